Background: an optimization exercise with open tools, aiming at small area. Do not read the settings as production practice.
RTL that was checked went through simulation tests only; none was proved equivalent to the original.
Runs are listed by start time; runs that overlapped did not see each other's results, and the first one shown may already differ from the original design.
The series may have gaps, and a smaller design here may also do less where the tests do not look.
For runs 1 and 3, only the layout was checked, not whether the RTL still works.

$ cat run.sh
#!/bin/bash
# synth_recipe.tcl (not shown) runs the flow's synth.tcl, then flattens the netlist and writes it again
# the make line also repeats each setting of config.mk as NAME=value (left out here)
make -C /OpenROAD-flow-scripts/flow DESIGN_CONFIG=/design/flow/config.mk WORK_HOME=/design/flow/orfs CLKGATE_MAP_FILE= SYNTH_SCRIPT=/design/flow/synth_recipe.tcl finish
$ cat config.mk
export PLATFORM = sky130hd
export DESIGN_NAME = adc_rx_top
export DESIGN_NICKNAME = adc_rx_top
export VERILOG_FILES = /design/flow/design.v
export SDC_FILE = /design/flow/constraint.sdc
export NUM_CORES = 4
export LEC_CHECK = 0
export CAP_MARGIN = 20
export CORE_MARGIN = 2
export CORE_UTILIZATION = 40
export SLEW_MARGIN = 20
$ cat constraint.sdc
create_clock -name core_clock -period 6.0 [get_ports {clk}]
set_input_delay 1.2000 -clock core_clock [delete_from_list [all_inputs] [get_ports {clk}]]
set_output_delay 1.2000 -clock core_clock [all_outputs]
set_load 0.01 [all_outputs]
$ cat design.v
`default_nettype none
package adc_rx_pkg;
  typedef logic [16-1:0] sample_t;
  typedef sample_t [64/16-1:0] word_t;
  typedef logic [4-1:0] ch_mask_t;
  typedef enum logic [12-1:0] {
    REG_CTRL   = 12'h000,
    REG_STATUS = 12'h004,
    REG_COUNT  = 12'h008
  } reg_addr_e;
endpackage
`default_nettype wire
`timescale 1ns/10ps
`default_nettype none
module adc_ctrl_regs (
  input  wire logic                          clk,
  input  wire logic                          rst_n,
  input  wire logic                          psel,
  input  wire logic                          penable,
  input  wire logic                          pwrite,
  input  wire logic [12-1:0] paddr,
  input  wire logic [31:0]                   pwdata,
  input  wire logic                          overflow,
  input  wire logic                          word_sent,
  output logic      [31:0]                   prdata,
  output logic                               pready,
  output logic                               pslverr,
  output adc_rx_pkg::ch_mask_t               ch_mask,
  output logic                               offset_binary,
  output logic                               run
);
  localparam int FMT_BIT = 4;
  localparam int RUN_BIT = 8;
  adc_rx_pkg::reg_addr_e addr;
  logic                  access;
  logic                  addr_ok;
  logic [31:0]           rd_data;
  logic                  ctrl_wr;
  logic                  status_wr;
  logic                  count_clr;
  logic                  ovf_flag;
  logic [31:0]           word_count;
  assign addr   = adc_rx_pkg::reg_addr_e'(paddr);
  assign access = psel & penable;
  always_comb begin
    addr_ok = 1'b1;
    rd_data = '0;
    case (addr)
      adc_rx_pkg::REG_CTRL:   rd_data = {23'd0, run, 3'd0, offset_binary, ch_mask};
      adc_rx_pkg::REG_STATUS: rd_data = {31'd0, ovf_flag};
      adc_rx_pkg::REG_COUNT:  rd_data = word_count;
      default:                addr_ok = 1'b0;
    endcase
  end
  assign pready  = access;
  assign pslverr = access & ~addr_ok;
  assign prdata  = (access & addr_ok) ? rd_data : '0;
  assign ctrl_wr   = access & pwrite & (addr == adc_rx_pkg::REG_CTRL);
  assign status_wr = access & pwrite & (addr == adc_rx_pkg::REG_STATUS);
  assign count_clr = ctrl_wr & pwdata[RUN_BIT] & ~run;
  always_ff @(posedge clk or negedge rst_n) begin
    if (!rst_n) begin
      ch_mask       <= '0;
      offset_binary <= 1'b0;
      run           <= 1'b0;
    end else if (ctrl_wr) begin
      ch_mask       <= pwdata[4-1:0];
      offset_binary <= pwdata[FMT_BIT];
      run           <= pwdata[RUN_BIT];
    end
  end
  always_ff @(posedge clk or negedge rst_n) begin
    if (!rst_n) begin
      ovf_flag <= 1'b0;
    end else if (overflow) begin
      ovf_flag <= 1'b1;
    end else if (status_wr && pwdata[0]) begin
      ovf_flag <= 1'b0;
    end
  end
  always_ff @(posedge clk or negedge rst_n) begin
    if (!rst_n) begin
      word_count <= '0;
    end else if (count_clr) begin
      word_count <= '0;
    end else if (word_sent) begin
      word_count <= word_count + 32'd1;
    end
  end
endmodule
`default_nettype wire
`timescale 1ns/10ps
`default_nettype none
module adc_sample_capture (
  input  wire logic                 clk,
  input  wire logic                 rst_n,
  input  wire logic                 run,
  input  wire adc_rx_pkg::ch_mask_t ch_mask,
  input  wire logic                 offset_binary,
  input  wire logic                 s_valid,
  input  wire adc_rx_pkg::sample_t  s_data_0,
  input  wire adc_rx_pkg::sample_t  s_data_1,
  input  wire adc_rx_pkg::sample_t  s_data_2,
  input  wire adc_rx_pkg::sample_t  s_data_3,
  output logic                      cap_valid,
  output adc_rx_pkg::sample_t       cap_data_0,
  output adc_rx_pkg::sample_t       cap_data_1,
  output adc_rx_pkg::sample_t       cap_data_2,
  output adc_rx_pkg::sample_t       cap_data_3,
  output adc_rx_pkg::ch_mask_t      cap_mask
);
  logic                take;
  adc_rx_pkg::sample_t msb_flip;
  assign take = s_valid & run;
  assign msb_flip = {offset_binary, {(16-1){1'b0}}};
  always_ff @(posedge clk or negedge rst_n) begin
    if (!rst_n) begin
      cap_valid <= 1'b0;
    end else begin
      cap_valid <= take & (|ch_mask);
    end
  end
  always_ff @(posedge clk) begin
    if (take) begin
      cap_data_0 <= s_data_0 ^ msb_flip;
      cap_data_1 <= s_data_1 ^ msb_flip;
      cap_data_2 <= s_data_2 ^ msb_flip;
      cap_data_3 <= s_data_3 ^ msb_flip;
      cap_mask   <= ch_mask;
    end
  end
endmodule
`default_nettype wire
`timescale 1ns/10ps
`default_nettype none
module adc_channel_pack (
  input  wire logic                 clk,
  input  wire logic                 rst_n,
  input  wire logic                 run,
  input  wire logic                 cap_valid,
  input  wire adc_rx_pkg::sample_t  cap_data_0,
  input  wire adc_rx_pkg::sample_t  cap_data_1,
  input  wire adc_rx_pkg::sample_t  cap_data_2,
  input  wire adc_rx_pkg::sample_t  cap_data_3,
  input  wire adc_rx_pkg::ch_mask_t cap_mask,
  output logic                      pk_valid,
  output adc_rx_pkg::word_t         pk_word
);
  localparam int NUM_CH = 4;
  localparam int LANES  = 64 / 16;
  adc_rx_pkg::sample_t                              chan [NUM_CH];
  logic [NUM_CH-1:0][16-1:0]          comp;
  logic [2:0]                                       n_en;
  logic [2*LANES-2:0][16-1:0]         merged;
  logic [2:0]                                       total;
  logic [LANES-1:0][16-1:0]           acc;
  logic [1:0]                                       lvl;
  assign chan[0] = cap_data_0;
  assign chan[1] = cap_data_1;
  assign chan[2] = cap_data_2;
  assign chan[3] = cap_data_3;
  always_comb begin
    comp = '0;
    n_en = '0;
    for (int c = 0; c < NUM_CH; c++) begin
      if (cap_mask[c]) begin
        comp[n_en[1:0]] = chan[c];
        n_en = n_en + 3'd1;
      end
    end
  end
  always_comb begin
    merged = '0;
    for (int j = 0; j < NUM_CH; j++) begin
      merged[lvl + j] = comp[j];
    end
    for (int i = 0; i < LANES - 1; i++) begin
      if (i < lvl) begin
        merged[i] = acc[i];
      end
    end
  end
  assign total = {1'b0, lvl} + n_en;
  always_ff @(posedge clk or negedge rst_n) begin
    if (!rst_n) begin
      lvl      <= '0;
      pk_valid <= 1'b0;
    end else if (!run) begin
      lvl      <= '0;
      pk_valid <= 1'b0;
    end else begin
      pk_valid <= cap_valid & total[2];
      if (cap_valid) begin
        lvl <= total[1:0];
      end
    end
  end
  always_ff @(posedge clk) begin
    if (cap_valid) begin
      if (total[2]) begin
        pk_word <= merged[LANES-1:0];
        acc     <= {{16{1'b0}}, merged[2*LANES-2:LANES]};
      end else begin
        acc <= merged[LANES-1:0];
      end
    end
  end
endmodule
`default_nettype wire
`timescale 1ns/10ps
`default_nettype none
module adc_output_fifo #(
  parameter int DEPTH = 8
) (
  input  wire logic               clk,
  input  wire logic               rst_n,
  input  wire logic               pk_valid,
  input  wire adc_rx_pkg::word_t  pk_word,
  input  wire logic               m_ready,
  output logic                    m_valid,
  output adc_rx_pkg::word_t       m_data,
  output logic                    overflow,
  output logic                    word_sent
);
  localparam int AW = $clog2(DEPTH);
  adc_rx_pkg::word_t mem [DEPTH];
  logic [AW:0]       wr_ptr;
  logic [AW:0]       rd_ptr;
  logic              empty;
  logic              full;
  logic              push;
  logic              pop;
  assign empty = (wr_ptr == rd_ptr);
  assign full  = (wr_ptr[AW] != rd_ptr[AW]) && (wr_ptr[AW-1:0] == rd_ptr[AW-1:0]);
  assign push = pk_valid & ~full;
  assign pop  = m_valid & m_ready;
  assign m_valid = ~empty;
  assign m_data  = mem[rd_ptr[AW-1:0]];
  assign overflow  = pk_valid & full;
  assign word_sent = pop;
  always_ff @(posedge clk or negedge rst_n) begin
    if (!rst_n) begin
      wr_ptr <= '0;
      rd_ptr <= '0;
    end else begin
      if (push) begin
        wr_ptr <= wr_ptr + 1'b1;
      end
      if (pop) begin
        rd_ptr <= rd_ptr + 1'b1;
      end
    end
  end
  always_ff @(posedge clk) begin
    if (push) begin
      mem[wr_ptr[AW-1:0]] <= pk_word;
    end
  end
endmodule
`default_nettype wire
`timescale 1ns/10ps
`default_nettype none
module adc_rx_top (
  input  wire logic                          clk,
  input  wire logic                          rst_n,
  input  wire logic                          psel,
  input  wire logic                          penable,
  input  wire logic                          pwrite,
  input  wire logic [12-1:0] paddr,
  input  wire logic [31:0]                   pwdata,
  output logic      [31:0]                   prdata,
  output logic                               pready,
  output logic                               pslverr,
  input  wire logic                          s_valid,
  input  wire adc_rx_pkg::sample_t           s_data_0,
  input  wire adc_rx_pkg::sample_t           s_data_1,
  input  wire adc_rx_pkg::sample_t           s_data_2,
  input  wire adc_rx_pkg::sample_t           s_data_3,
  output logic                               m_valid,
  output adc_rx_pkg::word_t                  m_data,
  input  wire logic                          m_ready
);
  adc_rx_pkg::ch_mask_t ch_mask;
  logic                 offset_binary;
  logic                 run;
  logic                 cap_valid;
  adc_rx_pkg::sample_t  cap_data_0;
  adc_rx_pkg::sample_t  cap_data_1;
  adc_rx_pkg::sample_t  cap_data_2;
  adc_rx_pkg::sample_t  cap_data_3;
  adc_rx_pkg::ch_mask_t cap_mask;
  logic                 pk_valid;
  adc_rx_pkg::word_t    pk_word;
  logic                 overflow;
  logic                 word_sent;
  adc_ctrl_regs regs_i (
    .clk           (clk),
    .rst_n         (rst_n),
    .psel          (psel),
    .penable       (penable),
    .pwrite        (pwrite),
    .paddr         (paddr),
    .pwdata        (pwdata),
    .overflow      (overflow),
    .word_sent     (word_sent),
    .prdata        (prdata),
    .pready        (pready),
    .pslverr       (pslverr),
    .ch_mask       (ch_mask),
    .offset_binary (offset_binary),
    .run           (run)
  );
  adc_sample_capture capture_i (
    .clk           (clk),
    .rst_n         (rst_n),
    .run           (run),
    .ch_mask       (ch_mask),
    .offset_binary (offset_binary),
    .s_valid       (s_valid),
    .s_data_0      (s_data_0),
    .s_data_1      (s_data_1),
    .s_data_2      (s_data_2),
    .s_data_3      (s_data_3),
    .cap_valid     (cap_valid),
    .cap_data_0    (cap_data_0),
    .cap_data_1    (cap_data_1),
    .cap_data_2    (cap_data_2),
    .cap_data_3    (cap_data_3),
    .cap_mask      (cap_mask)
  );
  adc_channel_pack pack_i (
    .clk        (clk),
    .rst_n      (rst_n),
    .run        (run),
    .cap_valid  (cap_valid),
    .cap_data_0 (cap_data_0),
    .cap_data_1 (cap_data_1),
    .cap_data_2 (cap_data_2),
    .cap_data_3 (cap_data_3),
    .cap_mask   (cap_mask),
    .pk_valid   (pk_valid),
    .pk_word    (pk_word)
  );
  adc_output_fifo #(
    .DEPTH (8)
  ) fifo_i (
    .clk       (clk),
    .rst_n     (rst_n),
    .pk_valid  (pk_valid),
    .pk_word   (pk_word),
    .m_ready   (m_ready),
    .m_valid   (m_valid),
    .m_data    (m_data),
    .overflow  (overflow),
    .word_sent (word_sent)
  );
endmodule
`default_nettype wire
==> results of run 1 <==
==> cell type report <==
class                   count  share of cell area
repair buffers            252              0.0657
multi-input cells        1188               0.264
inverters                  21             0.00205
flip-flops and latches    743               0.573
clock inverters            43              0.0100
clock buffers              92              0.0509
well taps                1060              0.0344
==> synthesized netlist by cell type (all sizes together) (40+ instances only) <==
| cell type | instances |
|---|---|
| edfxtp | 692 |
| mux4 | 128 |
| a21oi | 65 |
| o22ai | 40 |
| nand2 | 85 |
| buf | 41 |
| o21ai | 63 |
| dfrtp | 51 |
| and2 | 41 |
| nand3 | 75 |
| nor2 | 130 |
| mux2 | 71 |
| a221oi | 42 |
| clkbuf | 104 |
==> metal layers <==
| layer | vias to the layer above | wire length (um) | global-route usage |
|---|---|---|---|
| met1 | 10100 | 38800 | 0.291 |
| li1 | 8776 | - | - |
| met2 | 737 | 41100 | 0.332 |
| met5 | - | 0 | 0 |
| met4 | 0 | 2220 | 0.0606 |
| met3 | 125 | 5900 | 0.0395 |
==> registers in the layout, indices dropped and copies added, names as in the netlist <==
name,cells
capture_i.cap_valid,1
capture_i.cap_mask,4
regs_i.ch_mask,4
pack_i.pk_word,64
pack_i.pk_valid,1
fifo_i.mem,512
fifo_i.rd_ptr,4
regs_i.run,1
fifo_i.wr_ptr,4
capture_i.cap_data_2,16
regs_i.offset_binary,1
capture_i.cap_data_0,16
regs_i.ovf_flag,1
pack_i.acc,48
capture_i.cap_data_1,16
regs_i.word_count,32
capture_i.cap_data_3,16
pack_i.lvl,2
==> worst max-delay path, cell delays in order <==
cell	delay, ps
clkdlybuf4s50_1	410
nor4_1	270
nand3_1	210
or3_1	560
nor2_1	160
buf_4	210
and2_1	150
clkdlybuf4s50_1	560
==> path summary, 6_finish.rpt <==
| check | depth (start not counted) | slack (ps) | startpoint | endpoint |
|---|---|---|---|---|
| setup reg to reg | 13 | 1380 | capture_i.cap_mask[0] | pack_i.acc[14] |
| setup / recovery | 8 | 1050 | paddr[0] | prdata[12] |
| hold / removal | 1 | 490 | fifo_i.rd_ptr[3] | fifo_i.rd_ptr[3] |
| min in group asynchronous | 2 | 690 | rst_n | regs_i.word_count[17] |
| max in group asynchronous | 2 | 4810 | rst_n | fifo_i.rd_ptr[1] |
| hold reg to reg | 1 | 490 | fifo_i.rd_ptr[3] | fifo_i.rd_ptr[3] |
==> per-stage QoR <==
step                      utilization  hold WS (ps)  setup WS (ps)  cells  cell area, sq um
after CTS                       0.477           495           1050   3399             38500
final                           0.477           490           1050   3399             38500
after global placement          0.447           480           1080   3264             36200
after floorplan                     -           462           24.0   2097             32800
after detailed placement        0.447           485           1050   3264             36200
after global routing            0.477           526            861   3399             38500
==> cells by family after synthesis <==
kind of cell	Yosys count	share of synthesized area
DFF	743	0.673
and+or+nand+nor	506	0.0789
AOI/OAI and AO/OA	406	0.0910
muxes	206	0.115
buffers and inverters	166	0.0206
xor gates and xnor gates	49	0.0137
adders and majority gates	21	0.00825
==> cells in the final DEF (no fill, tap or decap), types with 17 or more instances in the layout <==
cell,count
clkdlybuf4s50_1,186
edfxtp_1,692
inv_1,17
nand3b_1,19
a221oi_1,31
xor2_1,30
nand4_1,23
dfrtp_1,47
nand2_1,85
o21ai_0,48
and2_1,38
nor2b_1,20
mux4_2,128
nand3_1,75
nor3_1,27
nand2b_1,35
a31oi_1,19
buf_4,51
mux2_2,71
a21oi_1,65
nor2_1,124
o22ai_1,40
ha_1,20
clkbuf_16,76
a22oi_1,38
a22o_1,19
==> impl_metrics.env, run 1 <==
export IMPL_status="finished clean"
export IMPL_worstSkewPairLatency_ps=630
export IMPL_routedWlPerCell_um=25.9
export IMPL_max_slew_margin=0.251
export IMPL_fillCellCount=6822
export IMPL_multi_input_area_sq_mm=0.0102
export IMPL_grt_start_max_net_pins=65
export IMPL_cts_buffers=75
export IMPL_synth_seq_area_share=0.673
export IMPL_fin_crit_sh=0.825
export IMPL_antenna_found_initial=3
export IMPL_cp_arrival_ps=3750
export IMPL_coreArea_sq_mm=0.0808
export IMPL_synth_edf_count=692
export IMPL_start_kind="primary input"
export IMPL_place_hpwl_mm=57.6
export IMPL_finalSetupTns_ps=0
export IMPL_tightest_slew_ps=1120
export IMPL_cp_max_fo=22
export IMPL_netlist_instances=2097
export IMPL_drcViolationCount=0
export IMPL_post_drt_via_cell_ratio=5.82
export IMPL_setup_viol=0
export IMPL_grt_pass1_vias=19900
export IMPL_die_area_sq_mm=0.0842
export IMPL_end_kind="output port"
export IMPL_clkSinkCount=743
export IMPL_required_ps=4800
export IMPL_synth_nets=2233
export IMPL_ys_ff_latch=743
export IMPL_dr_pass1_iters=6
export IMPL_async_reset_ff_frac=0.0686
export IMPL_path_class="primary input to output port"
export IMPL_fmax_mhz=202
export IMPL_cap_violations=0
export IMPL_hold_viol=0
export IMPL_seq_area_sq_mm=0.0221
export IMPL_hp_class="flop to flop"
export IMPL_die_y_um=290
export IMPL_ys_warnings_count=5
export IMPL_drive_above_1_share=0.186
export IMPL_port_buffers=187
export IMPL_rsz0062_at_grt="no"
export IMPL_clock_path_buffers=3
export IMPL_period_needed_ps=4950
export IMPL_yosysTopAreaCellShare=0.634
export IMPL_synth_area_sq_mm=0.0328
export IMPL_yosys_top_cells_area="edfxtp_1 63%, mux4_2 8.8%, dfrtp_1 3.9%"
export IMPL_rows=104
export IMPL_cts_resized=0
export IMPL_syn2layout_area_growth_pct=17.5
export IMPL_vias=19800
export IMPL_drtAntennaViolNets=0
export IMPL_initial_core_util=0.405
export IMPL_slew_viol_final=0
export IMPL_htreeDepth=3
export IMPL_syn_avg_cell_area_sq_um=15.6
export IMPL_root_buffer="clkbuf_16"
export IMPL_track_usage=0.208
export IMPL_synthDistinctLibCells=85
export IMPL_cts_tree="done"
export IMPL_io_pins=214
export IMPL_globalplace_congestion=1.00
export IMPL_yosysTopAreaCell="edfxtp_1"
export IMPL_diodes=0
export IMPL_ctsHoldBuffers=0
export IMPL_grt_ovfl_total=0
export IMPL_post_cts_buffers=0
export IMPL_fin_skew_ps=19.7
export IMPL_clk_pin_slew_ps=60
export IMPL_drt_iter0_drc=1944
export IMPL_dieWidth_um=290
export IMPL_ys_flop_type="edfxtp_1"
export IMPL_nets=2417
export IMPL_finalWirelength_mm=88.0
export IMPL_grt_pass1_wl_mm=132
Power of run 1 is not shown: the default activity estimate is doubtful for this run.
==> inputs of run 2 (changes only) <==
==> design.v (replaced) <==
`default_nettype none
package adc_rx_pkg;
  typedef logic [16-1:0] sample_t;
  typedef sample_t [64/16-1:0] word_t;
  typedef logic [4-1:0] ch_mask_t;
  typedef enum logic [12-1:0] {
    REG_CTRL   = 12'h000,
    REG_STATUS = 12'h004,
    REG_COUNT  = 12'h008
  } reg_addr_e;
endpackage
`default_nettype wire
`timescale 1ns/10ps
`default_nettype none
module adc_ctrl_regs (
  input  wire logic                          clk,
  input  wire logic                          rst_n,
  input  wire logic                          psel,
  input  wire logic                          penable,
  input  wire logic                          pwrite,
  input  wire logic [12-1:0] paddr,
  input  wire logic [31:0]                   pwdata,
  input  wire logic                          overflow,
  input  wire logic                          word_sent,
  output logic      [31:0]                   prdata,
  output logic                               pready,
  output logic                               pslverr,
  output adc_rx_pkg::ch_mask_t               ch_mask,
  output logic                               offset_binary,
  output logic                               run
);
  localparam int FMT_BIT = 4;
  localparam int RUN_BIT = 8;
  logic        base_ok;
  logic        sel_ctrl;
  logic        sel_status;
  logic        sel_count;
  logic        wr;
  logic        ctrl_wr;
  logic        status_wr;
  logic        count_clr;
  logic        ovf_flag;
  logic [31:0] word_count;
  assign base_ok    = ~|paddr[11:4] & ~|paddr[1:0];
  assign sel_ctrl   = base_ok & ~paddr[3] & ~paddr[2];
  assign sel_status = base_ok & ~paddr[3] &  paddr[2];
  assign sel_count  = base_ok &  paddr[3] & ~paddr[2];
  assign pready  = 1'b1;
  assign pslverr = ~(sel_ctrl | sel_status | sel_count);
  assign prdata  = ({32{sel_count}} & word_count)
                 | {23'd0, sel_ctrl & run, 3'd0, sel_ctrl & offset_binary,
                    {4{sel_ctrl}} & ch_mask}
                 | {31'd0, sel_status & ovf_flag};
  assign wr        = psel & penable & pwrite;
  assign ctrl_wr   = wr & sel_ctrl;
  assign status_wr = wr & sel_status;
  assign count_clr = ctrl_wr & pwdata[RUN_BIT] & ~run;
  always_ff @(posedge clk or negedge rst_n) begin
    if (!rst_n) begin
      ch_mask       <= '0;
      offset_binary <= 1'b0;
      run           <= 1'b0;
    end else if (ctrl_wr) begin
      ch_mask       <= pwdata[4-1:0];
      offset_binary <= pwdata[FMT_BIT];
      run           <= pwdata[RUN_BIT];
    end
  end
  always_ff @(posedge clk or negedge rst_n) begin
    if (!rst_n) begin
      ovf_flag <= 1'b0;
    end else if (overflow) begin
      ovf_flag <= 1'b1;
    end else if (status_wr && pwdata[0]) begin
      ovf_flag <= 1'b0;
    end
  end
  always_ff @(posedge clk or negedge rst_n) begin
    if (!rst_n) begin
      word_count <= '0;
    end else if (count_clr) begin
      word_count <= '0;
    end else if (word_sent) begin
      word_count <= word_count + 32'd1;
    end
  end
endmodule
`default_nettype wire
`timescale 1ns/10ps
`default_nettype none
module adc_sample_capture (
  input  wire logic                 clk,
  input  wire logic                 rst_n,
  input  wire logic                 run,
  input  wire adc_rx_pkg::ch_mask_t ch_mask,
  input  wire logic                 offset_binary,
  input  wire logic                 s_valid,
  input  wire adc_rx_pkg::sample_t  s_data_0,
  input  wire adc_rx_pkg::sample_t  s_data_1,
  input  wire adc_rx_pkg::sample_t  s_data_2,
  input  wire adc_rx_pkg::sample_t  s_data_3,
  input  wire logic [1:0]           lvl_nxt,
  output logic                      cap_valid,
  output logic [63:0]               cap_lanes,
  output logic [3:0]                cap_land,
  output logic [2:0]                cap_total
);
  localparam int NUM_CH = 4;
  localparam int SW     = 16;
  logic [SW-1:0] chan [NUM_CH];
  logic [1:0]    pos  [NUM_CH];
  logic [3:0]    hit  [NUM_CH];
  logic [SW-1:0] lane [NUM_CH];
  logic [3:0]    land;
  logic [2:0]    total;
  assign chan[0] = s_data_0;
  assign chan[1] = s_data_1;
  assign chan[2] = s_data_2;
  assign chan[3] = s_data_3;
  always_comb begin
    logic [1:0] p;
    p = lvl_nxt;
    for (int c = 0; c < NUM_CH; c++) begin
      pos[c] = p;
      if (ch_mask[c]) p = p + 2'd1;
    end
    for (int j = 0; j < NUM_CH; j++) begin
      for (int c = 0; c < NUM_CH; c++) begin
        hit[j][c] = ch_mask[c] & (pos[c] == j[1:0]);
      end
      lane[j] = '0;
      for (int c = 0; c < NUM_CH; c++) begin
        lane[j] = lane[j] | ({SW{hit[j][c]}} & chan[c]);
      end
      lane[j][SW-1] = lane[j][SW-1] ^ offset_binary;
      land[j] = |hit[j];
    end
  end
  assign total = {1'b0, lvl_nxt} + {2'b0, ch_mask[0]} + {2'b0, ch_mask[1]}
               + {2'b0, ch_mask[2]} + {2'b0, ch_mask[3]};
  always_ff @(posedge clk or negedge rst_n) begin
    if (!rst_n) begin
      cap_valid <= 1'b0;
    end else begin
      cap_valid <= s_valid & run & (|ch_mask);
    end
  end
  always_ff @(posedge clk) begin
    cap_lanes <= {lane[3], lane[2], lane[1], lane[0]};
    cap_land  <= land;
    cap_total <= total;
  end
endmodule
`default_nettype wire
`timescale 1ns/10ps
`default_nettype none
module adc_channel_pack (
  input  wire logic                 clk,
  input  wire logic                 rst_n,
  input  wire logic                 run,
  input  wire logic                 cap_valid,
  input  wire logic [63:0]          cap_lanes,
  input  wire logic [3:0]           cap_land,
  input  wire logic [2:0]           cap_total,
  output logic [1:0]                lvl_nxt,
  output logic                      pk_done,
  output logic [63:0]               pk_word
);
  localparam int SW = 16;
  logic [SW-1:0] acc [3];
  logic [1:0]    lvl;
  assign pk_done = run & cap_valid & cap_total[2];
  assign lvl_nxt = !run ? 2'd0 : cap_valid ? cap_total[1:0] : lvl;
  assign pk_word = {cap_lanes[4*SW-1:3*SW],
                    (lvl > 2'd2) ? acc[2] : cap_lanes[3*SW-1:2*SW],
                    (lvl > 2'd1) ? acc[1] : cap_lanes[2*SW-1:SW],
                    (lvl > 2'd0) ? acc[0] : cap_lanes[SW-1:0]};
  always_ff @(posedge clk or negedge rst_n) begin
    if (!rst_n) begin
      lvl <= '0;
    end else begin
      lvl <= lvl_nxt;
    end
  end
  always_ff @(posedge clk) begin
    for (int k = 0; k < 3; k++) begin
      if (cap_valid & cap_land[k]) begin
        acc[k] <= cap_lanes[k*SW +: SW];
      end
    end
  end
endmodule
`default_nettype wire
`timescale 1ns/10ps
`default_nettype none
module adc_output_fifo #(
  parameter int DEPTH = 8
) (
  input  wire logic               clk,
  input  wire logic               rst_n,
  input  wire logic               pk_done,
  input  wire logic [63:0]        pk_word,
  input  wire logic               m_ready,
  output logic                    m_valid,
  output logic [63:0]             m_data,
  output logic                    overflow,
  output logic                    word_sent
);
  localparam int AW = $clog2(DEPTH);
  logic [63:0] mem [DEPTH];
  logic [AW:0] wr_ptr;
  logic [AW:0] rd_ptr;
  logic [AW:0] wr_nxt;
  logic [AW:0] rd_nxt;
  logic        hid_valid;
  logic        ovf_pend;
  logic        full_nxt;
  logic        pop;
  logic [DEPTH-1:0] rd_sel;
  assign m_valid = (wr_ptr != rd_ptr);
  always_comb begin
    m_data = '0;
    for (int s = 0; s < DEPTH; s++) begin
      m_data = m_data | ({64{rd_sel[s]}} & mem[s]);
    end
  end
  assign pop     = m_valid & m_ready;
  assign word_sent = pop;
  assign overflow  = ovf_pend;
  assign wr_nxt   = wr_ptr + {{AW{1'b0}}, hid_valid};
  assign rd_nxt   = rd_ptr + {{AW{1'b0}}, pop};
  assign full_nxt = (wr_nxt[AW] != rd_nxt[AW]) && (wr_nxt[AW-1:0] == rd_nxt[AW-1:0]);
  always_ff @(posedge clk or negedge rst_n) begin
    if (!rst_n) begin
      wr_ptr    <= '0;
      rd_ptr    <= '0;
      hid_valid <= 1'b0;
      ovf_pend  <= 1'b0;
      rd_sel    <= {{(DEPTH-1){1'b0}}, 1'b1};
    end else begin
      if (pop) begin
        rd_sel <= {rd_sel[DEPTH-2:0], rd_sel[DEPTH-1]};
      end
      wr_ptr    <= wr_nxt;
      rd_ptr    <= rd_nxt;
      hid_valid <= pk_done & ~full_nxt;
      ovf_pend  <= pk_done & full_nxt;
    end
  end
  always_ff @(posedge clk) begin
    if (!full_nxt) begin
      mem[wr_nxt[AW-1:0]] <= pk_word;
    end
  end
endmodule
`default_nettype wire
`timescale 1ns/10ps
`default_nettype none
module adc_rx_top (
  input  wire logic                          clk,
  input  wire logic                          rst_n,
  input  wire logic                          psel,
  input  wire logic                          penable,
  input  wire logic                          pwrite,
  input  wire logic [12-1:0] paddr,
  input  wire logic [31:0]                   pwdata,
  output logic      [31:0]                   prdata,
  output logic                               pready,
  output logic                               pslverr,
  input  wire logic                          s_valid,
  input  wire adc_rx_pkg::sample_t           s_data_0,
  input  wire adc_rx_pkg::sample_t           s_data_1,
  input  wire adc_rx_pkg::sample_t           s_data_2,
  input  wire adc_rx_pkg::sample_t           s_data_3,
  output logic                               m_valid,
  output adc_rx_pkg::word_t                  m_data,
  input  wire logic                          m_ready
);
  adc_rx_pkg::ch_mask_t ch_mask;
  logic                 offset_binary;
  logic                 run;
  logic                 cap_valid;
  logic [63:0]          cap_lanes;
  logic [3:0]           cap_land;
  logic [2:0]           cap_total;
  logic [1:0]           lvl_nxt;
  logic                 pk_done;
  logic [63:0]          pk_word;
  logic                 overflow;
  logic                 word_sent;
  adc_ctrl_regs regs_i (
    .clk           (clk),
    .rst_n         (rst_n),
    .psel          (psel),
    .penable       (penable),
    .pwrite        (pwrite),
    .paddr         (paddr),
    .pwdata        (pwdata),
    .overflow      (overflow),
    .word_sent     (word_sent),
    .prdata        (prdata),
    .pready        (pready),
    .pslverr       (pslverr),
    .ch_mask       (ch_mask),
    .offset_binary (offset_binary),
    .run           (run)
  );
  adc_sample_capture capture_i (
    .clk           (clk),
    .rst_n         (rst_n),
    .run           (run),
    .ch_mask       (ch_mask),
    .offset_binary (offset_binary),
    .s_valid       (s_valid),
    .s_data_0      (s_data_0),
    .s_data_1      (s_data_1),
    .s_data_2      (s_data_2),
    .s_data_3      (s_data_3),
    .lvl_nxt       (lvl_nxt),
    .cap_valid     (cap_valid),
    .cap_lanes     (cap_lanes),
    .cap_land      (cap_land),
    .cap_total     (cap_total)
  );
  adc_channel_pack pack_i (
    .clk        (clk),
    .rst_n      (rst_n),
    .run        (run),
    .cap_valid  (cap_valid),
    .cap_lanes  (cap_lanes),
    .cap_land   (cap_land),
    .cap_total  (cap_total),
    .lvl_nxt    (lvl_nxt),
    .pk_done    (pk_done),
    .pk_word    (pk_word)
  );
  adc_output_fifo #(
    .DEPTH (8)
  ) fifo_i (
    .clk       (clk),
    .rst_n     (rst_n),
    .pk_done   (pk_done),
    .pk_word   (pk_word),
    .m_ready   (m_ready),
    .m_valid   (m_valid),
    .m_data    (m_data),
    .overflow  (overflow),
    .word_sent (word_sent)
  );
endmodule
`default_nettype wire
==> run 2 against run 1 <==
Net effect: hold slack worse by 70 ps; synthesized cell count down 22%; core utilization up 0.74 points; first-iteration DRC count down 27%; synthesized area down 19%; sequential share of layout area up 4.8 points; highest routed layer is now met5; still clean on timing, DRC and antenna; critical path depth down 1; routed wire length down 17%; clock skew up 11 ps.
==> impl_metrics.env, run 2 <==
export IMPL_globalplace_congestion=0.810
export IMPL_cts_resized=0
export IMPL_reg2reg_depth=12
export IMPL_layout_commonest_cell="edfxtp_1"
export IMPL_root_buffer="clkbuf_16"
export IMPL_dieWidth_um=261
export IMPL_rows=94
export IMPL_clock_path_buffers=3
export IMPL_drt_iter0_drc=1413
export IMPL_dr_pass1_iters=5
export IMPL_worstSkewPairLatency_ps=610
export IMPL_cp_arrival_ps=3680
export IMPL_syn2layout_area_growth_pct=20.1
export IMPL_setup_viol=0
export IMPL_post_drt_via_cell_ratio=5.86
export IMPL_max_stage_delay_ps=540
export IMPL_synth_area_sq_mm=0.0264
export IMPL_nets=1951
export IMPL_synth_most_common_cell="edfxtp_1"
export IMPL_path_cells="clkdlybuf4s50_1, nor4_1, nand3_1, nor3b_2, buf_4, and2_1, clkdlybuf4s50_1"
export IMPL_drcViolationCount=0
export IMPL_r2r_setup_slack_ps=1820
export IMPL_grt_pass1_wl_mm=108
export IMPL_cts_buffers=69
export IMPL_rsz0062_at_grt="no"
export IMPL_drive_above_1_share=0.119
export IMPL_worst_slack_ps=1120
export IMPL_required_ps=4800
export IMPL_clkSinkCount=690
export IMPL_antenna_found_initial=5
export IMPL_tightest_slew_ps=1130
export IMPL_async_reset_ff_frac=0.0870
export IMPL_yosys_top_cells_area="edfxtp_1 64%, a22oi_1 7.4%, dfrtp_1 5.6%"
export IMPL_fmax_mhz=205
export IMPL_yosysTopAreaCellShare=0.636
export IMPL_min_delay_start="capture_i.cap_lanes[39]"
export IMPL_drtAntennaViolNets=0
export IMPL_die_area_sq_mm=0.0682
export IMPL_max_slew_margin=0.249
export IMPL_grt_start_max_net_pins=65
export IMPL_pre_cts_ws_ps=1080
export IMPL_fin_skew_ps=30.9
export IMPL_rr_endpoint="capture_i.cap_lanes[57]"
export IMPL_track_usage=0.215
export IMPL_netlist_top_cells_count="560 x edfxtp_1, 260 x a22oi_1, 73 x clkbuf_1, 72 x nand4_1, 70 x dfxtp_1"
export IMPL_slowest_stage="nor3b_2"
export IMPL_ctsHoldBuffers=0
export IMPL_finalWirelength_mm=73.2
export IMPL_crit_top_cell="clkdlybuf4s50_1"
export IMPL_period_needed_ps=4880
export IMPL_holdPathStages=0
export IMPL_synthDistinctLibCells=56
export IMPL_cts_tree="done"
export IMPL_synth_nets=1773
export IMPL_hold_viol=0
export IMPL_die_y_um=261
export IMPL_ys_flop_type="edfxtp_1"
export IMPL_ys_ff_latch=690
export IMPL_htreeDepth=3
export IMPL_grt_pass1_vias=16300
export IMPL_cp_max_fo=21
export IMPL_netlist_instances=1637
export IMPL_coreArea_sq_mm=0.0656
export IMPL_hp_class="flop to flop"
export IMPL_synth_seq_area_share=0.746
export IMPL_status="finished clean"
export IMPL_start_kind="primary input"
export IMPL_yosysTopAreaCell="edfxtp_1"
export IMPL_place_hpwl_mm=42.3
export IMPL_finalNonFillerCells=2736
export IMPL_post_route_util=0.484
export IMPL_post_place_cells=2608
export IMPL_fin_crit_sh=0.814
export IMPL_syn_avg_cell_area_sq_um=16.2
export IMPL_grt_ovfl_total=0
export IMPL_synth_edf_count=560
export IMPL_r2r_start="capture_i.cap_valid"
export IMPL_vias=16000
export IMPL_post_cts_buffers=0
export IMPL_cap_violations=0
export IMPL_largest_reg_flops=512
export IMPL_layout_common_cells="560 x edfxtp_1, 260 x a22oi_1, 185 x clkdlybuf4s50_1"
export IMPL_path_class="primary input to output port"
export IMPL_initial_core_util=0.403
export IMPL_slew_viol_final=0
export IMPL_ys_warnings_count=9
export IMPL_end_kind="output port"
export IMPL_routedWlPerCell_um=26.7
export IMPL_io_pins=214
export IMPL_hold_end="pack_i.acc[2][7]"
export IMPL_port_buffers=186
export IMPL_clk_pin_slew_ps=70
-- run 2: cell count changes after synthesis, sizes merged, moves of 42 or more --
cell / change
nand4: +50
edfxtp: -132
a21oi: -50
a22oi: +222
o21ai: -54
nand3: -59
nor2: -98
a22o: +46
a221oi: -42
mux4: -128
dfxtp: +70
-- run 2: cell type report --
| type | count | area, sq um |
|---|---|---|
| sequential | 690 | 19700 |
| multi-input combinational | 820 | 6300 |
| clock inverter | 30 | 343 |
| fill | 5525 | 33900 |
| tap | 864 | 1080 |
| antenna | 1 | 2.50 |
| inverter | 15 | 57.6 |
| timing repair buffer | 219 | 2230 |
| clock buffer | 97 | 2020 |
-- run 2: per-layer routing --
| layer | up-vias | global-route usage | part of all wire |
|---|---|---|---|
| met5 | - | 0 | 0.00085 |
| met4 | 10 | 0.0676 | 0.022 |
| li1 | 7009 | - | - |
| met3 | 108 | 0.0432 | 0.078 |
| met1 | 8205 | 0.289 | 0.42 |
| met2 | 688 | 0.351 | 0.48 |
-- run 2: worst max-delay path: cells and delay by family --
kind | cells | cell delay (ps)
and+or+nand+nor | 4 | 1250
buffers and inverters | 3 | 1230
-- run 2: stage by stage --
| step | hold WS [ps] | TNS, ps | instance area (sq um) |
|---|---|---|---|
| final | 420 | 0 | 31800 |
| after global routing | 438 | 0 | 31800 |
| after CTS | 413 | 0 | 31800 |
| after detailed placement | 415 | 0 | 29400 |
| after global placement | 414 | 0 | 29400 |
| after floorplan | 403 | -226470 | 26500 |
-- run 2: cells by family (layout without fill, tap and decap cells) --
| logic type | after synthesis | in the layout | share of synthesized area |
|---|---|---|---|
| flip-flops | 690 | 690 | 0.746 |
| AO/OA/AOI/OAI | 429 | 429 | 0.129 |
| AND/OR/NAND/NOR | 275 | 275 | 0.0576 |
| buffers and inverters | 127 | 361 | 0.0198 |
| multiplexers | 54 | 54 | 0.0229 |
| XOR/XNOR | 40 | 40 | 0.0143 |
| adder cells (fa/ha/maj) | 21 | 21 | 0.0108 |
| other | 1 | 2 | 0.000142 |
-- run 2: how the worst max path moves through the flow --
stage | startpoint | endpoint | slack (ps) | cells past startpoint
6_report | paddr[5] | prdata[25] | 1120 | 7
3_3_place_gp | paddr[5] | prdata[30] | 1100 | 7
3_5_place_dp | m_ready | fifo_i.mem[7][25] | 1080 | 12
5_1_grt | paddr[5] | prdata[28] | 850 | 7
4_1_cts | paddr[5] | prdata[25] | 1090 | 7
2_1_floorplan | m_ready | fifo_i.mem[1][0] | -1750 | 10
Power of run 2 is not shown: the default activity estimate is doubtful for this run.
==> inputs of run 3 (changes only) <==
--- a/design.v
+++ b/design.v
@@ -78,10 +78,8 @@
   always_ff @(posedge clk or negedge rst_n) begin
     if (!rst_n) begin
       word_count <= '0;
-    end else if (count_clr) begin
-      word_count <= '0;
-    end else if (word_sent) begin
-      word_count <= word_count + 32'd1;
+    end else begin
+      word_count <= {32{~count_clr}} & (word_count + {31'd0, word_sent});
     end
   end
 endmodule
==> flow/run.sh (new file) <==
#!/bin/bash
# The standard layout (standard.sh), with two changes to how it is
# made: the port buffers are sky130_fd_sc_hd__buf_1 instead of the flow's
# default pick, and the clock tree uses clkbuf_8 buffers over larger sink
# clusters without dummy loads. Everything else is the standard flow.
# standard.sh's output, which holds every tool's log, goes to standard.log;
# the per-step logs stay under orfs/logs/.
set -euo pipefail
cat >> "$FLOW_CONFIG" <<'CFG'
export BUFFER_PORTS_ARGS = -buffer_cell sky130_fd_sc_hd__buf_1
export CTS_ARGS = -sink_clustering_enable -repair_clock_nets -dont_use_dummy_load -buf_list sky130_fd_sc_hd__clkbuf_8 -sink_clustering_size 18 -sink_clustering_max_diameter 70
CFG
bash standard.sh > standard.log 2>&1
==> standard.sh (new file) <==
#!/bin/bash
# synth_recipe.tcl (not shown) runs the flow's synth.tcl, then flattens the netlist and writes it again
# the make line also repeats each setting of config.mk as NAME=value (left out here)
make -C /OpenROAD-flow-scripts/flow DESIGN_CONFIG=/design/flow/config.mk WORK_HOME=/design/flow/orfs CLKGATE_MAP_FILE= SYNTH_SCRIPT=/design/flow/synth_recipe.tcl "${@:-finish}"
--- a/config.mk
+++ b/config.mk
@@ -7,5 +7,7 @@
 export LEC_CHECK = 0
 export CAP_MARGIN = 20
 export CORE_MARGIN = 2
-export CORE_UTILIZATION = 40
+export CORE_UTILIZATION = 55
 export SLEW_MARGIN = 20
+export BUFFER_PORTS_ARGS = -buffer_cell sky130_fd_sc_hd__buf_1
+export CTS_ARGS = -sink_clustering_enable -repair_clock_nets -dont_use_dummy_load -buf_list sky130_fd_sc_hd__clkbuf_8 -sink_clustering_size 18 -sink_clustering_max_diameter 70
removed: run.sh
==> run 3 against run 2 <==
Net effect: still clean; fmax is 17% higher; clock skew up 13 ps; final cell count is 13% lower; register-to-register slack gained 40 ps; routed wire length is 7.3% lower; die area is 27% lower; largest cell class unchanged.
==> impl_metrics.env, run 3 <==
export IMPL_yosysTopAreaCell="edfxtp_1"
export IMPL_r2r_start="fifo_i.rd_ptr[2]"
export IMPL_cap_violations=0
export IMPL_multi_input_area_sq_mm=0.00626
export IMPL_ctsHoldBuffers=0
export IMPL_netlist_top_cells_count="560 x edfxtp_1, 259 x a22oi_1, 74 x nand4_1, 73 x clkbuf_1, 70 x dfxtp_1"
export IMPL_cp_max_fo=34
export IMPL_initial_core_util=0.555
export IMPL_dieWidth_um=223
export IMPL_finalNonFillerCells=2388
export IMPL_synth_seq_area_share=0.747
export IMPL_syn_avg_cell_area_sq_um=16.5
export IMPL_end_kind="output port"
export IMPL_clkSinkCount=690
export IMPL_antenna_found_initial=20
export IMPL_ys_ff_latch=690
export IMPL_syn2layout_area_growth_pct=7.80
export IMPL_seq_area_sq_mm=0.0197
export IMPL_post_cts_buffers=0
export IMPL_layout_commonest_cell="edfxtp_1"
export IMPL_rsz0062_at_grt="no"
export IMPL_ys_warnings_count=9
export IMPL_max_slew_margin=0.294
export IMPL_post_place_cells=2331
export IMPL_vias=15400
export IMPL_cts_buffers=45
export IMPL_grt_ovfl_total=0
export IMPL_die_area_sq_mm=0.0498
export IMPL_worstSkewPairLatency_ps=660
export IMPL_place_hpwl_mm=39.1
export IMPL_layout_common_cells="560 x edfxtp_1, 259 x a22oi_1, 185 x buf_1"
export IMPL_synthDistinctLibCells=51
export IMPL_synth_edf_count=560
export IMPL_hold_end="pack_i.acc[1][1]"
export IMPL_period_needed_ps=4160
export IMPL_dr_pass1_iters=5
export IMPL_post_route_util=0.598
export IMPL_synth_area_sq_mm=0.0264
export IMPL_drtAntennaViolNets=0
export IMPL_hold_slack_ps=431
export IMPL_synth_nets=1740
export IMPL_yosysTopAreaCellShare=0.637
export IMPL_cp_arrival_ps=2960
export IMPL_fin_crit_sh=0.694
export IMPL_hold_viol=0
export IMPL_start_kind="flop"
export IMPL_drcViolationCount=0
export IMPL_fmax_mhz=240
export IMPL_post_drt_via_cell_ratio=6.44
export IMPL_ys_flop_type="edfxtp_1"
export IMPL_yosys_top_cells_area="edfxtp_1 64%, a22oi_1 7.4%, dfrtp_1 5.6%"
export IMPL_status="finished clean"
export IMPL_fillCellCount=3657
export IMPL_slew_viol_final=0
export IMPL_setup_viol=0
export IMPL_fin_skew_ps=43.7
export IMPL_port_buffers=186
export IMPL_rows=80
export IMPL_cts_resized=0
export IMPL_min_delay_start="capture_i.cap_lanes[17]"
export IMPL_htreeDepth=2
export IMPL_finalWirelength_mm=67.8
export IMPL_clk_pin_slew_ps=110
export IMPL_reg2reg_depth=12
export IMPL_required_ps=4800
export IMPL_track_usage=0.274
export IMPL_r2r_setup_slack_ps=1860
export IMPL_root_buffer="clkbuf_8"
export IMPL_path_class="flop to output port"
export IMPL_cts_tree="done"
export IMPL_nets=1901
export IMPL_finalSetupTns_ps=0
export IMPL_clock_path_buffers=3
export IMPL_drt_iter0_drc=1423
export IMPL_netlist_instances=1603
export IMPL_drive_above_1_share=0.0982
export IMPL_tightest_slew_ps=1060
export IMPL_die_y_um=223
export IMPL_globalplace_congestion=0.816
export IMPL_grt_pass1_vias=15400
export IMPL_coreArea_sq_mm=0.0475
export IMPL_hp_class="flop to flop"
export IMPL_grt_start_max_net_pins=65
export IMPL_holdPathStages=0
export IMPL_routedWlPerCell_um=28.4
export IMPL_io_pins=214
export IMPL_async_reset_ff_frac=0.0870
export IMPL_largest_reg_flops=512
export IMPL_rr_endpoint="fifo_i.mem[7][54]"
export IMPL_synth_most_common_cell="edfxtp_1"
export IMPL_grt_pass1_wl_mm=99.6
-- run 3: cell types whose count changed after synthesis, sizes merged, moves of 5 or more --
cell,previous run,this run
o31ai,8,0
buf,39,32
nand2,57,32
or4,11,3
nor3,16,11
a21oi,15,6
mux2,53,59
nor2,32,44
xnor2,25,34
-- run 3: worst max-delay path by stage --
stage	cells past startpoint	from	end	slack (ps)
6_report	4	fifo_i.rd_sel[2]	m_data[60]	1840
5_1_grt	12	fifo_i.rd_ptr[2]	fifo_i.mem[7][41]	1580
4_1_cts	4	fifo_i.rd_sel[2]	m_data[60]	1800
3_5_place_dp	11	m_ready	fifo_i.mem[7][41]	1410
3_3_place_gp	11	m_ready	fifo_i.mem[7][41]	1470
2_1_floorplan	9	m_ready	fifo_i.mem[1][0]	-1420
-- run 3: layout make-up --
type                       instances  share of cell area
antenna                           11            0.000967
timing repair buffer             219              0.0349
sequential                       690               0.693
multi-input combinational        793               0.220
tap                              615              0.0270
clock buffer                      45              0.0218
inverter                          15             0.00198
-- run 3: cell families after synthesis --
group / after synthesis / synth area share
fa+ha+maj: 22 / 0.0113
compound gates: 410 / 0.125
mux: 60 / 0.0256
simple gates: 251 / 0.0558
xor+xnor: 49 / 0.0168
other cells: 1 / 0.000142
flops: 690 / 0.747
buf+inv: 120 / 0.0186
-- run 3: per-layer routing --
metal  share of wire  wire length (um)  track usage
met1            0.42             28600        0.385
met2            0.48             32500        0.437
met3           0.076              5160       0.0594
met4           0.021              1440       0.0736
met5          0.0017               116            0
-- run 3: per-stage QoR --
stage                     setup slack [ps]  instance area (sq um)
final                                 1840                  28500
after detailed placement              1410                  27800
after global placement                1470                  27800
after floorplan                      -1420                  26400
after global routing                  1580                  28400
after CTS                             1800                  28400
-- run 3: worst max-delay path, cell delays in order, from the launching register on --
cell     delay (ps)
dfrtp_2        1020
buf_4           630
a22oi_1         190
nand4_1         230
buf_1           180
Power of run 3 is not shown: the default activity estimate is doubtful for this run.
==> inputs of run 4 (changes only) <==
--- a/design.v
+++ b/design.v
@@ -204,50 +204,51 @@
   output logic                    overflow,
   output logic                    word_sent
 );
-  localparam int AW = $clog2(DEPTH);
-  logic [63:0] mem [DEPTH];
-  logic [AW:0] wr_ptr;
-  logic [AW:0] rd_ptr;
-  logic [AW:0] wr_nxt;
-  logic [AW:0] rd_nxt;
-  logic        hid_valid;
-  logic        ovf_pend;
-  logic        full_nxt;
-  logic        pop;
-  logic [DEPTH-1:0] rd_sel;
-  assign m_valid = (wr_ptr != rd_ptr);
+  logic [63:0]      mem [DEPTH];
+  logic [DEPTH-1:0] occ;
+  logic [DEPTH-1:0] head;
+  logic             hid_valid;
+  logic             ovf_pend;
+  logic             full_nxt;
+  logic             push;
+  logic             pop;
+  assign m_valid = hid_valid ? occ[1] : occ[0];
+  assign pop     = m_valid & m_ready;
   always_comb begin
+    for (int s = 0; s < DEPTH - 1; s++) begin
+      head[s] = occ[s] & ~occ[s+1];
+    end
+    head[DEPTH-1] = occ[DEPTH-1];
     m_data = '0;
     for (int s = 0; s < DEPTH; s++) begin
-      m_data = m_data | ({64{rd_sel[s]}} & mem[s]);
+      m_data = m_data | ({64{head[s]}} & mem[s]);
     end
   end
-  assign pop     = m_valid & m_ready;
   assign word_sent = pop;
   assign overflow  = ovf_pend;
-  assign wr_nxt   = wr_ptr + {{AW{1'b0}}, hid_valid};
-  assign rd_nxt   = rd_ptr + {{AW{1'b0}}, pop};
-  assign full_nxt = (wr_nxt[AW] != rd_nxt[AW]) && (wr_nxt[AW-1:0] == rd_nxt[AW-1:0]);
+  assign full_nxt = occ[DEPTH-1] & ~pop;
+  assign push     = pk_done & ~full_nxt;
   always_ff @(posedge clk or negedge rst_n) begin
     if (!rst_n) begin
-      wr_ptr    <= '0;
-      rd_ptr    <= '0;
+      occ       <= '0;
       hid_valid <= 1'b0;
       ovf_pend  <= 1'b0;
-      rd_sel    <= {{(DEPTH-1){1'b0}}, 1'b1};
     end else begin
-      if (pop) begin
-        rd_sel <= {rd_sel[DEPTH-2:0], rd_sel[DEPTH-1]};
+      if (push & ~pop) begin
+        occ <= {occ[DEPTH-2:0], 1'b1};
+      end else if (pop & ~push) begin
+        occ <= {1'b0, occ[DEPTH-1:1]};
       end
-      wr_ptr    <= wr_nxt;
-      rd_ptr    <= rd_nxt;
-      hid_valid <= pk_done & ~full_nxt;
+      hid_valid <= push;
       ovf_pend  <= pk_done & full_nxt;
     end
   end
   always_ff @(posedge clk) begin
-    if (!full_nxt) begin
-      mem[wr_nxt[AW-1:0]] <= pk_word;
+    if (push) begin
+      mem[0] <= pk_word;
+      for (int s = 1; s < DEPTH; s++) begin
+        mem[s] <= mem[s-1];
+      end
     end
   end
 endmodule
--- a/flow/run.sh
+++ b/flow/run.sh
@@ -8,6 +8,6 @@
 set -euo pipefail
 cat >> "$FLOW_CONFIG" <<'CFG'
 export BUFFER_PORTS_ARGS = -buffer_cell sky130_fd_sc_hd__buf_1
-export CTS_ARGS = -sink_clustering_enable -repair_clock_nets -dont_use_dummy_load -buf_list sky130_fd_sc_hd__clkbuf_8 -sink_clustering_size 18 -sink_clustering_max_diameter 70
+export CTS_ARGS = -sink_clustering_enable -repair_clock_nets -dont_use_dummy_load -buf_list sky130_fd_sc_hd__clkbuf_8 -sink_clustering_size 14 -sink_clustering_max_diameter 60
 CFG
 bash standard.sh > standard.log 2>&1
--- a/config.mk
+++ b/config.mk
@@ -10,4 +10,4 @@
 export CORE_UTILIZATION = 55
 export SLEW_MARGIN = 20
 export BUFFER_PORTS_ARGS = -buffer_cell sky130_fd_sc_hd__buf_1
-export CTS_ARGS = -sink_clustering_enable -repair_clock_nets -dont_use_dummy_load -buf_list sky130_fd_sc_hd__clkbuf_8 -sink_clustering_size 18 -sink_clustering_max_diameter 70
+export CTS_ARGS = -sink_clustering_enable -repair_clock_nets -dont_use_dummy_load -buf_list sky130_fd_sc_hd__clkbuf_8 -sink_clustering_size 14 -sink_clustering_max_diameter 60
==> run 4 against run 3 <==
Net effect: via count is 2.8% lower; register-to-register slack worse by 300 ps; hold slack worse by 16 ps; core utilization is 0.63 points higher; clock skew is 31 ps higher; routed wire length is 11% lower; highest routed layer is now met4.
==> impl_metrics.env, run 4 <==
export IMPL_port_buffers=186
export IMPL_cts_tree="done"
export IMPL_path_cells="mux2i_1, nand2b_1, ha_1, nand2_1, o21ai_0, ha_1, nand2_1, and2_1, ha_1, a22oi_1, nor3b_2, buf_4, or4_1"
export IMPL_rows=79
export IMPL_globalplace_congestion=0.875
export IMPL_clk_pin_slew_ps=90
export IMPL_synth_nets=1729
export IMPL_finalWirelength_mm=60.5
export IMPL_initial_core_util=0.559
export IMPL_routedWlPerCell_um=25.7
export IMPL_vias=15000
export IMPL_cp_arrival_ps=5000
export IMPL_synthDistinctLibCells=47
export IMPL_antenna_found_initial=0
export IMPL_dieWidth_um=222
export IMPL_fin_skew_ps=74.9
export IMPL_layout_common_cells="560 x edfxtp_1, 185 x buf_1, 131 x a22oi_1"
export IMPL_netlist_top_cells_count="560 x edfxtp_1, 131 x a22oi_1, 127 x a22o_1, 81 x clkbuf_1, 77 x nand3_1"
export IMPL_slowest_stage="dfrtp_1"
export IMPL_place_hpwl_mm=36.2
export IMPL_ctsHoldBuffers=0
export IMPL_cts_resized=0
export IMPL_grt_ovfl_total=0
export IMPL_seq_area_sq_mm=0.0195
export IMPL_die_y_um=222
export IMPL_yosysTopAreaCell="edfxtp_1"
export IMPL_reg2reg_depth=13
export IMPL_grt_pass1_vias=14400
export IMPL_syn_avg_cell_area_sq_um=16.4
export IMPL_worstSkewPairLatency_ps=680
export IMPL_setup_viol=0
export IMPL_synth_seq_area_share=0.747
export IMPL_synth_area_sq_mm=0.0261
export IMPL_track_usage=0.243
export IMPL_cts_buffers=56
export IMPL_drive_above_1_share=0.0853
export IMPL_layout_commonest_cell="edfxtp_1"
export IMPL_yosysTopAreaCellShare=0.643
export IMPL_die_area_sq_mm=0.0493
export IMPL_hp_class="flop to flop"
export IMPL_post_place_cells=2296
export IMPL_fmax_mhz=225
export IMPL_fillCellCount=3619
export IMPL_fin_crit_sh=0.741
export IMPL_hold_viol=0
export IMPL_max_stage_delay_ps=900
export IMPL_path_class="flop to flop"
export IMPL_syn2layout_area_growth_pct=8.16
export IMPL_status="finished clean"
export IMPL_drt_iter0_drc=1544
export IMPL_post_cts_buffers=0
export IMPL_netlist_instances=1595
export IMPL_holdPathStages=0
export IMPL_synth_most_common_cell="edfxtp_1"
export IMPL_end_kind="flop"
export IMPL_cap_violations=0
export IMPL_root_buffer="clkbuf_8"
export IMPL_synth_edf_count=560
export IMPL_multi_input_area_sq_mm=0.00619
export IMPL_period_needed_ps=4440
export IMPL_diodes=0
export IMPL_ys_warnings_count=10
export IMPL_io_pins=214
export IMPL_grt_start_max_net_pins=128
export IMPL_drtAntennaViolNets=0
export IMPL_async_reset_ff_frac=0.0762
export IMPL_required_ps=6560
export IMPL_grt_pass1_wl_mm=90.8
export IMPL_finalSetupTns_ps=0
export IMPL_max_slew_margin=0.222
export IMPL_hold_slack_ps=415
export IMPL_clkSinkCount=682
export IMPL_drcViolationCount=0
export IMPL_htreeDepth=2
export IMPL_ys_ff_latch=682
export IMPL_ys_flop_type="edfxtp_1"
export IMPL_nets=1882
export IMPL_clock_path_buffers=3
export IMPL_start_kind="flop"
export IMPL_crit_top_cell="ha_1"
export IMPL_yosys_top_cells_area="edfxtp_1 64%, dfxtp_1 5.4%, dfrtp_1 5.0%"
export IMPL_coreArea_sq_mm=0.0468
export IMPL_largest_reg_flops=512
export IMPL_tightest_slew_ps=1170
export IMPL_rsz0062_at_grt="no"
export IMPL_dr_pass1_iters=7
export IMPL_slew_viol_final=0
export IMPL_post_drt_via_cell_ratio=6.35
export IMPL_finalNonFillerCells=2353
export IMPL_cp_max_fo=19
## run 4: cell types whose count changed in the layout (fill, tap and decap cells not counted), moves of 19 or more
cell	change
nand4_1	-67
a221oi_1	+64
buf_4	-19
nand3_1	+65
a22o_1	+58
a22oi_1	-128
## run 4: through the flow
stage                     cell area [sq um]  utilization  setup WS (ps)
after global routing                  28300        0.605           1270
final                                 28300        0.605           1560
after detailed placement              27500        0.588           1570
after CTS                             28200        0.604           1550
after global placement                27500        0.587           1670
after floorplan                       26200            -          -4980
## run 4: worst paths after layout
kind	from	end	slack (ps)
min in group asynchronous	rst_n	regs_i.word_count[16]	670
worst min register to register	capture_i.cap_lanes[61]	fifo_i.mem[0][61]	410
worst max register to register	pack_i.lvl[1]	capture_i.cap_land[2]	1560
worst min-delay path	capture_i.cap_lanes[61]	fifo_i.mem[0][61]	410
worst max-delay path	pack_i.lvl[1]	capture_i.cap_land[2]	1560
max in group asynchronous	rst_n	regs_i.offset_binary	4830
## run 4: final cells by class
class | count | area share
inverter | 13 | 0.00177
sequential | 682 | 0.690
multi-input combinational | 788 | 0.219
timing repair buffer | 207 | 0.0347
clock buffer | 56 | 0.0273
tap | 607 | 0.0269
## run 4: cell families (layout without fill, tap and decap cells)
| logic type | Yosys count | after routing | synth area share |
|---|---|---|---|
| buffers and inverters | 125 | 276 | 0.0198 |
| DFF | 682 | 682 | 0.747 |
| xor gates and xnor gates | 39 | 39 | 0.0141 |
| other | 1 | 1 | 0.000143 |
| and+or+nand+nor | 258 | 258 | 0.0520 |
| muxes | 65 | 65 | 0.0276 |
| adders and majority gates | 19 | 19 | 0.00996 |
| AOI/OAI and AO/OA | 406 | 406 | 0.130 |
## run 4: layer usage
| layer | up-vias | global-route usage | share of wire |
|---|---|---|---|
| met4 | 0 | 0.0538 | 0.016 |
| met2 | 569 | 0.354 | 0.44 |
| met5 | - | 0 | 0 |
| met3 | 73 | 0.0530 | 0.076 |
| met1 | 7622 | 0.378 | 0.47 |
| li1 | 6687 | - | - |
## run 4: worst max-delay path: cells and delay by family (launching register included)
family / cells / cell delay, ps
AO/OA/AOI/OAI: 2 / 810
adder cells (fa/ha/maj): 3 / 930
buffers and inverters: 1 / 260
flip-flops: 1 / 900
multiplexers: 1 / 210
AND/OR/NAND/NOR: 6 / 1230
Power of run 4 is not shown: the default activity estimate is doubtful for this run.
==> inputs of run 5 (changes only) <==
==> flow/run.sh (replaced) <==
#!/bin/bash
# The standard layout (standard.sh) with three changes to how it is made:
#  - synthesis is the standard flow's own script (synth_recipe.tcl) unchanged except that
#    ABC maps the logic with an area-oriented script (flow/abc_area.script);
#    registers are mapped before ABC runs, so they are the same as in the
#    standard synthesis;
#  - the port buffers are sky130_fd_sc_hd__buf_1 instead of the flow's
#    default pick;
#  - the clock tree uses clkbuf_8 buffers over larger sink clusters, without
#    dummy loads.
# Logs: synth.log (synthesis), standard.log (every later step); the
# per-step logs stay under orfs/logs/.
set -euo pipefail
here=$(pwd)

cat >> "$FLOW_CONFIG" <<'CFG'
export BUFFER_PORTS_ARGS = -buffer_cell sky130_fd_sc_hd__buf_1
export CTS_ARGS = -sink_clustering_enable -repair_clock_nets -dont_use_dummy_load -buf_list sky130_fd_sc_hd__clkbuf_8 -sink_clustering_size 14 -sink_clustering_max_diameter 60
CFG

# Synthesis script: synth_recipe.tcl behind an abc wrapper that swaps the
# ABC script
{
  cat <<TCL
proc abc {args} {
  set i [lsearch \$args -script]
  if { \$i >= 0 } {
    set args [lreplace \$args [expr {\$i + 1}] [expr {\$i + 1}] $here/flow/abc_area.script]
  }
  yosys abc {*}\$args
}
TCL
  cat synth_recipe.tcl
} > synth_area.tcl

# standard.sh's make command, run for the synthesis step only with the
# script above
mk=$(grep '^make ' standard.sh)
mk=${mk//synth_recipe.tcl/synth_area.tcl}
mk=${mk%\"\$\{@:-finish\}\"}
eval "$mk synth" > synth.log 2>&1

# The rest of the standard flow; make keeps the synthesis above
bash standard.sh > standard.log 2>&1
==> flow/abc_area.script (new file) <==
&get -n
&st
&syn2
&dch
&nf -a -R 1000
&st
&dch
&nf -a -R 1000
&put
topo
stime -c
==> run 5 against run 4 <==
Net effect: hold slack worse by 12 ps; routed wire length is 0.32% lower; worst setup slack better by 170 ps.
==> impl_metrics.env, run 5 <==
export IMPL_synth_compound_area_share=0.120
export IMPL_fin_skew_ps=43.6
export IMPL_drcViolationCount=0
export IMPL_layout_commonest_cell="edfxtp_1"
export IMPL_post_route_util=0.614
export IMPL_drt_iter0_drc=2267
export IMPL_ctsHoldBuffers=0
export IMPL_rsz0062_at_grt="no"
export IMPL_cp_max_fo=12
export IMPL_async_reset_ff_frac=0.0762
export IMPL_cts_buffers=55
export IMPL_netlist_instances=1438
export IMPL_port_buffers=186
export IMPL_cap_violations=0
export IMPL_place_hpwl_mm=36.3
export IMPL_routedWlPerCell_um=26.0
export IMPL_htreeDepth=2
export IMPL_final_area_sq_mm=0.0278
export IMPL_dieWidth_um=218
export IMPL_path_class="flop to flop"
export IMPL_required_ps=6520
export IMPL_finalWirelength_mm=60.3
export IMPL_vias=15100
export IMPL_globalplace_congestion=0.834
export IMPL_hp_class="flop to flop"
export IMPL_post_cts_buffers=0
export IMPL_pre_cts_ws_ps=1580
export IMPL_slew_viol_final=0
export IMPL_io_pins=214
export IMPL_synth_nets=1572
export IMPL_period_needed_ps=4270
export IMPL_syn_avg_cell_area_sq_um=17.4
export IMPL_yosysTopAreaCell="edfxtp_1"
export IMPL_grt_start_max_net_pins=148
export IMPL_grt_pass1_vias=14500
export IMPL_post_drt_via_cell_ratio=6.50
export IMPL_synth_most_common_cell="edfxtp_1"
export IMPL_synth_comb_area_leader="compound AO/OA/AOI/OAI gates"
export IMPL_layout_common_cells="560 x edfxtp_1, 185 x buf_1, 142 x a222oi_1"
export IMPL_grt_pass1_wl_mm=90.1
export IMPL_antenna_found_initial=10
export IMPL_synth_seq_area_share=0.778
export IMPL_worst_slack_ps=1730
export IMPL_coreArea_sq_mm=0.0452
export IMPL_netlist_top_cells_count="560 x edfxtp_1, 142 x a222oi_1, 110 x nand2_1, 70 x dfxtp_1, 63 x nand3_1"
export IMPL_die_y_um=218
export IMPL_worstSkewPairLatency_ps=680
export IMPL_hold_viol=0
export IMPL_synth_mux_area_frac=0.0253
export IMPL_fin_crit_sh=0.712
export IMPL_yosys_top_cells_area="edfxtp_1 67%, a222oi_1 5.7%, dfxtp_1 5.6%"
export IMPL_end_kind="flop"
export IMPL_ys_ff_latch=682
export IMPL_cp_arrival_ps=4790
export IMPL_setup_viol=0
export IMPL_initial_core_util=0.555
export IMPL_synthAdderAreaFrac=0.0104
export IMPL_clk_pin_slew_ps=90
export IMPL_synth_simple_gate_area_share=0.0581
export IMPL_ys_warnings_count=10
export IMPL_cts_tree="done"
export IMPL_synth_xor_area_share=0.00489
export IMPL_max_slew_margin=0.225
export IMPL_fmax_mhz=234
export IMPL_drtAntennaViolNets=0
export IMPL_synth_edf_count=560
export IMPL_tightest_slew_ps=1160
export IMPL_ys_flop_type="edfxtp_1"
export IMPL_dr_pass1_iters=7
export IMPL_grt_ovfl_total=0
export IMPL_die_area_sq_mm=0.0473
export IMPL_yosysTopAreaCellShare=0.670
export IMPL_dpl_cell_area_sq_mm=0.0270
export IMPL_clock_path_buffers=3
export IMPL_nets=1846
export IMPL_largest_reg_flops=512
export IMPL_synthDistinctLibCells=36
export IMPL_clkSinkCount=682
export IMPL_root_buffer="clkbuf_8"
export IMPL_hold_slack_ps=403
export IMPL_cts_resized=0
export IMPL_start_kind="flop"
export IMPL_synth_area_sq_mm=0.0251
export IMPL_syn2layout_area_growth_pct=10.6
export IMPL_drive_above_1_share=0.0579
export IMPL_status="finished clean"
export IMPL_rows=78
export IMPL_track_usage=0.253
-- run 5: cell count changes after synthesis, sizes merged, moves of 21 or more --
cell | previous run | this run
a221oi | 64 | 27
buf | 31 | 1
and3 | 6 | 44
and2 | 44 | 20
clkbuf | 81 | 0
nand2 | 38 | 110
a222oi | 0 | 142
a22o | 127 | 56
a22oi | 131 | 40
a221o | 60 | 30
nor2 | 45 | 24
-- run 5: worst max-delay path, stage by stage (launching register included) --
cell and delay [ps]:
dfrtp_1 520, o21ai_0 150, a21oi_1 510, clkinv_1 210
ha_1 330, nand2_1 60, o21ai_0 180, ha_1 340
nand2_1 40, o21ai_0 210, clkinv_1 190, ha_1 330
a21oi_1 210, nor2_1 150, buf_4 220, a222oi_1 260
nand2_1 200
-- run 5: logic make-up (layout without fill, tap and decap cells) --
kind of cell / Yosys count / in the layout
mux: 57 / 57
xor+xnor: 14 / 14
flops: 682 / 682
other cells: 1 / 8
simple gates: 302 / 302
fa+ha+maj: 19 / 19
compound gates: 342 / 342
buf+inv: 21 / 293
-- run 5: final cells by class --
| class | instances | area [sq um] |
|---|---|---|
| clock buffers | 55 | 757 |
| inverters | 20 | 75.1 |
| well taps | 600 | 751 |
| repair buffers | 218 | 1060 |
| fillers | 3400 | 17400 |
| multi-input cells | 735 | 5570 |
| diodes | 7 | 17.5 |
| flip-flops and latches | 682 | 19500 |
-- run 5: per-stage QoR --
| stage | instances | setup TNS, ps |
|---|---|---|
| after floorplan | 1438 | -2152910 |
| after global placement | 2255 | 0 |
| after detailed placement | 2255 | 0 |
| after CTS | 2310 | 0 |
| after global routing | 2311 | 0 |
| final | 2317 | 0 |
-- run 5: worst paths after layout --
| kind | start | slack, ps | cells past startpoint | endpoint |
|---|---|---|---|---|
| min in group asynchronous | rst_n | 670 | 2 | regs_i.word_count[31] |
| max in group asynchronous | rst_n | 4860 | 2 | fifo_i.occ[7] |
| max reg2reg | capture_i.cap_valid | 1730 | 16 | capture_i.cap_lanes[60] |
| min | capture_i.cap_lanes[51] | 400 | 0 | fifo_i.mem[0][51] |
| max | capture_i.cap_valid | 1730 | 16 | capture_i.cap_lanes[60] |
| min reg2reg | capture_i.cap_lanes[51] | 400 | 0 | fifo_i.mem[0][51] |
-- run 5: layer usage --
metal | GRT usage | wire [um]
met4 | 0.0591 | 1230
met5 | 0 | 49
met1 | 0.387 | 26400
met3 | 0.0515 | 5770
met2 | 0.377 | 26900
Power of run 5 is not shown: the default activity estimate is doubtful for this run.
==> inputs of run 6 (changes only) <==
--- a/design.v
+++ b/design.v
@@ -41,6 +41,7 @@
   logic        count_clr;
   logic        ovf_flag;
   logic [31:0] word_count;
+  logic [31:0] cnt_low1;
   assign base_ok    = ~|paddr[11:4] & ~|paddr[1:0];
   assign sel_ctrl   = base_ok & ~paddr[3] & ~paddr[2];
   assign sel_status = base_ok & ~paddr[3] &  paddr[2];
@@ -55,6 +56,12 @@
   assign ctrl_wr   = wr & sel_ctrl;
   assign status_wr = wr & sel_status;
   assign count_clr = ctrl_wr & pwdata[RUN_BIT] & ~run;
+  always_comb begin
+    cnt_low1[0] = 1'b1;
+    for (int i = 1; i < 32; i++) begin
+      cnt_low1[i] = cnt_low1[i-1] & word_count[i-1];
+    end
+  end
   always_ff @(posedge clk or negedge rst_n) begin
     if (!rst_n) begin
       ch_mask       <= '0;
@@ -79,7 +86,7 @@
     if (!rst_n) begin
       word_count <= '0;
     end else begin
-      word_count <= {32{~count_clr}} & (word_count + {31'd0, word_sent});
+      word_count <= {32{~count_clr}} & (word_count ^ ({32{word_sent}} & cnt_low1));
     end
   end
 endmodule
--- a/flow/run.sh
+++ b/flow/run.sh
@@ -6,7 +6,7 @@
 #    standard synthesis;
 #  - the port buffers are sky130_fd_sc_hd__buf_1 instead of the flow's
 #    default pick;
-#  - the clock tree uses clkbuf_8 buffers over larger sink clusters, without
+#  - the clock tree uses clkbuf_4 buffers over sink clusters of up to 10, without
 #    dummy loads.
 # Logs: synth.log (synthesis), standard.log (every later step); the
 # per-step logs stay under orfs/logs/.
@@ -15,7 +15,7 @@
 
 cat >> "$FLOW_CONFIG" <<'CFG'
 export BUFFER_PORTS_ARGS = -buffer_cell sky130_fd_sc_hd__buf_1
-export CTS_ARGS = -sink_clustering_enable -repair_clock_nets -dont_use_dummy_load -buf_list sky130_fd_sc_hd__clkbuf_8 -sink_clustering_size 14 -sink_clustering_max_diameter 60
+export CTS_ARGS = -sink_clustering_enable -repair_clock_nets -dont_use_dummy_load -buf_list sky130_fd_sc_hd__clkbuf_4 -sink_clustering_size 10 -sink_clustering_max_diameter 40
 CFG
 
 # Synthesis script: synth_recipe.tcl behind an abc wrapper that swaps the
==> config.mk (replaced) <==
export PLATFORM = sky130hd
export DESIGN_NAME = adc_rx_top
export DESIGN_NICKNAME = adc_rx_top
export VERILOG_FILES = /design/flow/design.v
export SDC_FILE = /design/flow/constraint.sdc
export NUM_CORES = 4
export LEC_CHECK = 0
export CAP_MARGIN = 20
export CORE_MARGIN = 2
export CORE_UTILIZATION = 65
export SLEW_MARGIN = 20
export BUFFER_PORTS_ARGS = -buffer_cell sky130_fd_sc_hd__buf_1
export CTS_ARGS = -sink_clustering_enable -repair_clock_nets -dont_use_dummy_load -buf_list sky130_fd_sc_hd__clkbuf_4 -sink_clustering_size 10 -sink_clustering_max_diameter 40
==> run 6 against run 5 <==
Net effect: non-clock buffer count shrank 4; synthesized cell count increased by 0.56%; synthesized area fell by 0.31%; critical path depth is 4 higher; sequential share of layout area increased by 0.88 points; highest routed layer unchanged; worst setup slack worse by 840 ps; flip-flop and latch count did not move; register-to-register slack got worse by 840 ps; core utilization is 11 points higher; clock skew is 0.86 ps higher.
==> impl_metrics.env, run 6 <==
export IMPL_status="finished clean"
export IMPL_path_class="flop to flop"
export IMPL_netlist_instances=1446
export IMPL_root_buffer="clkbuf_4"
export IMPL_antenna_found_initial=12
export IMPL_place_hpwl_mm=34.3
export IMPL_cts_resized=0
export IMPL_die_area_sq_mm=0.0401
export IMPL_hold_slack_ps=401
export IMPL_vias=15300
export IMPL_cp_max_fo=6
export IMPL_grt_pass1_vias=14800
export IMPL_finalNonFillerCells=2265
export IMPL_period_needed_ps=5110
export IMPL_ys_flop_type="edfxtp_1"
export IMPL_fin_crit_sh=0.852
export IMPL_multi_input_area_sq_mm=0.00553
export IMPL_dr_pass1_iters=9
export IMPL_r2r_start="fifo_i.occ[0]"
export IMPL_grt_start_max_net_pins=191
export IMPL_synth_nets=1579
export IMPL_nets=1878
export IMPL_ys_ff_latch=682
export IMPL_clock_path_buffers=3
export IMPL_setup_viol=0
export IMPL_end_kind="flop"
export IMPL_fmax_mhz=196
export IMPL_dieWidth_um=200
export IMPL_crit_top_cell="and3_1"
export IMPL_worstSkewPairLatency_ps=800
export IMPL_clkSinkCount=682
export IMPL_min_delay_start="fifo_i.mem[4][58]"
export IMPL_slew_viol_final=0
export IMPL_synthDistinctLibCells=35
export IMPL_clk_pin_slew_ps=100
export IMPL_grt_ovfl_total=0
export IMPL_fin_skew_ps=44.5
export IMPL_drtAntennaViolNets=0
export IMPL_synth_most_common_cell="edfxtp_1"
export IMPL_reg2reg_depth=20
export IMPL_ys_warnings_count=10
export IMPL_required_ps=6670
export IMPL_cp_arrival_ps=5780
export IMPL_post_cts_buffers=0
export IMPL_port_buffers=186
export IMPL_largest_reg_flops=512
export IMPL_cts_buffers=84
export IMPL_r2r_setup_slack_ps=890
export IMPL_cts_tree="done"
export IMPL_die_y_um=200
export IMPL_fillCellCount=2423
export IMPL_post_drt_via_cell_ratio=6.73
export IMPL_drive_above_1_share=0.0711
export IMPL_slowest_stage="o21ai_0"
export IMPL_syn_avg_cell_area_sq_um=17.3
export IMPL_synth_area_sq_mm=0.0250
export IMPL_coreArea_sq_mm=0.0378
export IMPL_layout_commonest_cell="edfxtp_1"
export IMPL_ctsHoldBuffers=0
export IMPL_max_stage_delay_ps=610
export IMPL_synth_seq_area_share=0.780
export IMPL_layout_common_cells="560 x edfxtp_1, 185 x buf_1, 137 x a222oi_1"
export IMPL_track_usage=0.290
export IMPL_io_pins=214
export IMPL_seq_area_sq_mm=0.0195
export IMPL_async_reset_ff_frac=0.0762
export IMPL_cap_violations=0
export IMPL_finalWirelength_mm=58.1
export IMPL_yosysTopAreaCell="edfxtp_1"
export IMPL_netlist_top_cells_count="560 x edfxtp_1, 137 x a222oi_1, 132 x nand2_1, 70 x dfxtp_1, 62 x nand3_1"
export IMPL_yosys_top_cells_area="edfxtp_1 67%, dfxtp_1 5.6%, a222oi_1 5.5%"
export IMPL_globalplace_congestion=0.837
export IMPL_tightest_slew_ps=1210
export IMPL_drcViolationCount=0
export IMPL_drt_iter0_drc=2479
export IMPL_rr_endpoint="regs_i.word_count[31]"
export IMPL_finalSetupTns_ps=0
export IMPL_rsz0062_at_grt="no"
export IMPL_path_cells="clkinv_1, o21ai_0, nand2_8, clkinv_1, and4_1, and3_1, and3_1, and2_0, and3_1, and3_1, and3_1, and4_1, and3_1, and4_1, and2_0, and3_1, and3_1, and3_1, a21oi_1, o21a_1"
export IMPL_routedWlPerCell_um=25.7
export IMPL_post_route_util=0.726
export IMPL_worst_path_buf_inv=2
export IMPL_syn2layout_area_growth_pct=9.60
export IMPL_rows=71
export IMPL_synth_edf_count=560
export IMPL_start_kind="flop"
export IMPL_max_slew_margin=0.192
export IMPL_initial_core_util=0.663
export IMPL_hp_class="flop to flop"
export IMPL_critPathTopFamily="simple AND/OR/NAND/NOR gates"
export IMPL_holdPathStages=0
export IMPL_yosysTopAreaCellShare=0.672
export IMPL_hold_viol=0
export IMPL_post_place_cells=2168
export IMPL_htreeDepth=3
export IMPL_grt_pass1_wl_mm=88.5
export IMPL_hold_end="fifo_i.mem[5][58]"
## run 6: changes by cell type in the layout (fill, tap and decap cells not counted), sizes merged, moves of 5 or more
| cell | before | now |
|---|---|---|
| nand4 | 0 | 5 |
| clkinv | 20 | 13 |
| xor2 | 6 | 1 |
| a221o | 30 | 17 |
| clkbuf | 56 | 85 |
| a31oi | 6 | 1 |
| nor2 | 24 | 34 |
| a22oi | 40 | 49 |
| a222oi | 142 | 137 |
| nand2 | 110 | 132 |
## run 6: final cells by class
cell class,count,share of cell area
sequential,682,0.712
multi-input combinational,750,0.202
timing repair buffer,214,0.0373
tap,511,0.0233
clock buffer,84,0.0230
inverter,13,0.00178
antenna,11,0.00100
## run 6: worst max-delay path by stage
stage             startpoint                    end  slack (ps)  depth (start not counted)
2_1_floorplan        m_ready          fifo_i.occ[6]       -5100                          5
3_5_place_dp         m_ready  regs_i.word_count[31]         570                         19
6_report       fifo_i.occ[0]  regs_i.word_count[31]         890                         20
4_1_cts        fifo_i.occ[0]  regs_i.word_count[31]         870                         20
5_1_grt        fifo_i.occ[0]  regs_i.word_count[31]         360                         20
3_3_place_gp         m_ready  regs_i.word_count[31]         670                         19
## run 6: metrics by stage
stage	area, sq um	setup WS, ps
2_1_floorplan	25000	-5100
3_3_place_gp	26700	670
3_5_place_dp	26700	572
4_1_cts	27300	873
5_1_grt	27400	357
6_report	27400	887
## run 6: kinds of logic (layout without fill, tap and decap cells)
family	count (synthesis)	after routing	share of synthesized area
multiplexers	57	57	0.0254
adder cells (fa/ha/maj)	18	18	0.00990
flip-flops	682	682	0.780
AO/OA/AOI/OAI	324	324	0.114
XOR/XNOR	13	13	0.00455
AND/OR/NAND/NOR	337	337	0.0639
other	1	12	0.000150
buffers and inverters	14	311	0.00225
## run 6: worst reg2reg max path, stage by stage, from the launching register on
cell	delay [ps]
dfrtp_1	360
clkinv_1	130
o21ai_0	610
nand2_8	110
clkinv_1	100
and4_1	250
and3_1	240
and3_1	210
and2_0	250
and3_1	270
and3_1	260
and3_1	280
and4_1	300
and3_1	270
and4_1	280
and2_0	190
and3_1	230
and3_1	250
and3_1	220
a21oi_1	80
o21a_1	140
## run 6: layer usage
metal	GRT usage	vias up	routed length [um]	part of all wire
li1	-	6706	-	-
met1	0.428	7477	23400	0.40
met2	0.429	932	26600	0.46
met3	0.0734	128	6600	0.11
met4	0.0954	8	1430	0.025
met5	0	-	57	0.00098
Power of run 6 is not shown: the default activity estimate is doubtful for this run.
==> inputs of run 7 (changes only) <==
--- a/design.v
+++ b/design.v
@@ -211,21 +211,21 @@
   output logic                    overflow,
   output logic                    word_sent
 );
+  localparam int AW = $clog2(DEPTH);
   logic [63:0]      mem [DEPTH];
-  logic [DEPTH-1:0] occ;
+  logic [AW:0]      cnt;
   logic [DEPTH-1:0] head;
   logic             hid_valid;
   logic             ovf_pend;
   logic             full_nxt;
   logic             push;
   logic             pop;
-  assign m_valid = hid_valid ? occ[1] : occ[0];
+  assign m_valid = (cnt > {{AW{1'b0}}, hid_valid});
   assign pop     = m_valid & m_ready;
   always_comb begin
-    for (int s = 0; s < DEPTH - 1; s++) begin
-      head[s] = occ[s] & ~occ[s+1];
+    for (int s = 0; s < DEPTH; s++) begin
+      head[s] = (cnt == s + 1);
     end
-    head[DEPTH-1] = occ[DEPTH-1];
     m_data = '0;
     for (int s = 0; s < DEPTH; s++) begin
       m_data = m_data | ({64{head[s]}} & mem[s]);
@@ -233,19 +233,15 @@
   end
   assign word_sent = pop;
   assign overflow  = ovf_pend;
-  assign full_nxt = occ[DEPTH-1] & ~pop;
+  assign full_nxt = cnt[AW] & ~pop;
   assign push     = pk_done & ~full_nxt;
   always_ff @(posedge clk or negedge rst_n) begin
     if (!rst_n) begin
-      occ       <= '0;
+      cnt       <= '0;
       hid_valid <= 1'b0;
       ovf_pend  <= 1'b0;
     end else begin
-      if (push & ~pop) begin
-        occ <= {occ[DEPTH-2:0], 1'b1};
-      end else if (pop & ~push) begin
-        occ <= {1'b0, occ[DEPTH-1:1]};
-      end
+      cnt <= cnt + {{AW{1'b0}}, push} - {{AW{1'b0}}, pop};
       hid_valid <= push;
       ovf_pend  <= pk_done & full_nxt;
     end
==> run 7 against run 6 <==
Net effect: routed wire length increased by 1.0%; non-clock buffer count rose by 3; final cell count is 1.3% higher; critical endpoint unchanged; via count grew 1.2%; worst setup slack got worse by 340 ps; highest routed layer unchanged; still clean on timing, DRC and antenna; synthesized area shrank 0.28%.
==> impl_metrics.env, run 7 <==
export IMPL_drive_above_1_share=0.0732
export IMPL_cap_violations=0
export IMPL_grt_ovfl_total=0
export IMPL_end_kind="flop"
export IMPL_htreeDepth=3
export IMPL_place_hpwl_mm=34.8
export IMPL_synth_area_sq_mm=0.0249
export IMPL_synth_most_common_cell="edfxtp_1"
export IMPL_coreArea_sq_mm=0.0378
export IMPL_netlist_top_cells_count="560 x edfxtp_1, 160 x nand2_1, 147 x a222oi_1, 70 x dfxtp_1, 60 x nand3_1"
export IMPL_ys_ff_latch=678
export IMPL_layout_common_cells="560 x edfxtp_1, 185 x buf_1, 160 x nand2_1"
export IMPL_post_route_util=0.723
export IMPL_synthDistinctLibCells=32
export IMPL_fin_skew_ps=123
export IMPL_period_needed_ps=5460
export IMPL_pre_cts_ws_ps=476
export IMPL_use_met2=0.432
export IMPL_path_class="flop to flop"
export IMPL_synth_nets=1602
export IMPL_worst_slack_ps=543
export IMPL_antenna_found_initial=22
export IMPL_netlist_instances=1461
export IMPL_finalWirelength_mm=58.7
export IMPL_max_slew_margin=0.103
export IMPL_tightest_slew_ps=1340
export IMPL_ys_flop_type="edfxtp_1"
export IMPL_synth_seq_area_share=0.778
export IMPL_die_area_sq_mm=0.0400
export IMPL_hp_class="flop to flop"
export IMPL_rows=71
export IMPL_r2r_start="fifo_i.cnt[0]"
export IMPL_status="finished clean"
export IMPL_yosys_top_cells_area="edfxtp_1 67%, a222oi_1 5.9%, dfxtp_1 5.6%"
export IMPL_slew_viol_final=0
export IMPL_min_delay_start="fifo_i.mem[2][57]"
export IMPL_hold_slack_ps=374
export IMPL_post_drt_via_cell_ratio=6.73
export IMPL_worstSkewPairLatency_ps=820
export IMPL_dieWidth_um=200
export IMPL_ys_warnings_count=10
export IMPL_grt_use_met1=0.423
export IMPL_largest_reg_flops=512
export IMPL_crit_start="fifo_i.cnt[0]"
export IMPL_cp_max_fo=6
export IMPL_rsz0062_at_grt="no"
export IMPL_met3_usage=0.0882
export IMPL_setup_viol=0
export IMPL_grt_pass1_vias=15000
export IMPL_io_pins=214
export IMPL_globalplace_congestion=0.889
export IMPL_clock_path_buffers=3
export IMPL_clk_pin_slew_ps=100
export IMPL_grt_busiest_layer="met2"
export IMPL_fin_crit_sh=0.910
export IMPL_routedWlPerCell_um=25.6
export IMPL_cts_buffers=85
export IMPL_hold_viol=0
export IMPL_track_usage=0.296
export IMPL_drcViolationCount=0
export IMPL_required_ps=6630
export IMPL_grt_start_max_net_pins=190
export IMPL_yosysTopAreaCell="edfxtp_1"
export IMPL_async_reset_ff_frac=0.0708
export IMPL_fmax_mhz=183
export IMPL_cp_arrival_ps=6090
export IMPL_start_kind="flop"
export IMPL_yosysTopAreaCellShare=0.674
export IMPL_syn2layout_area_growth_pct=9.35
export IMPL_ctsHoldBuffers=0
export IMPL_drtAntennaViolNets=0
export IMPL_cts_tree="done"
export IMPL_grt_pass1_wl_mm=87.6
export IMPL_port_buffers=186
export IMPL_root_buffer="clkbuf_4"
export IMPL_synth_edf_count=560
export IMPL_drt_iter0_drc=2393
export IMPL_nets=1905
export IMPL_dr_pass1_iters=11
export IMPL_initial_core_util=0.661
export IMPL_die_y_um=200
export IMPL_post_cts_buffers=0
export IMPL_layout_commonest_cell="edfxtp_1"
export IMPL_syn_avg_cell_area_sq_um=17.1
export IMPL_vias=15400
export IMPL_clkSinkCount=678
export IMPL_cts_resized=0
-- run 7: cell types whose count changed after synthesis, moves of 4 or more --
cell / change
nand2_1: +28
a221o_1: -14
a22o_1: -11
a222oi_1: +10
clkinv_1: +8
nand4_1: +8
ha_1: +7
nor2b_1: -7
mux2i_1: -6
nor3_1: -5
a22oi_1: -4
dfrtp_1: -4
-- run 7: per-stage QoR --
step           std cells  TNS (ps)  area (sq um)
6_report            2294         0         27300
4_1_cts             2273         0         27200
3_3_place_gp        2188         0         26600
2_1_floorplan       1461  -1761160         25000
5_1_grt             2288         0         27300
3_5_place_dp        2188         0         26600
-- run 7: cells by family after synthesis --
| family | after synthesis | share of synthesized area |
|---|---|---|
| and+or+nand+nor | 359 | 0.0670 |
| other | 1 | 0.000150 |
| AOI/OAI and AO/OA | 308 | 0.108 |
| xor gates and xnor gates | 16 | 0.00562 |
| muxes | 51 | 0.0230 |
| DFF | 678 | 0.778 |
| buffers and inverters | 22 | 0.00346 |
| adders and majority gates | 26 | 0.0142 |
-- run 7: worst paths after layout --
kind | endpoint | slack, ps | cells past startpoint
max | regs_i.word_count[31] | 540 | 22
min | fifo_i.mem[3][57] | 370 | 0
max reg2reg | regs_i.word_count[31] | 540 | 22
min reg2reg | fifo_i.mem[3][57] | 370 | 0
max in group asynchronous | regs_i.run | 5000 | 2
min in group asynchronous | regs_i.word_count[20] | 540 | 2
-- run 7: per-layer routing --
layer	up-vias	wire (um)	share of wire
met4	12	1680	0.029
met5	-	82	0.0014
met2	951	27000	0.46
met3	140	6960	0.12
li1	6741	-	-
met1	7595	23000	0.39
-- run 7: critical path, stage by stage (launching register included) --
cell and delay [ps]:
dfrtp_1 410, clkinv_1 190, ha_1 320, o211ai_1 230, and2_4 230, nand4_1 180, nor2_1 280, and3_1 240
and2_0 240, and3_1 250, and3_1 220, and2_0 250, and3_1 270, and3_1 270, nand4_1 150, nor2_1 190
and2_0 310, nand4_1 170, nor2_1 250, and3_1 270, and3_1 220, a21oi_1 80, o21a_1 110
-- run 7: layout make-up --
class                           count  area [sq um]
Inverter                           21          80.1
Fill cell                        2451         10500
Tap cell                          511           639
Antenna cell                       21          52.6
Multi-Input combinational cell    761          5470
Clock buffer                       85           638
Sequential cell                   678         19400
Timing Repair Buffer              217           982
Power of run 7 is not shown: the default activity estimate is doubtful for this run.
==> inputs of run 8 (changes only) <==
--- a/config.mk
+++ b/config.mk
@@ -7,7 +7,7 @@
 export LEC_CHECK = 0
 export CAP_MARGIN = 20
 export CORE_MARGIN = 2
-export CORE_UTILIZATION = 65
+export CORE_UTILIZATION = 72
 export SLEW_MARGIN = 20
 export BUFFER_PORTS_ARGS = -buffer_cell sky130_fd_sc_hd__buf_1
 export CTS_ARGS = -sink_clustering_enable -repair_clock_nets -dont_use_dummy_load -buf_list sky130_fd_sc_hd__clkbuf_4 -sink_clustering_size 10 -sink_clustering_max_diameter 40
==> run 8 against run 7 <==
Net effect: flip-flop and latch count unchanged; non-clock buffer count down 3; fmax down 0.83%; count of clock-buffer cells in the layout down 4; worst setup slack worse by 46 ps; register-to-register slack worse by 50 ps; synthesized area unchanged; critical endpoint unchanged; via count up 0.69%; global-route usage up 2.4 points.
==> impl_metrics.env, run 8 <==
export IMPL_path_class="flop to flop"
export IMPL_synthDistinctLibCells=32
export IMPL_drcViolationCount=0
export IMPL_drive_above_1_share=0.0701
export IMPL_clkSinkCount=678
export IMPL_hold_viol=0
export IMPL_status="finished clean"
export IMPL_grt_pass1_wl_mm=86.5
export IMPL_drt_iter0_drc=2508
export IMPL_max_slew_margin=0.203
export IMPL_ys_warnings_count=10
export IMPL_tightest_slew_ps=1200
export IMPL_synth_edf_count=560
export IMPL_die_y_um=190
export IMPL_initial_core_util=0.726
export IMPL_period_needed_ps=5500
export IMPL_final_area_sq_mm=0.0271
export IMPL_root_buffer="clkbuf_4"
export IMPL_yosysTopAreaCell="edfxtp_1"
export IMPL_synth_most_common_cell="edfxtp_1"
export IMPL_place_hpwl_mm=34.5
export IMPL_dpl_cell_area_sq_mm=0.0265
export IMPL_largest_reg_flops=512
export IMPL_hold_end="fifo_i.mem[0][55]"
export IMPL_finalNonFillerCells=2226
export IMPL_post_cts_buffers=0
export IMPL_port_buffers=186
export IMPL_post_route_util=0.789
export IMPL_min_delay_start="capture_i.cap_lanes[55]"
export IMPL_holdPathStages=0
export IMPL_cts_tree="done"
export IMPL_dr_pass1_iters=10
export IMPL_cp_max_fo=6
export IMPL_worstSkewPairLatency_ps=790
export IMPL_syn_avg_cell_area_sq_um=17.1
export IMPL_dieWidth_um=190
export IMPL_layout_common_cells="560 x edfxtp_1, 185 x buf_1, 160 x nand2_1"
export IMPL_required_ps=6620
export IMPL_max_stage_delay_ps=410
export IMPL_grt_pass1_vias=15300
export IMPL_slowest_stage="dfrtp_1"
export IMPL_fmax_mhz=182
export IMPL_synth_seq_area_share=0.778
export IMPL_fin_crit_sh=0.917
export IMPL_crit_top_cell="and3_1"
export IMPL_nets=1898
export IMPL_netlist_instances=1461
export IMPL_pre_cts_ws_ps=451
export IMPL_die_area_sq_mm=0.0362
export IMPL_cts_buffers=81
export IMPL_ys_flop_type="edfxtp_1"
export IMPL_netlist_top_cells_count="560 x edfxtp_1, 160 x nand2_1, 147 x a222oi_1, 70 x dfxtp_1, 60 x nand3_1"
export IMPL_io_pins=214
export IMPL_fillCellCount=1960
export IMPL_track_usage=0.320
export IMPL_hp_class="flop to flop"
export IMPL_cap_violations=0
export IMPL_grt_start_max_net_pins=192
export IMPL_rsz0062_at_grt="no"
export IMPL_yosysTopAreaCellShare=0.674
export IMPL_start_kind="flop"
export IMPL_synth_area_sq_mm=0.0249
export IMPL_setup_viol=0
export IMPL_post_drt_via_cell_ratio=6.98
export IMPL_grt_ovfl_total=0
export IMPL_drtAntennaViolNets=0
export IMPL_async_reset_ff_frac=0.0708
export IMPL_worst_slack_ps=497
export IMPL_routedWlPerCell_um=25.8
export IMPL_path_cells="clkinv_1, ha_1, o211ai_1, and2_4, nand4_1, nor2_2, and3_1, and2_0, and3_1, and3_1, and2_0, and3_1, and3_1, nand4_1, nor2_1, and2_0, nand4_1, nor2_1, and3_1, and3_1, a21oi_1, o21a_1"
export IMPL_post_place_cells=2129
export IMPL_reg2reg_depth=22
export IMPL_vias=15500
export IMPL_globalplace_congestion=0.850
export IMPL_rows=68
export IMPL_synth_nets=1602
export IMPL_antenna_found_initial=12
export IMPL_syn2layout_area_growth_pct=8.75
export IMPL_rr_endpoint="regs_i.word_count[31]"
export IMPL_fin_skew_ps=67.1
export IMPL_yosys_top_cells_area="edfxtp_1 67%, a222oi_1 5.9%, dfxtp_1 5.6%"
export IMPL_r2r_start="fifo_i.cnt[0]"
export IMPL_slew_viol_final=0
export IMPL_end_kind="flop"
export IMPL_coreArea_sq_mm=0.0344
export IMPL_clock_path_buffers=3
export IMPL_ys_ff_latch=678
export IMPL_clk_pin_slew_ps=90
export IMPL_cp_arrival_ps=6120
export IMPL_layout_commonest_cell="edfxtp_1"
export IMPL_finalWirelength_mm=57.5
export IMPL_r2r_setup_slack_ps=500
export IMPL_htreeDepth=3
## run 8: critical path: cells and delay by family, from the launching register on
| kind | cells | cell delay [ps] |
|---|---|---|
| buf+inv | 1 | 170 |
| fa+ha+maj | 1 | 310 |
| flops | 1 | 410 |
| compound gates | 3 | 480 |
| simple gates | 17 | 4000 |
## run 8: cell type report
class / count / area, sq um / area share
antenna: 16 / 40.0 / 0.00148
inverter: 21 / 80.1 / 0.00295
sequential: 678 / 19400 / 0.716
clock buffer: 81 / 608 / 0.0224
timing repair buffer: 214 / 935 / 0.0345
multi-input combinational: 761 / 5480 / 0.202
tap: 455 / 569 / 0.0210
## run 8: timing repair
action / 4_1_cts / 5_1_grt
resized for setup: 0 / 1
endpoints found under the setup margin: 0 / 1
hold buffers: 0 / 0
## run 8: kinds of logic (layout without fill, tap and decap cells)
logic type	count (synthesis)	after routing	synth area share
buffers and inverters	22	316	0.00346
other	1	17	0.000150
adder cells (fa/ha/maj)	26	26	0.0142
multiplexers	51	51	0.0230
AO/OA/AOI/OAI	308	308	0.108
XOR/XNOR	16	16	0.00562
flip-flops	678	678	0.778
AND/OR/NAND/NOR	359	359	0.0670
## run 8: worst max path at each step
stage	to	cells past startpoint	startpoint	slack [ps]
floorplan	fifo_i.cnt[1]	7	m_ready	-4460
global placement	regs_i.word_count[31]	20	m_ready	650
detailed placement	regs_i.word_count[31]	20	m_ready	450
CTS	regs_i.word_count[31]	22	fifo_i.cnt[0]	520
global route	regs_i.word_count[31]	22	fifo_i.cnt[0]	40
finish	regs_i.word_count[31]	22	fifo_i.cnt[0]	500
## run 8: metrics by stage
stage,TNS [ps],hold WS [ps]
finish,0,410
global route,0,417
CTS,0,412
global placement,0,391
detailed placement,0,391
floorplan,-1761160,386
## run 8: routing by layer
metal,vias up,GRT usage,wire [um]
met3,137,0.0730,6530
met1,7632,0.451,22000
li1,6722,-,-
met2,1055,0.494,27200
met5,-,0,0
met4,0,0.130,1750
Power of run 8 is not shown: the default activity estimate is doubtful for this run.
==> inputs of run 9 (changes only) <==
--- a/config.mk
+++ b/config.mk
@@ -7,7 +7,7 @@
 export LEC_CHECK = 0
 export CAP_MARGIN = 20
 export CORE_MARGIN = 2
-export CORE_UTILIZATION = 72
+export CORE_UTILIZATION = 80
 export SLEW_MARGIN = 20
 export BUFFER_PORTS_ARGS = -buffer_cell sky130_fd_sc_hd__buf_1
 export CTS_ARGS = -sink_clustering_enable -repair_clock_nets -dont_use_dummy_load -buf_list sky130_fd_sc_hd__clkbuf_4 -sink_clustering_size 10 -sink_clustering_max_diameter 40
==> run 9 against run 8 <==
Net effect: via count increased by 3.5%; fmax increased by 0.43%; hold slack got worse by 14 ps; still clean on timing, DRC and antenna; die area decreased by 9.8%; non-clock buffer count decreased by 4; flip-flop and latch count unchanged; register-to-register slack improved by 20 ps; synthesized cell count unchanged; first-iteration DRC count increased by 39%; core utilization increased by 9.2 points; critical path type unchanged.
==> impl_metrics.env, run 9 <==
export IMPL_status="finished clean"
export IMPL_vias=16100
export IMPL_netlist_instances=1461
export IMPL_layout_common_cells="560 x edfxtp_1, 185 x buf_1, 160 x nand2_1"
export IMPL_synth_area_sq_mm=0.0249
export IMPL_path_class="flop to flop"
export IMPL_end_kind="flop"
export IMPL_slew_viol_final=0
export IMPL_path_cells="clkinv_1, ha_1, o211ai_1, and2_4, nand4_1, nor2_1, and3_1, and2_0, and3_1, and3_1, and2_0, and3_1, and3_1, nand4_1, nor2_1, and2_0, nand4_1, nor2_1, and3_1, and3_1, a21oi_1, o21a_1"
export IMPL_track_usage=0.358
export IMPL_clkSinkCount=678
export IMPL_critPathTopFamily="simple AND/OR/NAND/NOR gates"
export IMPL_syn_avg_cell_area_sq_um=17.1
export IMPL_port_buffers=186
export IMPL_async_reset_ff_frac=0.0708
export IMPL_worstSkewPairLatency_ps=760
export IMPL_min_delay_start="fifo_i.mem[2][6]"
export IMPL_setup_viol=0
export IMPL_antenna_found_initial=24
export IMPL_layout_commonest_cell="edfxtp_1"
export IMPL_worst_path_buf_inv=1
export IMPL_fmax_mhz=183
export IMPL_coreArea_sq_mm=0.0307
export IMPL_slowest_stage="dfrtp_1"
export IMPL_post_cts_buffers=0
export IMPL_fillCellCount=1238
export IMPL_synthDistinctLibCells=32
export IMPL_rsz0062_at_grt="no"
export IMPL_drtAntennaViolNets=0
export IMPL_yosys_top_cells_area="edfxtp_1 67%, a222oi_1 5.9%, dfxtp_1 5.6%"
export IMPL_die_y_um=181
export IMPL_globalplace_congestion=0.909
export IMPL_die_area_sq_mm=0.0326
export IMPL_worst_slack_ps=521
export IMPL_finalWirelength_mm=59.2
export IMPL_hp_class="flop to flop"
export IMPL_drt_iter0_drc=3487
export IMPL_fin_skew_ps=83.8
export IMPL_htreeDepth=3
export IMPL_synth_nets=1602
export IMPL_yosysTopAreaCellShare=0.674
export IMPL_reg2reg_depth=22
export IMPL_r2r_setup_slack_ps=520
export IMPL_drive_above_1_share=0.0663
export IMPL_pre_cts_ws_ps=518
export IMPL_post_drt_via_cell_ratio=7.43
export IMPL_fin_crit_sh=0.913
export IMPL_grt_start_max_net_pins=213
export IMPL_syn2layout_area_growth_pct=8.33
export IMPL_ys_warnings_count=10
export IMPL_io_pins=214
export IMPL_hold_viol=0
export IMPL_hold_slack_ps=397
export IMPL_place_hpwl_mm=35.6
export IMPL_max_stage_delay_ps=410
export IMPL_rr_endpoint="regs_i.word_count[31]"
export IMPL_yosysTopAreaCell="edfxtp_1"
export IMPL_nets=1892
export IMPL_grt_pass1_vias=16000
export IMPL_synth_most_common_cell="edfxtp_1"
export IMPL_netlist_top_cells_count="560 x edfxtp_1, 160 x nand2_1, 147 x a222oi_1, 70 x dfxtp_1, 60 x nand3_1"
export IMPL_dr_pass1_iters=13
export IMPL_seq_area_sq_mm=0.0194
export IMPL_clock_path_buffers=3
export IMPL_initial_core_util=0.813
export IMPL_max_slew_margin=0.165
export IMPL_required_ps=6580
export IMPL_ctsHoldBuffers=0
export IMPL_cts_buffers=79
export IMPL_clk_pin_slew_ps=110
export IMPL_hold_end="fifo_i.mem[3][6]"
export IMPL_routedWlPerCell_um=27.3
export IMPL_ys_ff_latch=678
export IMPL_cp_arrival_ps=6060
export IMPL_holdPathStages=0
export IMPL_grt_ovfl_total=0
export IMPL_cap_violations=0
export IMPL_dieWidth_um=181
export IMPL_cp_max_fo=6
export IMPL_crit_top_cell="and3_1"
export IMPL_ys_flop_type="edfxtp_1"
export IMPL_drcViolationCount=0
export IMPL_start_kind="flop"
export IMPL_period_needed_ps=5480
export IMPL_synth_seq_area_share=0.778
export IMPL_rows=64
export IMPL_multi_input_area_sq_mm=0.00548
export IMPL_grt_pass1_wl_mm=88.6
export IMPL_synth_edf_count=560
export IMPL_largest_reg_flops=512
export IMPL_tightest_slew_ps=1250
export IMPL_r2r_start="fifo_i.cnt[0]"
export IMPL_cts_resized=0
export IMPL_root_buffer="clkbuf_4"
export IMPL_cts_tree="done"
==> run 9: cell type report <==
| type | instances | area share |
|---|---|---|
| diodes | 21 | 0.00194 |
| flip-flops and latches | 678 | 0.719 |
| well taps | 396 | 0.0183 |
| repair buffers | 210 | 0.0336 |
| multi-input cells | 761 | 0.203 |
| clock buffers | 79 | 0.0219 |
| inverters | 21 | 0.00296 |
==> run 9: kinds of logic (layout without fill, tap and decap cells) <==
kind of cell             after synthesis  in the layout  synth area share
AO/OA/AOI/OAI                        308            308             0.108
XOR/XNOR                              16             16           0.00562
adder cells (fa/ha/maj)               26             26            0.0142
buffers and inverters                 22            310           0.00346
flip-flops                           678            678             0.778
multiplexers                          51             51            0.0230
other                                  1             22          0.000150
AND/OR/NAND/NOR                      359            359            0.0670
==> run 9: worst max-delay path by stage <==
| stage | cells after the start | startpoint | endpoint |
|---|---|---|---|
| 2_1_floorplan | 7 | m_ready | fifo_i.cnt[1] |
| 6_report | 22 | fifo_i.cnt[0] | regs_i.word_count[31] |
| 3_3_place_gp | 20 | m_ready | regs_i.word_count[31] |
| 3_5_place_dp | 20 | m_ready | regs_i.word_count[31] |
| 5_1_grt | 22 | fifo_i.cnt[0] | regs_i.word_count[31] |
| 4_1_cts | 22 | fifo_i.cnt[0] | regs_i.word_count[31] |
==> run 9: worst reg2reg max path, cell delays in order, from the launching register on <==
cell	delay [ps]
dfrtp_1	410
clkinv_1	190
ha_1	320
o211ai_1	230
and2_4	230
nand4_1	190
nor2_1	280
and3_1	240
and2_0	240
and3_1	250
and3_1	210
and2_0	250
and3_1	270
and3_1	270
nand4_1	180
nor2_1	190
and2_0	300
nand4_1	200
nor2_1	260
and3_1	280
and3_1	230
a21oi_1	80
o21a_1	100
==> run 9: metal layers <==
layer	part of all wire	global-route usage	vias to the layer above
li1	-	-	6714
met1	0.34	0.491	7647
met2	0.47	0.545	1490
met3	0.14	0.0944	227
met4	0.044	0.182	8
met5	0.00068	0	-
==> run 9: per-stage QoR <==
step / cells / setup TNS, ps / utilization / area, sq um
3_5_place_dp: 2065 / 0 / 0.860 / 26400
2_1_floorplan: 1461 / -1761160 / - / 25000
5_1_grt: 2158 / 0 / 0.880 / 27000
3_3_place_gp: 2065 / 0 / 0.860 / 26400
6_report: 2166 / 0 / 0.881 / 27000
4_1_cts: 2144 / 0 / 0.879 / 27000
Power of run 9 is not shown: the default activity estimate is doubtful for this run.

re-timing with driven ports:
How much do the figures lean on ideal ports? The routed layouts below were timed once more, with nothing changed but the port constraints. Step 1 assumes that a clkbuf_16 drives the clock port and a buf_2 every other input. Step 2 times the ports against the registers' clock, not the clock port: input delays grow and output delays shrink by t, the midpoint of the rising clock arrivals with the driver on. a / b / c = ideal ports / drivers / drivers and shift; a / b = the first two.
run	shift t [ns]	slack for setup (ns)	hold WS [ns]	latest minus earliest clock arrival (ns)	worst register clock-pin slew, ns
run 1	0.678	1.049 / 1.026 / 1.026	0.490 / 0.490 / 0.490	0.023 / 0.024	0.07 / 0.07
run 2	0.655	1.116 / 1.095 / 1.049	0.420 / 0.420 / 0.420	0.032 / 0.031	0.07 / 0.07
run 3	0.699	1.838 / 1.777 / 1.400	0.431 / 0.431 / 0.431	0.049 / 0.049	0.12 / 0.12
run 4	0.697	1.556 / 1.551 / 1.551	0.415 / 0.415 / 0.415	0.075 / 0.075	0.09 / 0.09
run 5	0.710	1.731 / 1.731 / 1.521	0.403 / 0.403 / 0.403	0.044 / 0.045	0.09 / 0.09
run 6	0.828	0.887 / 0.887 / 0.529	0.401 / 0.401 / 0.401	0.064 / 0.064	0.11 / 0.11
run 7	0.809	0.543 / 0.543 / 0.452	0.374 / 0.374 / 0.374	0.124 / 0.123	0.11 / 0.11
run 8	0.803	0.497 / 0.497 / 0.429	0.410 / 0.410 / 0.410	0.067 / 0.067	0.11 / 0.11
run 9	0.762	0.521 / 0.521 / 0.393	0.397 / 0.397 / 0.397	0.095 / 0.095	0.12 / 0.12
After both steps every run listed still meets setup and hold. The setup slack of run 3, which loses most, moves by -0.061 ns with the drivers and by -0.438 ns with both steps.
